Source: an optimization exercise on an open RTL-to-GDS flow (aim: small area). Production flows keep margins and buffers that such runs may drop. RTL that was checked went through simulation tests only; none was proved equivalent to the original. The runs stand in the order in which they began. Some may have run side by side, so a run need not build on the results above it, and the first need not be the original design. Not every run is shown, and edits may drop behaviour that the tests do not exercise. No functional check of the RTL was part of run 2. The clock port is modelled as an ideal driver; clocking choices that lean on that would not hold on a real chip. No activity file was given, so power comes from the tool's default toggle rates.

==> design/flow/design.v <==
module regfile_mp #(
  parameter int DATA_W   = 32,
  parameter int ADDR_W   = 5,
  parameter int ZERO_REG = 1,
  parameter int BYPASS   = 1
) (
  input  logic              clk,
  input  logic              rst_n,
  input  logic [ADDR_W-1:0] raddr1,
  output logic [DATA_W-1:0] dout1,
  output logic              rpend1,
  input  logic [ADDR_W-1:0] raddr2,
  output logic [DATA_W-1:0] dout2,
  output logic              rpend2,
  input  logic              wr0,
  input  logic [ADDR_W-1:0] waddr0,
  input  logic [DATA_W-1:0] din0,
  input  logic              wr1,
  input  logic [ADDR_W-1:0] waddr1,
  input  logic [DATA_W-1:0] din1,
  input  logic              rsv,
  input  logic [ADDR_W-1:0] rsv_addr,
  output logic              rsv_ok,
  output logic [ADDR_W:0]   pend_cnt
);
  localparam int DEPTH = 1 << ADDR_W;
  logic [DATA_W-1:0] mem [DEPTH];
  logic [DEPTH-1:0]  pend;
  logic [DEPTH-1:0]  pend_nxt;
  logic              we0;
  logic              we1;
  logic              rsv_hit;
  logic              set_en;
  logic              dec0;
  logic              dec1;
  assign we0 = wr0 && !(ZERO_REG != 0 && waddr0 == '0);
  assign we1 = wr1 && !(ZERO_REG != 0 && waddr1 == '0)
               && !(we0 && waddr0 == waddr1);
  assign rsv_hit = rsv && !pend[rsv_addr];
  assign rsv_ok  = rst_n && rsv_hit;
  assign set_en  = rsv_hit && !(ZERO_REG != 0 && rsv_addr == '0);
  assign dec0 = we0 && pend[waddr0];
  assign dec1 = we1 && pend[waddr1];
  function automatic logic [DATA_W:0] rd(input logic [ADDR_W-1:0] a);
    logic [DATA_W:0] r;
    r = {pend[a], mem[a]};
    if (BYPASS != 0) begin
      if (we0 && waddr0 == a)
        r = {1'b0, din0};
      else if (we1 && waddr1 == a)
        r = {1'b0, din1};
    end
    if (ZERO_REG != 0 && a == '0)
      r = '0;
    if (!rst_n)
      r = '0;
    rd = r;
  endfunction
  always_comb begin
    {rpend1, dout1} = rd(raddr1);
    {rpend2, dout2} = rd(raddr2);
  end
  always_comb begin
    pend_nxt = pend;
    if (we0)
      pend_nxt[waddr0] = 1'b0;
    if (we1)
      pend_nxt[waddr1] = 1'b0;
    if (set_en)
      pend_nxt[rsv_addr] = 1'b1;
  end
  always_ff @(posedge clk or negedge rst_n) begin
    if (!rst_n) begin
      for (int i = 0; i < DEPTH; i++)
        mem[i] <= '0;
    end else begin
      if (we1)
        mem[waddr1] <= din1;
      if (we0)
        mem[waddr0] <= din0;
    end
  end
  always_ff @(posedge clk or negedge rst_n) begin
    if (!rst_n) begin
      pend     <= '0;
      pend_cnt <= '0;
    end else begin
      pend     <= pend_nxt;
      pend_cnt <= pend_cnt
                  + {{ADDR_W{1'b0}}, set_en}
                  - {{ADDR_W{1'b0}}, dec0}
                  - {{ADDR_W{1'b0}}, dec1};
    end
  end
endmodule
==> design/flow/run.sh <==
#!/bin/bash
# synth_recipe.tcl (not shown) runs the flow's synth.tcl, then flattens the netlist and writes it again
# the make line also repeats each setting of config.mk as NAME=value (left out here)
make -C /OpenROAD-flow-scripts/flow DESIGN_CONFIG=/design/flow/config.mk WORK_HOME=/design/flow/orfs CLKGATE_MAP_FILE= SYNTH_SCRIPT=/design/flow/synth_recipe.tcl finish
==> design/flow/config.mk <==
export PLATFORM = sky130hd
export DESIGN_NAME = regfile_mp
export DESIGN_NICKNAME = regfile_mp
export VERILOG_FILES = /design/flow/design.v
export SDC_FILE = /design/flow/constraint.sdc
export NUM_CORES = 8
export LEC_CHECK = 0
export CAP_MARGIN = 20
export CORE_MARGIN = 2
export CORE_UTILIZATION = 25
export SLEW_MARGIN = 20
==> design/flow/constraint.sdc <==
create_clock -name core_clock -period 10.0 [get_ports {clk}]
set_input_delay 2.0000 -clock core_clock [delete_from_list [all_inputs] [get_ports {clk}]]
set_output_delay 2.0000 -clock core_clock [all_outputs]
set_load 0.01 [all_outputs]
==> flow_summary_export.csv, run 1 <==
group,metric,value,unit
clocking,postCtsResizedCells,0,
global_route,first_global_vias,62400,
floorplanning,initial_utilization,25.1,%
clocking,cts.sink_count,1030,
worst_setup_path,setup.worst_path.class,"input port to primary output",
layout,multiInputGateArea,0.0350,sq mm
clocking,post_cts_buffers,0,
sta,max_fclk,0.111,GHz
place,place.gp.congestion,1.04,
drt,postRouteWirelength,405000,um
clocking,root_buffer,"sky130_fd_sc_hd__clkbuf_16",
layout,fin_nets,6861,
synthesis,ys_top_cells_by_area,"sky130_fd_sc_hd__dfrtp_1 (41%), sky130_fd_sc_hd__mux2i_1 (16%), sky130_fd_sc_hd__o21ai_0 (6.7%), sky130_fd_sc_hd__nand2_1 (6.0%), sky130_fd_sc_hd__a22oi_1 (5.5%)",
sta,setup_viol,0,
synthesis,postSynth.topFlopCell,"sky130_fd_sc_hd__dfrtp_1",
worst_setup_path,end_kind,"primary output",
global_route,groute.usage.overall,30.3,%
sta,skew,0.00986,ns
worst_setup_path,arrival,7.02,ns
clocking,max-clock-path-buffers,3,
synthesis,synth.ff_latch_count,1030,
sta,period_minus_slack,9.02,ns
drt,post_drt_via_cell_ratio,6.66,
floorplanning,die_w,508,um
layout,final_core_util,29.1,%
place,place.detailed.hpwl,243000,um
clocking,clk_latency,0.79,ns
hold_path,hp-class,"flop to flop",
worst_setup_path,critPathMaxFanout,17,
drt,drt_iter0_drc,15000,
floorplanning,die-area,0.258,sq mm
worst_setup_path,setup.reg_to_reg.worst_slack,6.23,ns
sta,max-slew-margin-rel,8.50,%
synthesis,yosysUniqueCellTypes,67,
drt,antenna_left,0,
synthesis,synthDominantCellAreaShare,40.6,%
synthesis,synth_top_cell_by_area,"sky130_fd_sc_hd__dfrtp_1",
place,numPortBuffers,166,
clocking,htree_num_levels,3,
power,power_density,193,mW/mm^2
synthesis,synthArstFlopShare,100,%
floorplanning,design.core.area,0.253,sq mm
power,p_leak,32.5,nW
synthesis,postSynthAreaPerCell,9.10,sq um
drt,drtPass1Iterations,14,
sta,finalHoldViolCount,0,
synthesis,synthMostInstantiatedCell,"sky130_fd_sc_hd__dfrtp_1",
clocking,tritoncts_clock_tree,"done",
global_route,maximum_number_of_pins_on_one_net_before_global_route_repair,142,
synthesis,synth_warnings,2,
clocking,cts_hold_buf,0,
drt,drt_wl_cell,39.5,um
floorplanning,die_y,508,um
layout,sequential_area,0.0258,sq mm
sta,worstMarginPinSlew,1.37,ns
job,max_cap_viol_count,0,
sta,totalNegativeSetupSlack,0,ns
clocking,cts.reportedPaths.clkPinSlew,0.06,ns
sta,layout_worst_path_cycle_share,90.2,%
outcome,run_status,"no timing/DRC/antenna violations",
synthesis,synth_edf_count,0,
sta,grt_setup_unrepaired,"no",
synthesis,netlist_top_cells_count,"sky130_fd_sc_hd__dfrtp_1 (1,030), sky130_fd_sc_hd__mux2i_1 (1,013), sky130_fd_sc_hd__nand2_1 (1,011), sky130_fd_sc_hd__o21ai_0 (849), sky130_fd_sc_hd__clkbuf_1 (583)",
sta,final-max-slew-violation-count,0,
floorplanning,floorplan.io_pins,167,
worst_setup_path,setup.worst_path.start_class,"input port",
synthesis,netlist_instances,6980,
global_route,grt_pass1_wl,545000,um
worst_setup_path,critPathRequiredTime,8.00,ns
layout,fillerInstances,26300,
global_route,gr-total-overflow,0,
layout,layout-drive-gt1-share,10.7,%
synthesis,post_synth_design_cell_area,0.0635,sq mm
drt,num_vias,68200,
global_route,grt_antenna_before_repair,42,
clocking,numCtsBuffers,119,
floorplanning,placement_rows,185,
layout,synthToLayoutAreaGrowth,16.1,%
power,vdd_drop_max,0.148,mV
synthesis,synth-seq-area-share,40.6,%
drt,post-route-drc-count,0,
## logic make-up after synthesis
kind of cell | Yosys count | synth area share (%)
AOI/OAI and AO/OA | 2270 | 23.1
xor gates and xnor gates | 41 | 0.566
adders and majority gates | 24 | 0.497
buffers and inverters | 867 | 5.89
DFF | 1030 | 40.6
muxes | 1063 | 17.7
and+or+nand+nor | 1685 | 11.7
## path summary, 6_finish.rpt
check,startpoint,end,depth (start not counted)
setup / recovery,waddr0[0],dout2[5],15
hold / removal,mem[1][20],mem[1][20],2
setup reg to reg,pend[0],pend_cnt[5],14
hold reg to reg,mem[1][20],mem[1][20],2
max in group asynchronous,rst_n,mem[11][8],5
min in group asynchronous,rst_n,pend_cnt[5],1
## through the flow
stage	hold slack [ns]	setup WS, ns	cell area (sq um)	power (mW)	std cells
after floorplan	0.527	3.05	63500	7.79	6980
after global placement	0.559	1.17	69000	9.26	9970
after detailed placement	0.567	1.16	69200	9.36	9976
after CTS	0.583	1.15	73300	14.0	10200
after global routing	0.607	0.942	73600	14.6	10200
final	0.584	0.984	73700	14.3	10200
## area by class of cell
type	instances	area share, %
timing repair buffer	478	6.00
multi-input combinational	5083	47.5
clock inverter	50	0.877
sequential	1030	35.0
inverter	31	0.158
tap	3366	5.71
clock buffer	171	4.68
antenna	36	0.122
## worst max-delay path, stage by stage
cell and delay, ns:
sky130_fd_sc_hd__clkdlybuf4s50_1 0.48, sky130_fd_sc_hd__buf_4 0.29, sky130_fd_sc_hd__inv_1 0.12, sky130_fd_sc_hd__ha_1 0.30, sky130_fd_sc_hd__and2_1 0.19, sky130_fd_sc_hd__ha_1 0.18
sky130_fd_sc_hd__nor2b_1 0.10, sky130_fd_sc_hd__buf_4 0.19, sky130_fd_sc_hd__a31oi_2 0.23, sky130_fd_sc_hd__and4_2 0.55, sky130_fd_sc_hd__nor3_4 0.26, sky130_fd_sc_hd__buf_4 0.50
sky130_fd_sc_hd__o21ai_0 0.35, sky130_fd_sc_hd__o22ai_1 0.40, sky130_fd_sc_hd__clkdlybuf4s50_1 0.81
## state kept, by name (all words and copies together), names as in the netlist
register and flops:
mem 992, pend 32, pend_cnt 6
## where the power goes
group	switching [mW]	leakage (nW)	internal [mW]
Clock	2.06	2.01	2.68
Sequential	1.41	12.9	5.29
Combinational	1.64	17.6	1.18
Total	5.10	32.5	9.16
## layout by cell type (no fill, tap or decap), drive strengths merged, types with 19 or more instances in the layout
cell	netlist	final
dfrtp	1030	1030
o21ai	1015	1015
mux2i	1013	1013
nand2	1011	1011
a22oi	468	468
buf	252	325
a221oi	225	225
nor2	225	225
a22o	218	218
a21oi	172	172
clkbuf	584	171
clkdlybuf4s50	0	153
nand4	141	141
nand3	96	96
nor3	53	53
o22ai	50	50
o221ai	47	47
mux4	46	46
inv	31	38
diode	0	36
nor4	30	30
clkinv	0	25
xnor2	24	24
ha	22	22
and2	22	22
and3	21	21
a31oi	20	20
nand2b	19	19
## layer usage
layer  GRT usage (%)  share of wire, %  up-vias
li1                -                 -    25300
met1            36.5                35    32800
met2            39.5                38     7457
met3            17.0                17     2587
met4            22.3               9.7       47
met5            1.20              0.18        -
==> inputs of run 2 (changes only) <==
==> design/flow/design.v (replaced) <==
module regfile_mp #(
  parameter int DATA_W   = 32,
  parameter int ADDR_W   = 5,
  parameter int ZERO_REG = 1,
  parameter int BYPASS   = 1
) (
  input  logic              clk,
  input  logic              rst_n,
  input  logic [ADDR_W-1:0] raddr1,
  output logic [DATA_W-1:0] dout1,
  output logic              rpend1,
  input  logic [ADDR_W-1:0] raddr2,
  output logic [DATA_W-1:0] dout2,
  output logic              rpend2,
  input  logic              wr0,
  input  logic [ADDR_W-1:0] waddr0,
  input  logic [DATA_W-1:0] din0,
  input  logic              wr1,
  input  logic [ADDR_W-1:0] waddr1,
  input  logic [DATA_W-1:0] din1,
  input  logic              rsv,
  input  logic [ADDR_W-1:0] rsv_addr,
  output logic              rsv_ok,
  output logic [ADDR_W:0]   pend_cnt
);
  localparam int DEPTH = 1 << ADDR_W;
  localparam int LO    = (ZERO_REG != 0) ? 1 : 0;
  localparam int NT    = DEPTH - LO + 2;
  localparam int NG    = (NT + 2) / 3;
  logic [DATA_W-1:0] mem [DEPTH];
  logic [DEPTH-1:0]  valid;
  logic [DEPTH-1:0]  pend;
  logic [DEPTH-1:0]  we0_w, we1_w, hold_w;
  logic [DEPTH-1:0]  rdec1, rdec2, rsdec;
  logic [DATA_W-1:0] nd0, nd1;
  logic              we0, we1;
  logic              f01, f11, f02, f12;
  logic              rsv_hit, set_en, dec0, dec1;
  assign we0 = wr0 && !(ZERO_REG != 0 && waddr0 == '0);
  assign we1 = wr1 && !(ZERO_REG != 0 && waddr1 == '0)
               && !(we0 && waddr0 == waddr1);
  always_comb begin
    for (int i = 0; i < DEPTH; i++) begin
      we0_w[i]  = (i >= LO) && wr0 && (waddr0 == ADDR_W'(i));
      we1_w[i]  = (i >= LO) && wr1 && (waddr1 == ADDR_W'(i)) && !we0_w[i];
      hold_w[i] = !(we0_w[i] || we1_w[i]);
      rdec1[i]  = (i >= LO) && (raddr1 == ADDR_W'(i));
      rdec2[i]  = (i >= LO) && (raddr2 == ADDR_W'(i));
      rsdec[i]  = (i >= LO) && (rsv_addr == ADDR_W'(i));
    end
  end
  assign nd0 = ~din0;
  assign nd1 = ~din1;
  for (genvar i = 0; i < DEPTH; i++) begin : g_word
    if (i < LO) begin : g_zero
      assign mem[i]   = '0;
      assign valid[i] = 1'b0;
      assign pend[i]  = 1'b0;
    end else begin : g_reg
      logic [DATA_W-1:0] nxt;
      for (genvar b = 0; b < DATA_W; b++) begin : g_bit
        rf_wbit u_w (
          .nd0(nd0[b]), .ne0(!we0_w[i]),
          .nd1(nd1[b]), .ne1(!we1_w[i]),
          .h(hold_w[i]), .q(mem[i][b]), .y(nxt[b])
        );
      end
      always_ff @(posedge clk)
        mem[i] <= nxt;
      always_ff @(posedge clk or negedge rst_n) begin
        if (!rst_n) begin
          valid[i] <= 1'b0;
          pend[i]  <= 1'b0;
        end else begin
          if (!hold_w[i])
            valid[i] <= 1'b1;
          if (pend[i])
            pend[i] <= hold_w[i];
          else
            pend[i] <= rsv && rsdec[i];
        end
      end
    end
  end
  assign f01 = rst_n && (BYPASS != 0) && we0 && (waddr0 == raddr1);
  assign f11 = rst_n && (BYPASS != 0) && we1 && (waddr1 == raddr1);
  assign f02 = rst_n && (BYPASS != 0) && we0 && (waddr0 == raddr2);
  assign f12 = rst_n && (BYPASS != 0) && we1 && (waddr1 == raddr2);
  logic [3*NG-1:0] s1, s2;
  logic [DATA_W-1:0] t [3*NG];
  logic [3*NG-1:0] tp;
  always_comb begin
    s1 = '0;
    s2 = '0;
    tp = '0;
    for (int k = 0; k < 3*NG; k++) t[k] = '0;
    for (int i = LO; i < DEPTH; i++) begin
      s1[i-LO] = rdec1[i] && valid[i] && (BYPASS == 0 || hold_w[i]);
      s2[i-LO] = rdec2[i] && valid[i] && (BYPASS == 0 || hold_w[i]);
      t[i-LO]  = mem[i];
    end
    s1[NT-2] = f01;
    s1[NT-1] = f11;
    s2[NT-2] = f02;
    s2[NT-1] = f12;
    t[NT-2]  = din0;
    t[NT-1]  = din1;
  end
  for (genvar b = 0; b < DATA_W; b++) begin : g_rd
    logic [NG-1:0] y1, y2;
    for (genvar g = 0; g < NG; g++) begin : g_grp
      rf_aoi3 u_r1 (
        .a1(s1[3*g]),   .a2(t[3*g][b]),
        .b1(s1[3*g+1]), .b2(t[3*g+1][b]),
        .c1(s1[3*g+2]), .c2(t[3*g+2][b]),
        .y(y1[g])
      );
      rf_aoi3 u_r2 (
        .a1(s2[3*g]),   .a2(t[3*g][b]),
        .b1(s2[3*g+1]), .b2(t[3*g+1][b]),
        .c1(s2[3*g+2]), .c2(t[3*g+2][b]),
        .y(y2[g])
      );
    end
    assign dout1[b] = !(&y1);
    assign dout2[b] = !(&y2);
  end
  always_comb begin
    logic p1, p2, pr;
    p1 = 1'b0;
    p2 = 1'b0;
    pr = 1'b0;
    dec0 = 1'b0;
    dec1 = 1'b0;
    for (int i = LO; i < DEPTH; i++) begin
      p1   = p1 | (rdec1[i] && pend[i] && (BYPASS == 0 || hold_w[i]));
      p2   = p2 | (rdec2[i] && pend[i] && (BYPASS == 0 || hold_w[i]));
      pr   = pr | (rsdec[i] && pend[i]);
      dec0 = dec0 | (we0_w[i] && pend[i]);
      dec1 = dec1 | (we1_w[i] && pend[i]);
    end
    rpend1  = p1;
    rpend2  = p2;
    rsv_hit = rsv && !pr;
  end
  assign rsv_ok = rst_n && rsv_hit;
  assign set_en = rsv_hit && !(ZERO_REG != 0 && rsv_addr == '0);
  always_ff @(posedge clk or negedge rst_n) begin
    if (!rst_n)
      pend_cnt <= '0;
    else
      pend_cnt <= pend_cnt
                  + {{ADDR_W{1'b0}}, set_en}
                  - {{ADDR_W{1'b0}}, dec0}
                  - {{ADDR_W{1'b0}}, dec1};
  end
endmodule
module rf_wbit (
  input  logic nd0,
  input  logic ne0,
  input  logic nd1,
  input  logic ne1,
  input  logic h,
  input  logic q,
  output logic y
);
  assign y = !((nd0 || ne0) && (nd1 || ne1) && !(h && q));
endmodule
module rf_aoi3 (
  input  logic a1,
  input  logic a2,
  input  logic b1,
  input  logic b2,
  input  logic c1,
  input  logic c2,
  output logic y
);
  assign y = !((a1 && a2) || (b1 && b2) || (c1 && c2));
endmodule
--- a/design/flow/config.mk
+++ b/design/flow/config.mk
@@ -5,7 +5,11 @@
 export SDC_FILE = /design/flow/constraint.sdc
 export NUM_CORES = 8
 export LEC_CHECK = 0
+export ABC_CLOCK_PERIOD_IN_PS = 10000
 export CAP_MARGIN = 20
 export CORE_MARGIN = 2
-export CORE_UTILIZATION = 25
+export CORE_UTILIZATION = 55
+export PLACE_DENSITY = 0.65
 export SLEW_MARGIN = 20
+export SYNTH_HIERARCHICAL = 1
+export SYNTH_MINIMUM_KEEP_SIZE = 0
==> flow_summary_export.csv, run 2 <==
group,metric,value,unit
layout,final_cell_mix,"sky130_fd_sc_hd__nand2_1 (1,049), sky130_fd_sc_hd__o221ai_2 (996), sky130_fd_sc_hd__dfxtp_1 (992)",
global_route,grt_antenna_before_repair,5,
drt,post-route-drc-count,0,
global_route,groute.usage.overall,54.4,%
worst_setup_path,setup.reg_to_reg.worst_slack,6.33,ns
clocking,root_buffer,"sky130_fd_sc_hd__clkbuf_16",
global_route,gr-total-overflow,0,
clocking,cts.sink_count,1060,
synthesis,yosysUniqueCellTypes,69,
synthesis,synthArstFlopShare,6.42,%
hold_path,hold_start,"valid[2]",
sta,grt_setup_unrepaired,"no",
outcome,run_status,"no timing/DRC/antenna violations",
clocking,tritoncts_clock_tree,"done",
clocking,clk_latency,0.75,ns
worst_setup_path,critical_path.reg2reg.endpoint,"pend_cnt[5]",
worst_setup_path,rr_startpoint,"pend[26]",
synthesis,post_synth_design_cell_area,0.0531,sq mm
floorplanning,die-area,0.0991,sq mm
layout,largest_registers,"mem x992, pend x31, valid x31",
synthesis,netlist_instances,4788,
global_route,maximum_number_of_pins_on_one_net_before_global_route_repair,58,
power,power_density,223,mW/mm^2
layout,fillerInstances,7703,
layout,largest_reg_flops,992,
synthesis,synth.ff_latch_count,1060,
drt,post_drt_via_cell_ratio,8.70,
layout,registers.top_by_ff_count,"mem",
synthesis,synth_warnings,11,
layout,final_cell_area,0.0626,sq mm
sta,skew,0.00593,ns
clocking,post_cts_buffers,0,
worst_setup_path,worst-r2r-cell-count,14,
drt,drtPass1Iterations,17,
synthesis,postSynth.topFlopCell,"sky130_fd_sc_hd__dfxtp_1",
global_route,first_global_vias,54300,
synthesis,postSynthAreaPerCell,11.1,sq um
clocking,postCtsResizedCells,0,
sta,period_minus_slack,9.30,ns
drt,antenna_left,0,
layout,final_core_util,65.0,%
sta,layout_worst_path_cycle_share,93.0,%
drt,num_vias,57400,
floorplanning,floorplan.io_pins,167,
sta,totalNegativeSetupSlack,0,ns
job,max_cap_viol_count,0,
global_route,grt_pass1_wl,393000,um
sta,final-max-slew-violation-count,0,
clocking,cts_hold_buf,0,
floorplanning,die_y,315,um
worst_setup_path,setup.worst_path.start_class,"input port",
hold_path,whs_endpoint,"valid[2]",
clocking,max-clock-path-buffers,3,
synthesis,synthMostInstantiatedCell,"sky130_fd_sc_hd__nand2_1",
layout,synthToLayoutAreaGrowth,17.8,%
worst_setup_path,end_kind,"primary output",
layout,layout.cells.most_common,"sky130_fd_sc_hd__nand2_1",
synthesis,synth_top_cell_by_area,"sky130_fd_sc_hd__dfxtp_1",
sta,finalHoldViolCount,0,
power,vdd_drop_max,0.202,mV
drt,postRouteWirelength,282000,um
floorplanning,design.core.area,0.0963,sq mm
power,p_leak,21.5,nW
layout,layout-drive-gt1-share,30.4,%
worst_setup_path,critPathRequiredTime,8.00,ns
drt,drt_wl_cell,42.7,um
synthesis,synth-seq-area-share,40.6,%
sta,max_fclk,0.108,GHz
hold_path,hp-class,"flop to flop",
drt,drt_iter0_drc,12800,
place,numPortBuffers,166,
floorplanning,die_w,315,um
sta,setup_viol,0,
floorplanning,initial_utilization,55.2,%
synthesis,ys_top_cells_by_area,"sky130_fd_sc_hd__dfxtp_1 (37%), sky130_fd_sc_hd__o221ai_2 (28%), sky130_fd_sc_hd__a222oi_1 (13%), sky130_fd_sc_hd__nand2_1 (7.7%), sky130_fd_sc_hd__dfrtp_1 (3.2%)",
worst_setup_path,critPathMaxFanout,33,
clocking,numCtsBuffers,115,
place,place.detailed.hpwl,159000,um
sta,max-slew-margin-rel,15.1,%
clocking,cts.reportedPaths.clkPinSlew,0.06,ns
sta,worstMarginPinSlew,1.27,ns
synthesis,synthDominantCellAreaShare,37.4,%
layout,fin_nets,5331,
worst_setup_path,setup.worst_path.class,"input port to primary output",
floorplanning,placement_rows,114,
place,dpl-instance-area,0.0585,sq mm
clocking,htree_num_levels,3,
worst_setup_path,arrival,7.30,ns
hold_path,holdPathStages,1,
place,place.gp.congestion,1.09,
synthesis,synth_edf_count,0,
synthesis,netlist_top_cells_count,"sky130_fd_sc_hd__nand2_1 (1,085), sky130_fd_sc_hd__o221ai_2 (996), sky130_fd_sc_hd__dfxtp_1 (992), sky130_fd_sc_hd__a222oi_1 (705), sky130_fd_sc_hd__nand4_1 (204)",
## run 2: stage by stage
| step | power (mW) | setup slack (ns) | cells | hold slack, ns |
|---|---|---|---|---|
| after floorplan | 8.01 | 0.839 | 4788 | 0.435 |
| after global placement | 9.02 | 1.12 | 6385 | 0.449 |
| after detailed placement | 9.13 | 1.07 | 6387 | 0.454 |
| after CTS | 13.7 | 1.05 | 6601 | 0.468 |
| after global routing | 14.4 | 0.693 | 6602 | 0.482 |
| final | 14.0 | 0.705 | 6604 | 0.469 |
## run 2: worst max-delay path, stage by stage
cell	delay [ns]
sky130_fd_sc_hd__clkdlybuf4s50_1	0.72
sky130_fd_sc_hd__nand2b_1	0.68
sky130_fd_sc_hd__nor2_1	0.20
sky130_fd_sc_hd__nor2_4	0.95
sky130_fd_sc_hd__nand2_1	0.29
sky130_fd_sc_hd__nor2_4	0.52
sky130_fd_sc_hd__buf_4	0.40
sky130_fd_sc_hd__a222oi_1	0.12
sky130_fd_sc_hd__nand4_1	0.31
sky130_fd_sc_hd__nor2_1	0.14
sky130_fd_sc_hd__nand4_1	0.30
sky130_fd_sc_hd__clkdlybuf4s50_1	0.61
## run 2: power by group
part	switching (mW)	total [mW]	internal, mW
logic	1.69	3.01	1.32
clock network	1.92	4.68	2.76
registers	0.936	6.26	5.33
total	4.54	14.0	9.41
## run 2: cells by family (layout without fill, tap and decap cells)
group                    Yosys count  count (layout)  share of synthesized area (%)
AO/OA/AOI/OAI                   1838            1838                           43.4
XOR/XNOR                          29              29                          0.478
adder cells (fa/ha/maj)            8               8                          0.217
buffers and inverters            167             705                           1.26
flip-flops                      1060            1060                           40.6
multiplexers                      13              13                          0.254
other                              0               2                              0
AND/OR/NAND/NOR                 1673            1673                           13.8
## run 2: modules after synthesis, one instance, submodules excluded
module	cells inside	flip-flops and latches
rf_wbit	2	0
rf_aoi3	1	0
regfile_mp	2100	1060
## run 2: routing by layer
layer	track usage, %	share of wire [%]	wire, um	up-vias
met2	73.7	39	109000	5842
met4	41.9	9.6	27100	8
met1	65.5	34	94800	27600
met3	26.4	18	50300	1722
li1	-	-	-	22300
met5	1.50	0.080	226	-
## run 2: cell type report
type                       instances  area, sq um  share of cell area, %
multi-input combinational       3561        31600                   50.4
timing repair buffer             384         3390                   5.41
tap                             1276         1600                   2.55
sequential                      1060        21600                   34.4
clock inverter                    49          729                   1.16
antenna                            2         5.00                0.00799
clock buffer                     165         3380                   5.39
inverter                         107          404                  0.645
## run 2: worst max path at each step
stage,from,endpoint,slack (ns),depth (start not counted)
CTS,waddr0[3],dout1[15],1.05,12
global placement,waddr0[3],dout1[9],1.12,12
finish,waddr0[3],dout1[9],0.70,12
floorplan,waddr0[1],dout2[0],0.84,11
detailed placement,waddr0[3],dout1[15],1.07,12
global route,waddr0[3],dout1[9],0.69,12
==> inputs of run 3 (changes only) <==
--- a/design/flow/design.v
+++ b/design/flow/design.v
@@ -39,18 +39,26 @@
   assign we0 = wr0 && !(ZERO_REG != 0 && waddr0 == '0);
   assign we1 = wr1 && !(ZERO_REG != 0 && waddr1 == '0)
                && !(we0 && waddr0 == waddr1);
+  logic [DEPTH-1:0] wany_w, ne0_w, ne1_w;
   always_comb begin
     for (int i = 0; i < DEPTH; i++) begin
       we0_w[i]  = (i >= LO) && wr0 && (waddr0 == ADDR_W'(i));
       we1_w[i]  = (i >= LO) && wr1 && (waddr1 == ADDR_W'(i)) && !we0_w[i];
-      hold_w[i] = !(we0_w[i] || we1_w[i]);
+      wany_w[i] = we0_w[i] || we1_w[i];
       rdec1[i]  = (i >= LO) && (raddr1 == ADDR_W'(i));
       rdec2[i]  = (i >= LO) && (raddr2 == ADDR_W'(i));
       rsdec[i]  = (i >= LO) && (rsv_addr == ADDR_W'(i));
     end
   end
-  assign nd0 = ~din0;
-  assign nd1 = ~din1;
+  for (genvar i = 0; i < DEPTH; i++) begin : g_wdrv
+    rf_inv u_ne0 (.a(we0_w[i]),  .y(ne0_w[i]));
+    rf_inv u_ne1 (.a(we1_w[i]),  .y(ne1_w[i]));
+    rf_inv u_h   (.a(wany_w[i]), .y(hold_w[i]));
+  end
+  for (genvar b = 0; b < DATA_W; b++) begin : g_din
+    rf_inv u_nd0 (.a(din0[b]), .y(nd0[b]));
+    rf_inv u_nd1 (.a(din1[b]), .y(nd1[b]));
+  end
   for (genvar i = 0; i < DEPTH; i++) begin : g_word
     if (i < LO) begin : g_zero
       assign mem[i]   = '0;
@@ -60,8 +68,8 @@
       logic [DATA_W-1:0] nxt;
       for (genvar b = 0; b < DATA_W; b++) begin : g_bit
         rf_wbit u_w (
-          .nd0(nd0[b]), .ne0(!we0_w[i]),
-          .nd1(nd1[b]), .ne1(!we1_w[i]),
+          .nd0(nd0[b]), .ne0(ne0_w[i]),
+          .nd1(nd1[b]), .ne1(ne1_w[i]),
           .h(hold_w[i]), .q(mem[i][b]), .y(nxt[b])
         );
       end
@@ -86,25 +94,32 @@
   assign f11 = rst_n && (BYPASS != 0) && we1 && (waddr1 == raddr1);
   assign f02 = rst_n && (BYPASS != 0) && we0 && (waddr0 == raddr2);
   assign f12 = rst_n && (BYPASS != 0) && we1 && (waddr1 == raddr2);
-  logic [3*NG-1:0] s1, s2;
+  logic [3*NG-1:0] ns1, ns2, s1, s2;
   logic [DATA_W-1:0] t [3*NG];
-  logic [3*NG-1:0] tp;
   always_comb begin
-    s1 = '0;
-    s2 = '0;
-    tp = '0;
+    ns1 = '1;
+    ns2 = '1;
     for (int k = 0; k < 3*NG; k++) t[k] = '0;
     for (int i = LO; i < DEPTH; i++) begin
-      s1[i-LO] = rdec1[i] && valid[i] && (BYPASS == 0 || hold_w[i]);
-      s2[i-LO] = rdec2[i] && valid[i] && (BYPASS == 0 || hold_w[i]);
-      t[i-LO]  = mem[i];
-    end
-    s1[NT-2] = f01;
-    s1[NT-1] = f11;
-    s2[NT-2] = f02;
-    s2[NT-1] = f12;
-    t[NT-2]  = din0;
-    t[NT-1]  = din1;
+      ns1[i-LO] = !(rdec1[i] && valid[i] && (BYPASS == 0 || hold_w[i]));
+      ns2[i-LO] = !(rdec2[i] && valid[i] && (BYPASS == 0 || hold_w[i]));
+      t[i-LO]   = mem[i];
+    end
+    ns1[NT-2] = !f01;
+    ns1[NT-1] = !f11;
+    ns2[NT-2] = !f02;
+    ns2[NT-1] = !f12;
+    t[NT-2]   = din0;
+    t[NT-1]   = din1;
+  end
+  for (genvar k = 0; k < 3*NG; k++) begin : g_sdrv
+    if (k < NT) begin : g_used
+      rf_inv u_s1 (.a(ns1[k]), .y(s1[k]));
+      rf_inv u_s2 (.a(ns2[k]), .y(s2[k]));
+    end else begin : g_pad
+      assign s1[k] = 1'b0;
+      assign s2[k] = 1'b0;
+    end
   end
   for (genvar b = 0; b < DATA_W; b++) begin : g_rd
     logic [NG-1:0] y1, y2;
@@ -166,6 +181,12 @@
 );
   assign y = !((nd0 || ne0) && (nd1 || ne1) && !(h && q));
 endmodule
+module rf_inv (
+  input  logic a,
+  output logic y
+);
+  assign y = !a;
+endmodule
 module rf_aoi3 (
   input  logic a1,
   input  logic a2,
==> design/flow/flow/run.sh (new file) <==
#!/bin/bash
# Own layout flow: the standard synthesis; then each combinational
# cell is set to the smallest-area drive strength of its kind (registers
# are left as synthesis made them); then the standard layout with
# small port buffers and a clock tree of small buffers without dummy
# loads, whose leaf buffers are upsized where their sinks' clock slew
# would be high.
set -euo pipefail
F=$PWD/flow
bash standard.sh synth > synth.log 2>&1
openroad -no_init -exit flow/downsize.tcl > downsize.log 2>&1
bash standard.sh \
  "BUFFER_PORTS_ARGS=-buffer_cell sky130_fd_sc_hd__buf_1" \
  "CTS_ARGS=-sink_clustering_enable -repair_clock_nets -dont_use_dummy_load -buf_list sky130_fd_sc_hd__clkbuf_8 -sink_clustering_size 14 -sink_clustering_max_diameter 80" \
  "POST_CTS_TCL=$F/cts_fix.tcl" \
  finish > layout.log 2>&1
==> design/flow/flow/cts_fix.tcl (new file) <==
estimate_parasitics -placement
set db [ord::get_db]
set n 0
foreach inst [get_cells -quiet clkbuf_leaf*] {
  set x [get_pins -of_objects $inst -filter "direction==output"]
  if {[get_property $x slew_max] > 0.100} {
    set db_inst [[ord::get_db_block] findInst [get_full_name $inst]]
    set m [[$db_inst getMaster] getName]
    if {[regexp {^(sky130_fd_sc_hd__clkbuf_)([0-9]+)$} $m -> base size] && $size < 16} {
      $db_inst swapMaster [$db findMaster ${base}[expr {$size * 2}]]
      incr n
    }
  }
}
puts "cts_fix: upsized $n clock buffers"
if {$n > 0} {
  detailed_placement
  check_placement -verbose
  estimate_parasitics -placement
}
==> design/flow/flow/downsize.tcl (new file) <==
# Set each combinational cell of 1_synth.odb to the smallest-area drive
# strength of its kind (of equal areas, the strongest). Registers are left
# as synthesis made them.
set r orfs/results/$::env(FLOW_PLATFORM)/regfile_mp/base
read_db $r/1_synth.odb
set db [ord::get_db]
set block [ord::get_db_block]
# best master per kind
set best [dict create]
foreach lib [$db getLibs] {
  foreach m [$lib getMasters] {
    set name [$m getName]
    if {[regexp {lpflow|probe} $name]} continue
    if {![regexp {^(sky130_fd_sc_hd__[a-z0-9]+)_([0-9]+)$} $name -> kind size]} continue
    set area [expr {[$m getWidth] * [$m getHeight]}]
    if {[dict exists $best $kind]} {
      lassign [dict get $best $kind] barea bsize bm
      if {$area > $barea || ($area == $barea && $size < $bsize)} continue
    }
    dict set best $kind [list $area $size $m]
  }
}
set n 0
foreach inst [$block getInsts] {
  set name [[$inst getMaster] getName]
  if {![regexp {^(sky130_fd_sc_hd__([a-z0-9]+))_([0-9]+)$} $name -> kind fn size]} continue
  if {[regexp {^(s?e?df|dl|sdl)} $fn]} continue
  if {![dict exists $best $kind]} continue
  set m [lindex [dict get $best $kind] 2]
  if {[$m getName] eq $name} continue
  $inst swapMaster $m
  incr n
}
puts "resized $n instances"
write_db $r/1_synth.odb
==> design/flow/standard.sh (new file) <==
#!/bin/bash
# synth_recipe.tcl (not shown) runs the flow's synth.tcl, then flattens the netlist and writes it again
# the make line also repeats each setting of config.mk as NAME=value (left out here)
make -C /OpenROAD-flow-scripts/flow DESIGN_CONFIG=/design/flow/config.mk WORK_HOME=/design/flow/orfs CLKGATE_MAP_FILE= SYNTH_SCRIPT=/design/flow/synth_recipe.tcl "${@:-finish}"
--- a/design/flow/config.mk
+++ b/design/flow/config.mk
@@ -8,8 +8,9 @@
 export ABC_CLOCK_PERIOD_IN_PS = 10000
 export CAP_MARGIN = 20
 export CORE_MARGIN = 2
-export CORE_UTILIZATION = 55
-export PLACE_DENSITY = 0.65
+export CORE_UTILIZATION = 45
+export GPL_TIMING_DRIVEN = 0
+export PLACE_DENSITY = 0.55
 export SLEW_MARGIN = 20
 export SYNTH_HIERARCHICAL = 1
 export SYNTH_MINIMUM_KEEP_SIZE = 0
removed: design/flow/run.sh
==> flow_summary_export.csv, run 3 <==
group,metric,value,unit
synthesis,postSynthAreaPerCell,9.63,sq um
drt,num_vias,56900,
global_route,global_route.usage.met1,64.1,%
place,dpl-instance-area,0.0499,sq mm
sta,max_fclk,0.104,GHz
worst_setup_path,cp_cell_sequence,"buf_1 -> or4b_2 -> buf_1 -> o21ai_1 -> clkinv_2 -> nand4_1 -> inv_2 -> a222oi_1 -> nand4_1 -> nor2_1 -> nand4_1 -> buf_1",
synthesis,post_synth_design_cell_area,0.0474,sq mm
place,place.detailed.hpwl,156000,um
layout,layout-drive-gt1-share,7.05,%
hold_path,hp-class,"flop to flop",
drt,drt_iter0_drc,14500,
sta,final-max-slew-violation-count,0,
worst_setup_path,critPathMaxFanout,37,
layout,final-instance-count-excl-fill,6579,
drt,post_drt_via_cell_ratio,8.64,
global_route,groute.usage.overall,51.5,%
sta,layout_worst_path_cycle_share,96.2,%
global_route,gr-total-overflow,0,
clocking,cts.sink_count,1060,
global_route,gr-max-usage-layer,"met2",
layout,fin_nets,5282,
global_route,maximum_number_of_pins_on_one_net_before_global_route_repair,39,
clocking,tritoncts_clock_tree,"done",
layout,final_core_util,48.8,%
clocking,clk_latency,0.78,ns
place,place.gp.congestion,0.987,
power,p_leak,18.5,nW
power,vdd_drop_max,0.144,mV
worst_setup_path,arrival,7.62,ns
clocking,cts.reportedPaths.clkPinSlew,0.09,ns
drt,postRouteWirelength,294000,um
job,max_cap_viol_count,0,
global_route,grt_antenna_before_repair,13,
layout,final_cell_area,0.0512,sq mm
floorplanning,die_y,329,um
sta,postLayoutSetupSlackWorst,0.378,ns
floorplanning,design.core.area,0.105,sq mm
layout,layout.cells.most_common,"sky130_fd_sc_hd__nand2_1",
sta,period_minus_slack,9.62,ns
floorplanning,floorplan.io_pins,167,
layout,final_cell_mix,"sky130_fd_sc_hd__nand2_1 (1,069), sky130_fd_sc_hd__o221ai_1 (997), sky130_fd_sc_hd__dfxtp_1 (992)",
layout,synthToLayoutAreaGrowth,7.92,%
layout,largest_registers,"mem x992, pend x31, valid x31",
layout,multiInputGateArea,0.0247,sq mm
worst_setup_path,crit_path_max_incr_delay,0.93,ns
outcome,run_status,"no timing/DRC/antenna violations",
worst_setup_path,setup.worst_path.class,"input port to primary output",
worst_setup_path,crit_slowest_cell,"sky130_fd_sc_hd__clkinv_2",
worst_setup_path,end_kind,"primary output",
layout,largest_reg_flops,992,
sta,setup_viol,0,
sta,totalNegativeSetupSlack,0,ns
place,numPortBuffers,159,
sta,max-slew-margin-rel,7.99,%
global_route,first_global_vias,52500,
worst_setup_path,cp_num_buf_inv,5,
global_route,grt_util_met2,70.0,%
floorplanning,initial_utilization,45.2,%
worst_setup_path,critical-path-top-delay-family,"simple AND/OR/NAND/NOR gates",
layout,registers.top_by_ff_count,"mem",
worst_setup_path,critPathRequiredTime,8.00,ns
synthesis,synth_warnings,11,
place,dp.cells,6483,
sta,worstMarginPinSlew,1.38,ns
floorplanning,die-area,0.108,sq mm
global_route,grt_pass1_wl,398000,um
layout,fillerInstances,10200,
worst_setup_path,setup.worst_path.start_class,"input port",
place,pre_cts_ws,1.06,ns
drt,antenna_left,0,
layout,sequential_area,0.0216,sq mm
drt,drt_wl_cell,44.7,um
floorplanning,placement_rows,119,
sta,finalHoldViolCount,0,
sta,skew,0.0160,ns
global_route,grt_use_met3,22.2,%
synthesis,netlist_instances,4925,
sta,grt_setup_unrepaired,"no",
floorplanning,die_w,329,um
drt,drtPass1Iterations,15,
power,power_density,211,mW/mm^2
drt,post-route-drc-count,0,
==> run 3: cell types whose count changed in the layout (fill, tap and decap cells not counted), moves of 38 or more <==
cell / previous run / this run
sky130_fd_sc_hd__o221ai_2: 996 / 0
sky130_fd_sc_hd__o221ai_1: 27 / 997
sky130_fd_sc_hd__buf_4: 213 / 3
sky130_fd_sc_hd__buf_1: 0 / 188
sky130_fd_sc_hd__inv_2: 57 / 238
sky130_fd_sc_hd__clkdlybuf4s50_1: 165 / 0
sky130_fd_sc_hd__clkbuf_16: 117 / 2
sky130_fd_sc_hd__nand4_1: 204 / 270
sky130_fd_sc_hd__nor3_2: 58 / 1
sky130_fd_sc_hd__clkbuf_8: 27 / 83
sky130_fd_sc_hd__o21ai_1: 0 / 38
==> run 3: power by group <==
part	internal, mW	switching [mW]	leakage, nW	total [mW]
combinational	0.856	1.41	8.85	2.27
sequential	5.32	0.901	9.08	6.22
clock	0.778	1.54	0.621	2.32
total	6.95	3.86	18.5	10.8
==> run 3: layout make-up <==
| cell class | instances | area share [%] |
|---|---|---|
| inverters | 246 | 1.82 |
| multi-input cells | 3552 | 48.3 |
| clock buffers | 85 | 2.33 |
| flip-flops and latches | 1060 | 42.1 |
| well taps | 1391 | 3.40 |
| repair buffers | 168 | 1.45 |
| diodes | 10 | 0.0489 |
| plain buffers | 67 | 0.491 |
==> run 3: worst register-to-register path, stage by stage, from the launching register on <==
cell and delay [ns]:
sky130_fd_sc_hd__dfrtp_1 0.47, sky130_fd_sc_hd__inv_2 0.12, sky130_fd_sc_hd__nor3_1 0.05, sky130_fd_sc_hd__a2111oi_0 0.45
sky130_fd_sc_hd__nand3_1 0.19, sky130_fd_sc_hd__or4_1 0.67, sky130_fd_sc_hd__fa_1 0.44, sky130_fd_sc_hd__ha_1 0.29
sky130_fd_sc_hd__inv_2 0.05, sky130_fd_sc_hd__ha_1 0.18, sky130_fd_sc_hd__inv_2 0.04, sky130_fd_sc_hd__fa_1 0.42
sky130_fd_sc_hd__inv_2 0.06, sky130_fd_sc_hd__a21o_1 0.11, sky130_fd_sc_hd__a21oi_1 0.07, sky130_fd_sc_hd__xnor2_1 0.12
==> run 3: per-layer routing <==
layer	routed length (um)	vias up
li1	-	21900
met1	102000	27400
met2	115000	5982
met3	49800	1567
met4	26800	24
met5	532	-
==> run 3: path summary, 6_finish.rpt <==
kind	startpoint	cells past startpoint	slack [ns]	endpoint
worst max-delay path	wr0	12	0.38	dout1[17]
worst min-delay path	mem[5][19]	2	0.49	mem[5][19]
worst max register to register	pend[5]	15	6.13	pend_cnt[5]
worst min register to register	mem[5][19]	2	0.49	mem[5][19]
max in group asynchronous	rst_n	3	8.06	valid[22]
min in group asynchronous	rst_n	1	1.16	pend[16]
==> run 3: through the flow <==
| stage | hold WS (ns) | total power, mW |
|---|---|---|
| 2_1_floorplan | 0.453 | 7.45 |
| 3_3_place_gp | 0.464 | 8.27 |
| 3_5_place_dp | 0.470 | 8.37 |
| 5_1_grt | 0.514 | 11.2 |
| 6_report | 0.495 | 10.8 |
==> inputs of run 4 (changes only) <==
--- a/design/flow/design.v
+++ b/design/flow/design.v
@@ -25,34 +25,52 @@
 );
   localparam int DEPTH = 1 << ADDR_W;
   localparam int LO    = (ZERO_REG != 0) ? 1 : 0;
+  localparam int LB    = 2;                
+  localparam int NL    = 1 << LB;
+  localparam int NH    = 1 << (ADDR_W - LB);
   localparam int NT    = DEPTH - LO + 2;
   localparam int NG    = (NT + 2) / 3;
+  localparam int NPG   = (DEPTH - LO + 2) / 3;
   logic [DATA_W-1:0] mem [DEPTH];
   logic [DEPTH-1:0]  valid;
   logic [DEPTH-1:0]  pend;
-  logic [DEPTH-1:0]  we0_w, we1_w, hold_w;
-  logic [DEPTH-1:0]  rdec1, rdec2, rsdec;
+  logic [DEPTH-1:0]  we0_w, we1_w, wany_w, ne0_w, ne1_w, hold_w, rs_w;
   logic [DATA_W-1:0] nd0, nd1;
   logic              we0, we1;
   logic              f01, f11, f02, f12;
-  logic              rsv_hit, set_en, dec0, dec1;
+  logic              rhit, rsv_hit, set_en, dec0, dec1;
+  function automatic logic [NL-1:0] dec_lo(input logic [ADDR_W-1:0] a);
+    for (int j = 0; j < NL; j++) dec_lo[j] = (a[LB-1:0] == LB'(j));
+  endfunction
+  function automatic logic [NH-1:0] dec_hi(input logic [ADDR_W-1:0] a);
+    for (int k = 0; k < NH; k++) dec_hi[k] = (a[ADDR_W-1:LB] == (ADDR_W-LB)'(k));
+  endfunction
+  logic [NL-1:0] lw0, lw1, lr1, lr2, lrs;
+  logic [NH-1:0] hw0, hw1, hr1, hr2, hrs;
+  assign lw0 = dec_lo(waddr0) & {NL{wr0}};
+  assign lw1 = dec_lo(waddr1) & {NL{wr1}};
+  assign lr1 = dec_lo(raddr1);
+  assign lr2 = dec_lo(raddr2);
+  assign lrs = dec_lo(rsv_addr) & {NL{rsv}};
+  assign hw0 = dec_hi(waddr0);
+  assign hw1 = dec_hi(waddr1);
+  assign hr1 = dec_hi(raddr1);
+  assign hr2 = dec_hi(raddr2);
+  assign hrs = dec_hi(rsv_addr);
   assign we0 = wr0 && !(ZERO_REG != 0 && waddr0 == '0);
   assign we1 = wr1 && !(ZERO_REG != 0 && waddr1 == '0)
                && !(we0 && waddr0 == waddr1);
-  logic [DEPTH-1:0] wany_w, ne0_w, ne1_w;
   always_comb begin
     for (int i = 0; i < DEPTH; i++) begin
-      we0_w[i]  = (i >= LO) && wr0 && (waddr0 == ADDR_W'(i));
-      we1_w[i]  = (i >= LO) && wr1 && (waddr1 == ADDR_W'(i)) && !we0_w[i];
-      wany_w[i] = we0_w[i] || we1_w[i];
-      rdec1[i]  = (i >= LO) && (raddr1 == ADDR_W'(i));
-      rdec2[i]  = (i >= LO) && (raddr2 == ADDR_W'(i));
-      rsdec[i]  = (i >= LO) && (rsv_addr == ADDR_W'(i));
+      we0_w[i] = (i >= LO) && lw0[i % NL] && hw0[i / NL];
+      we1_w[i] = (i >= LO) && lw1[i % NL] && hw1[i / NL] && !we0_w[i];
+      rs_w[i]  = (i >= LO) && lrs[i % NL] && hrs[i / NL];
     end
   end
   for (genvar i = 0; i < DEPTH; i++) begin : g_wdrv
     rf_inv u_ne0 (.a(we0_w[i]),  .y(ne0_w[i]));
     rf_inv u_ne1 (.a(we1_w[i]),  .y(ne1_w[i]));
+    assign wany_w[i] = !(ne0_w[i] && ne1_w[i]);
     rf_inv u_h   (.a(wany_w[i]), .y(hold_w[i]));
   end
   for (genvar b = 0; b < DATA_W; b++) begin : g_din
@@ -80,12 +98,8 @@
           valid[i] <= 1'b0;
           pend[i]  <= 1'b0;
         end else begin
-          if (!hold_w[i])
-            valid[i] <= 1'b1;
-          if (pend[i])
-            pend[i] <= hold_w[i];
-          else
-            pend[i] <= rsv && rsdec[i];
+          valid[i] <= valid[i] || wany_w[i];
+          pend[i]  <= pend[i] ? hold_w[i] : rs_w[i];
         end
       end
     end
@@ -101,8 +115,10 @@
     ns2 = '1;
     for (int k = 0; k < 3*NG; k++) t[k] = '0;
     for (int i = LO; i < DEPTH; i++) begin
-      ns1[i-LO] = !(rdec1[i] && valid[i] && (BYPASS == 0 || hold_w[i]));
-      ns2[i-LO] = !(rdec2[i] && valid[i] && (BYPASS == 0 || hold_w[i]));
+      ns1[i-LO] = !(lr1[i % NL] && hr1[i / NL] && valid[i]
+                    && (BYPASS == 0 || hold_w[i]));
+      ns2[i-LO] = !(lr2[i % NL] && hr2[i / NL] && valid[i]
+                    && (BYPASS == 0 || hold_w[i]));
       t[i-LO]   = mem[i];
     end
     ns1[NT-2] = !f01;
@@ -140,26 +156,42 @@
     assign dout1[b] = !(&y1);
     assign dout2[b] = !(&y2);
   end
+  logic [3*NPG-1:0] pw, pe0, pe1, prs;
   always_comb begin
-    logic p1, p2, pr;
-    p1 = 1'b0;
-    p2 = 1'b0;
-    pr = 1'b0;
-    dec0 = 1'b0;
-    dec1 = 1'b0;
+    pw  = '0;
+    pe0 = '0;
+    pe1 = '0;
+    prs = '0;
     for (int i = LO; i < DEPTH; i++) begin
-      p1   = p1 | (rdec1[i] && pend[i] && (BYPASS == 0 || hold_w[i]));
-      p2   = p2 | (rdec2[i] && pend[i] && (BYPASS == 0 || hold_w[i]));
-      pr   = pr | (rsdec[i] && pend[i]);
-      dec0 = dec0 | (we0_w[i] && pend[i]);
-      dec1 = dec1 | (we1_w[i] && pend[i]);
-    end
-    rpend1  = p1;
-    rpend2  = p2;
-    rsv_hit = rsv && !pr;
-  end
-  assign rsv_ok = rst_n && rsv_hit;
-  assign set_en = rsv_hit && !(ZERO_REG != 0 && rsv_addr == '0);
+      pw[i-LO]  = pend[i];
+      pe0[i-LO] = we0_w[i];
+      pe1[i-LO] = we1_w[i];
+      prs[i-LO] = rs_w[i];
+    end
+  end
+  logic [NPG-1:0] yd0, yd1, yrs;
+  for (genvar g = 0; g < NPG; g++) begin : g_pt
+    rf_aoi3 u_d0 (
+      .a1(pe0[3*g]), .a2(pw[3*g]), .b1(pe0[3*g+1]), .b2(pw[3*g+1]),
+      .c1(pe0[3*g+2]), .c2(pw[3*g+2]), .y(yd0[g])
+    );
+    rf_aoi3 u_d1 (
+      .a1(pe1[3*g]), .a2(pw[3*g]), .b1(pe1[3*g+1]), .b2(pw[3*g+1]),
+      .c1(pe1[3*g+2]), .c2(pw[3*g+2]), .y(yd1[g])
+    );
+    rf_aoi3 u_rs (
+      .a1(prs[3*g]), .a2(pw[3*g]), .b1(prs[3*g+1]), .b2(pw[3*g+1]),
+      .c1(prs[3*g+2]), .c2(pw[3*g+2]), .y(yrs[g])
+    );
+  end
+  assign dec0 = !(&yd0);
+  assign dec1 = !(&yd1);
+  assign rhit = !(&yrs);
+  assign rpend1  = pend[raddr1] && !(f01 || f11);
+  assign rpend2  = pend[raddr2] && !(f02 || f12);
+  assign rsv_hit = rsv && !rhit;
+  assign rsv_ok  = rst_n && rsv_hit;
+  assign set_en  = rsv_hit && !(ZERO_REG != 0 && rsv_addr == '0);
   always_ff @(posedge clk or negedge rst_n) begin
     if (!rst_n)
       pend_cnt <= '0;
--- a/design/flow/flow/run.sh
+++ b/design/flow/flow/run.sh
@@ -1,5 +1,6 @@
 #!/bin/bash
-# Own layout flow: the standard synthesis; then each combinational
+# Own layout flow: the standard synthesis; then synthesis's buffers are
+# removed and each combinational
 # cell is set to the smallest-area drive strength of its kind (registers
 # are left as synthesis made them); then the standard layout with
 # small port buffers and a clock tree of small buffers without dummy
--- a/design/flow/flow/downsize.tcl
+++ b/design/flow/flow/downsize.tcl
@@ -1,8 +1,12 @@
-# Set each combinational cell of 1_synth.odb to the smallest-area drive
+# Remove synthesis's buffers, then set each combinational cell of 1_synth.odb to the smallest-area drive
 # strength of its kind (of equal areas, the strongest). Registers are left
 # as synthesis made them.
 set r orfs/results/$::env(FLOW_PLATFORM)/regfile_mp/base
+read_liberty $::env(FLOW_HOME)/platforms/$::env(FLOW_PLATFORM)/lib/sky130_fd_sc_hd__tt_025C_1v80.lib
 read_db $r/1_synth.odb
+read_sdc $r/1_synth.sdc
+# buffers synthesis inserted (the layout adds its own where needed)
+remove_buffers
 set db [ord::get_db]
 set block [ord::get_db_block]
 # best master per kind
--- a/design/flow/config.mk
+++ b/design/flow/config.mk
@@ -8,9 +8,9 @@
 export ABC_CLOCK_PERIOD_IN_PS = 10000
 export CAP_MARGIN = 20
 export CORE_MARGIN = 2
-export CORE_UTILIZATION = 45
+export CORE_UTILIZATION = 50
 export GPL_TIMING_DRIVEN = 0
-export PLACE_DENSITY = 0.55
+export PLACE_DENSITY = 0.58
 export SLEW_MARGIN = 20
 export SYNTH_HIERARCHICAL = 1
 export SYNTH_MINIMUM_KEEP_SIZE = 0
==> flow_summary_export.csv, run 4 <==
group,metric,value,unit
power,power.clock.fraction,21.4,%
sta,skew,0.0310,ns
power,power_switching,3.76,mW
hold_path,whs_endpoint,"mem[14][12]",
global_route,groute.usage.overall,54.9,%
layout,layout.cells.most_common,"sky130_fd_sc_hd__nand2_1",
drt,drtPass1Iterations,14,
worst_setup_path,setup.worst_path.class,"input port to primary output",
sta,totalNegativeSetupSlack,-0.734,ns
synthesis,netlist_instances,4738,
hold_path,holdPathStages,2,
layout,registers.top_by_ff_count,"mem",
sta,setup_viol,8,
power,power.total,10.7,mW
worst_setup_path,arrival,8.26,ns
global_route,grt_pass1_wl,377000,um
synthesis,post_synth_design_cell_area,0.0466,sq mm
worst_setup_path,end_kind,"primary output",
sta,hold_slack,0.498,ns
place,numPortBuffers,166,
place,place.gp.congestion,1.05,
floorplanning,die_w,309,um
floorplanning,design.core.area,0.0921,sq mm
drt,num_vias,55700,
power,power_density,214,mW/mm^2
drt,postRouteWirelength,277000,um
outcome,run_status,"failed layout checks",
drt,antenna_left,0,
place,place.detailed.hpwl,145000,um
sta,finalHoldViolCount,0,
floorplanning,die-area,0.0957,sq mm
layout,fin_nets,5110,
sta,layout_worst_path_cycle_share,103,%
layout,fillerInstances,8540,
layout,layout-drive-gt1-share,7.59,%
drt,post_drt_via_cell_ratio,8.90,
layout,largest_reg_flops,992,
global_route,gr-total-overflow,0,
worst_setup_path,critPathRequiredTime,8.00,ns
layout,final-instance-count-excl-fill,6258,
hold_path,hp-class,"flop to flop",
clocking,cts.sink_count,1060,
hold_path,hold_start,"mem[14][12]",
global_route,first_global_vias,51400,
floorplanning,floorplan.io_pins,167,
power,vdd_drop_max,0.136,mV
clocking,clk_latency,0.77,ns
power,p_int,6.97,mW
layout,largest_registers,"mem x992, pend x31, valid x31",
synthesis,postSynthAreaPerCell,9.84,sq um
global_route,grt_antenna_before_repair,11,
sta,postLayoutSetupSlackWorst,-0.256,ns
drt,post-route-drc-count,0,
power,pwr-share-comb,20.7,%
power,switching_share,35.1,%
layout,final_cell_mix,"sky130_fd_sc_hd__nand2_1 (1,069), sky130_fd_sc_hd__o221ai_1 (992), sky130_fd_sc_hd__dfxtp_1 (992)",
worst_setup_path,critical_path.reg2reg.endpoint,"pend_cnt[5]",
outcome,checkFailReasons,"negative setup slack",
global_route,maximum_number_of_pins_on_one_net_before_global_route_repair,36,
sta,max-slew-margin-rel,10.9,%
worst_setup_path,critPathMaxFanout,35,
clocking,tritoncts_clock_tree,"done",
drt,drt_iter0_drc,15800,
job,max_cap_viol_count,0,
sta,period_minus_slack,10.26,ns
worst_setup_path,worst-r2r-cell-count,10,
clocking,cts.reportedPaths.clkPinSlew,0.09,ns
floorplanning,die_y,309,um
drt,drt_wl_cell,44.3,um
sta,final-max-slew-violation-count,0,
floorplanning,placement_rows,111,
synthesis,synth_warnings,11,
sta,max_fclk,0.0975,GHz
sta,grt_setup_unrepaired,"no",
worst_setup_path,rr_startpoint,"pend[31]",
power,p_leak,18.4,nW
power,pwr-share-seq,57.9,%
layout,synthToLayoutAreaGrowth,7.69,%
worst_setup_path,setup.worst_path.start_class,"input port",
sta,worstMarginPinSlew,1.33,ns
floorplanning,initial_utilization,50.6,%
worst_setup_path,cp-startpoint,"waddr0[4]",
place,dp.cells,6161,
worst_setup_path,setup.reg_to_reg.worst_slack,6.56,ns
-- run 4: critical path, stage by stage --
cell                       delay [ns]
sky130_fd_sc_hd__buf_1           0.49
sky130_fd_sc_hd__or3b_2          0.55
sky130_fd_sc_hd__nor2_1          0.22
sky130_fd_sc_hd__nor3_1          0.13
sky130_fd_sc_hd__inv_2           0.89
sky130_fd_sc_hd__nand2_1         0.18
sky130_fd_sc_hd__inv_2           0.86
sky130_fd_sc_hd__nand4_1         0.22
sky130_fd_sc_hd__inv_2           0.91
sky130_fd_sc_hd__a222oi_1        0.23
sky130_fd_sc_hd__nand4_1         0.55
sky130_fd_sc_hd__nor2_1          0.34
sky130_fd_sc_hd__nand4_1         0.39
sky130_fd_sc_hd__buf_1           0.20
-- run 4: worst max-delay path by stage --
| stage | to | slack [ns] | cells after the start |
|---|---|---|---|
| global placement | dout1[30] | 0.14 | 9 |
| floorplan | dout1[0] | 3.55 | 12 |
| global route | dout1[21] | 0.04 | 14 |
| detailed placement | dout1[28] | 0.67 | 14 |
| finish | dout2[28] | -0.26 | 14 |
-- run 4: metrics by stage --
step | utilization [%] | setup slack, ns | cell area [sq um]
after floorplan | - | 3.55 | 46600
after global placement | 53.0 | 0.142 | 48800
after detailed placement | 53.1 | 0.673 | 48900
after global routing | 54.5 | 0.0439 | 50200
final | 54.5 | -0.256 | 50200
-- run 4: metal layers --
metal	up-vias	track usage (%)	routed length [um]
met2	6393	70.3	103000
met4	12	41.5	25700
met5	-	3.64	494
li1	21300	-	-
met3	1542	30.1	54400
met1	26400	67.4	93800
-- run 4: area by class of cell --
type,count,area (sq um),share of cell area (%)
antenna,9,22.5,0.0449
clock buffer,86,1190,2.38
inverter,232,898,1.79
multi-input combinational,3457,24200,48.3
sequential,1060,21600,43.0
tap,1243,1560,3.10
timing repair buffer,171,732,1.46
-- run 4: power by group through the flow --
stage,Clock [mW],Combinational [mW],Sequential (mW)
floorplan,0,1.43,6.02
global placement,0,1.99,6.20
detailed placement,0,2.06,6.23
global route,2.40,2.35,6.32
finish,2.30,2.22,6.21
==> inputs of run 5 (changes only) <==
--- a/design/flow/flow/run.sh
+++ b/design/flow/flow/run.sh
@@ -12,6 +12,6 @@
 openroad -no_init -exit flow/downsize.tcl > downsize.log 2>&1
 bash standard.sh \
   "BUFFER_PORTS_ARGS=-buffer_cell sky130_fd_sc_hd__buf_1" \
-  "CTS_ARGS=-sink_clustering_enable -repair_clock_nets -dont_use_dummy_load -buf_list sky130_fd_sc_hd__clkbuf_8 -sink_clustering_size 14 -sink_clustering_max_diameter 80" \
+  "CTS_ARGS=-sink_clustering_enable -repair_clock_nets -dont_use_dummy_load -buf_list sky130_fd_sc_hd__clkbuf_4 -sink_clustering_size 10 -sink_clustering_max_diameter 80" \
   "POST_CTS_TCL=$F/cts_fix.tcl" \
   finish > layout.log 2>&1
--- a/design/flow/flow/cts_fix.tcl
+++ b/design/flow/flow/cts_fix.tcl
@@ -3,7 +3,7 @@
 set n 0
 foreach inst [get_cells -quiet clkbuf_leaf*] {
   set x [get_pins -of_objects $inst -filter "direction==output"]
-  if {[get_property $x slew_max] > 0.100} {
+  if {[get_property $x slew_max] > 0.095} {
     set db_inst [[ord::get_db_block] findInst [get_full_name $inst]]
     set m [[$db_inst getMaster] getName]
     if {[regexp {^(sky130_fd_sc_hd__clkbuf_)([0-9]+)$} $m -> base size] && $size < 16} {
==> flow_summary_export.csv, run 5 <==
group,metric,value,unit
drt,drt_iter0_drc,15600,
power,power.clock.fraction,23.2,%
drt,routed_metal_1_wire_length,94100,um
worst_setup_path,arrival,8.27,ns
layout,layout-drive-gt1-share,8.20,%
sta,totalNegativeSetupSlack,-0.710,ns
power,power_density,217,mW/mm^2
sta,max_fclk,0.0973,GHz
drt,post-route-drc-count,0,
sta,setup_viol,7,
layout,largest_registers,"mem x992, pend x31, valid x31",
place,dp.cells,6161,
clocking,cts.reportedPaths.clkPinSlew,0.08,ns
sta,postLayoutSetupSlackWorst,-0.274,ns
drt,top_signal_layer_used,"met5",
clocking,tritoncts_clock_tree,"done",
outcome,checkFailReasons,"negative setup slack",
worst_setup_path,cp_cell_sequence,"buf_1 -> or3b_2 -> nor2_1 -> nor3_1 -> inv_2 -> nand2_1 -> inv_2 -> nand4_1 -> inv_2 -> a222oi_1 -> nand4_1 -> nor2_1 -> nand4_1 -> buf_1",
global_route,groute.usage.overall,54.9,%
hold_path,hp-class,"flop to flop",
sta,period_minus_slack,10.27,ns
power,pwr-share-comb,20.2,%
worst_setup_path,end_kind,"primary output",
drt,antenna_left,0,
place,place.detailed.hpwl,145000,um
sta,layout_worst_path_cycle_share,103,%
layout,final_cell_mix,"sky130_fd_sc_hd__nand2_1 (1,069), sky130_fd_sc_hd__o221ai_1 (992), sky130_fd_sc_hd__dfxtp_1 (992)",
global_route,gr-total-overflow,0,
floorplanning,floorplan.io_pins,167,
synthesis,netlist_instances,4738,
layout,registers.top_by_ff_count,"mem",
sta,final-max-slew-violation-count,0,
layout,final_core_util,54.9,%
synthesis,post_synth_design_cell_area,0.0466,sq mm
worst_setup_path,setup.worst_path.class,"input port to primary output",
clocking,cts.sink_count,1060,
floorplanning,die_w,309,um
power,power_switching,3.82,mW
power,vdd_drop_max,0.135,mV
layout,synthToLayoutAreaGrowth,8.53,%
worst_setup_path,critPathRequiredTime,8.00,ns
power,switching_share,34.7,%
sta,max-slew-margin-rel,10.2,%
power,pwr-share-seq,56.6,%
sta,worstMarginPinSlew,1.35,ns
global_route,grt_pass1_wl,377000,um
place,place.gp.congestion,1.05,
drt,post_drt_via_cell_ratio,8.92,
global_route,grt_antenna_before_repair,14,
drt,drt_wl_cell,44.0,um
worst_setup_path,cp_num_buf_inv,5,
drt,postRouteWirelength,277000,um
power,p_leak,18.6,nW
synthesis,postSynthAreaPerCell,9.84,sq um
sta,finalHoldViolCount,0,
layout,layout.cells.most_common,"sky130_fd_sc_hd__nand2_1",
sta,grt_setup_unrepaired,"yes",
floorplanning,die-area,0.0957,sq mm
drt,met2_wirelength,102000,um
drt,num_vias,56100,
worst_setup_path,critical-path-top-delay-family,"buffers and inverters",
floorplanning,die_y,309,um
worst_setup_path,crit_path_max_incr_delay,0.99,ns
hold_path,holdPathStages,2,
power,p_int,7.16,mW
layout,final-instance-count-excl-fill,6297,
layout,fin_nets,5142,
worst_setup_path,worst-r2r-cell-count,10,
sta,hold_slack,0.491,ns
worst_setup_path,crit_slowest_cell,"sky130_fd_sc_hd__inv_2",
power,power.total,11.0,mW
floorplanning,initial_utilization,50.6,%
clocking,clk_latency,1.06,ns
global_route,first_global_vias,51700,
worst_setup_path,worstSetupPathDepth,14,
worst_setup_path,critPathMaxFanout,35,
place,numPortBuffers,166,
job,max_cap_viol_count,0,
floorplanning,design.core.area,0.0921,sq mm
layout,largest_reg_flops,992,
drt,drtPass1Iterations,17,
outcome,run_status,"failed layout checks",
global_route,maximum_number_of_pins_on_one_net_before_global_route_repair,36,
worst_setup_path,setup.worst_path.start_class,"input port",
synthesis,synth_warnings,11,
drt,detailroute.wirelength.met3,54300,um
sta,skew,0.0242,ns
floorplanning,placement_rows,111,
## run 5: cell types whose count changed in the layout (fill, tap and decap cells not counted), sizes merged
cell,previous run,this run
buf,170,172
clkbuf,87,117
inv,226,227
clkinv,6,5
diode,9,16
## run 5: power groups by stage
stage | clock network [mW] | logic (mW) | registers, mW
floorplan | 0 | 1.43 | 6.02
global placement | 0 | 1.99 | 6.20
detailed placement | 0 | 2.06 | 6.23
global route | 2.67 | 2.35 | 6.32
finish | 2.55 | 2.22 | 6.21
## run 5: layer usage
layer,up-vias,GRT usage [%]
met5,-,3.44
met4,12,43.0
met3,1649,30.7
met2,6437,69.8
met1,26600,66.9
li1,21400,-
## run 5: per-stage QoR
stage               area [sq um]  setup slack, ns
floorplan                  46600             3.55
global placement           48800            0.142
detailed placement         48900            0.673
global route               50600          -0.0292
finish                     50600           -0.274
## run 5: layout make-up
class | count | area, sq um
fillers | 8537 | 41500
multi-input cells | 3457 | 24200
flip-flops and latches | 1060 | 21600
well taps | 1243 | 1560
clock buffers | 116 | 1530
inverters | 232 | 887
repair buffers | 173 | 772
diodes | 16 | 40.0
## run 5: final timing paths
path	start	endpoint	slack, ns
setup / recovery	waddr0[4]	dout1[28]	-0.27
setup reg to reg	pend[31]	pend_cnt[5]	6.46
hold / removal	mem[8][11]	mem[8][11]	0.49
min in group asynchronous	rst_n	pend[24]	0.89
max in group asynchronous	rst_n	valid[10]	8.42
hold reg to reg	mem[8][11]	mem[8][11]	0.49
## run 5: worst min-delay path, stage by stage (launching register included)
cell,delay [ns]
sky130_fd_sc_hd__dfxtp_1,0.35
sky130_fd_sc_hd__nand2_1,0.06
sky130_fd_sc_hd__o221ai_1,0.06
==> inputs of run 6 (changes only) <==
--- a/design/flow/design.v
+++ b/design/flow/design.v
@@ -25,20 +25,24 @@
 );
   localparam int DEPTH = 1 << ADDR_W;
   localparam int LO    = (ZERO_REG != 0) ? 1 : 0;
+  localparam int NW    = DEPTH - LO;       
   localparam int LB    = 2;                
   localparam int NL    = 1 << LB;
   localparam int NH    = 1 << (ADDR_W - LB);
-  localparam int NT    = DEPTH - LO + 2;
+  localparam int NT    = NW + 2;
   localparam int NG    = (NT + 2) / 3;
-  localparam int NPG   = (DEPTH - LO + 2) / 3;
-  logic [DATA_W-1:0] mem [DEPTH];
-  logic [DEPTH-1:0]  valid;
-  logic [DEPTH-1:0]  pend;
-  logic [DEPTH-1:0]  we0_w, we1_w, wany_w, ne0_w, ne1_w, hold_w, rs_w;
-  logic [DATA_W-1:0] nd0, nd1;
-  logic              we0, we1;
-  logic              f01, f11, f02, f12;
-  logic              rhit, rsv_hit, set_en, dec0, dec1;
+  localparam int NPG   = (NW + 2) / 3;
+  logic [NW-1:0][DATA_W-1:0] mem;
+  logic [NW-1:0]             valid;
+  logic [NW-1:0]             pend;
+  wire  [NW-1:0][DATA_W-1:0] nxt;
+  wire  [NW-1:0]             ne0_w, ne1_w, hold_w;
+  wire  [DATA_W-1:0]         nd0, nd1;
+  logic [NW-1:0]             we0_w, we1_w, wany_w, rs_w;
+  logic                      we0, we1;
+  logic                      f01, f11, f02, f12;
+  logic                      rsv_hit, set_en;
+  wire                       rhit, dec0, dec1;
   function automatic logic [NL-1:0] dec_lo(input logic [ADDR_W-1:0] a);
     for (int j = 0; j < NL; j++) dec_lo[j] = (a[LB-1:0] == LB'(j));
   endfunction
@@ -61,46 +65,41 @@
   assign we1 = wr1 && !(ZERO_REG != 0 && waddr1 == '0)
                && !(we0 && waddr0 == waddr1);
   always_comb begin
-    for (int i = 0; i < DEPTH; i++) begin
-      we0_w[i] = (i >= LO) && lw0[i % NL] && hw0[i / NL];
-      we1_w[i] = (i >= LO) && lw1[i % NL] && hw1[i / NL] && !we0_w[i];
-      rs_w[i]  = (i >= LO) && lrs[i % NL] && hrs[i / NL];
-    end
-  end
-  for (genvar i = 0; i < DEPTH; i++) begin : g_wdrv
-    rf_inv u_ne0 (.a(we0_w[i]),  .y(ne0_w[i]));
-    rf_inv u_ne1 (.a(we1_w[i]),  .y(ne1_w[i]));
-    assign wany_w[i] = !(ne0_w[i] && ne1_w[i]);
-    rf_inv u_h   (.a(wany_w[i]), .y(hold_w[i]));
+    for (int k = 0; k < NW; k++) begin
+      we0_w[k]  = lw0[(k + LO) % NL] && hw0[(k + LO) / NL];
+      we1_w[k]  = lw1[(k + LO) % NL] && hw1[(k + LO) / NL] && !we0_w[k];
+      wany_w[k] = we0_w[k] || we1_w[k];
+      rs_w[k]   = lrs[(k + LO) % NL] && hrs[(k + LO) / NL];
+    end
+  end
+  for (genvar k = 0; k < NW; k++) begin : g_wdrv
+    rf_inv u_ne0 (.a(we0_w[k]),  .y(ne0_w[k]));
+    rf_inv u_ne1 (.a(we1_w[k]),  .y(ne1_w[k]));
+    rf_inv u_h   (.a(wany_w[k]), .y(hold_w[k]));
   end
   for (genvar b = 0; b < DATA_W; b++) begin : g_din
     rf_inv u_nd0 (.a(din0[b]), .y(nd0[b]));
     rf_inv u_nd1 (.a(din1[b]), .y(nd1[b]));
   end
-  for (genvar i = 0; i < DEPTH; i++) begin : g_word
-    if (i < LO) begin : g_zero
-      assign mem[i]   = '0;
-      assign valid[i] = 1'b0;
-      assign pend[i]  = 1'b0;
-    end else begin : g_reg
-      logic [DATA_W-1:0] nxt;
-      for (genvar b = 0; b < DATA_W; b++) begin : g_bit
-        rf_wbit u_w (
-          .nd0(nd0[b]), .ne0(ne0_w[i]),
-          .nd1(nd1[b]), .ne1(ne1_w[i]),
-          .h(hold_w[i]), .q(mem[i][b]), .y(nxt[b])
-        );
-      end
-      always_ff @(posedge clk)
-        mem[i] <= nxt;
-      always_ff @(posedge clk or negedge rst_n) begin
-        if (!rst_n) begin
-          valid[i] <= 1'b0;
-          pend[i]  <= 1'b0;
-        end else begin
-          valid[i] <= valid[i] || wany_w[i];
-          pend[i]  <= pend[i] ? hold_w[i] : rs_w[i];
-        end
+  for (genvar k = 0; k < NW; k++) begin : g_word
+    for (genvar b = 0; b < DATA_W; b++) begin : g_bit
+      rf_wbit u_w (
+        .nd0(nd0[b]), .ne0(ne0_w[k]),
+        .nd1(nd1[b]), .ne1(ne1_w[k]),
+        .h(hold_w[k]), .q(mem[k][b]), .y(nxt[k][b])
+      );
+    end
+  end
+  always_ff @(posedge clk)
+    mem <= nxt;
+  always_ff @(posedge clk or negedge rst_n) begin
+    if (!rst_n) begin
+      valid <= '0;
+      pend  <= '0;
+    end else begin
+      for (int k = 0; k < NW; k++) begin
+        valid[k] <= valid[k] || wany_w[k];
+        pend[k]  <= pend[k] ? hold_w[k] : rs_w[k];
       end
     end
   end
@@ -108,18 +107,20 @@
   assign f11 = rst_n && (BYPASS != 0) && we1 && (waddr1 == raddr1);
   assign f02 = rst_n && (BYPASS != 0) && we0 && (waddr0 == raddr2);
   assign f12 = rst_n && (BYPASS != 0) && we1 && (waddr1 == raddr2);
-  logic [3*NG-1:0] ns1, ns2, s1, s2;
-  logic [DATA_W-1:0] t [3*NG];
+  logic [NL-1:0] lm1, lm2;
+  assign lm1 = lr1 & {NL{!(BYPASS != 0 && (f01 || f11))}};
+  assign lm2 = lr2 & {NL{!(BYPASS != 0 && (f02 || f12))}};
+  logic [3*NG-1:0]             ns1, ns2;
+  wire  [3*NG-1:0]             s1, s2;
+  logic [3*NG-1:0][DATA_W-1:0] t;
   always_comb begin
     ns1 = '1;
     ns2 = '1;
-    for (int k = 0; k < 3*NG; k++) t[k] = '0;
-    for (int i = LO; i < DEPTH; i++) begin
-      ns1[i-LO] = !(lr1[i % NL] && hr1[i / NL] && valid[i]
-                    && (BYPASS == 0 || hold_w[i]));
-      ns2[i-LO] = !(lr2[i % NL] && hr2[i / NL] && valid[i]
-                    && (BYPASS == 0 || hold_w[i]));
-      t[i-LO]   = mem[i];
+    t   = '0;
+    for (int k = 0; k < NW; k++) begin
+      ns1[k] = !(lm1[(k + LO) % NL] && hr1[(k + LO) / NL] && valid[k]);
+      ns2[k] = !(lm2[(k + LO) % NL] && hr2[(k + LO) / NL] && valid[k]);
+      t[k]   = mem[k];
     end
     ns1[NT-2] = !f01;
     ns1[NT-1] = !f11;
@@ -137,24 +138,24 @@
       assign s2[k] = 1'b0;
     end
   end
+  wire [DATA_W-1:0][NG-1:0] y1, y2;
   for (genvar b = 0; b < DATA_W; b++) begin : g_rd
-    logic [NG-1:0] y1, y2;
     for (genvar g = 0; g < NG; g++) begin : g_grp
       rf_aoi3 u_r1 (
         .a1(s1[3*g]),   .a2(t[3*g][b]),
         .b1(s1[3*g+1]), .b2(t[3*g+1][b]),
         .c1(s1[3*g+2]), .c2(t[3*g+2][b]),
-        .y(y1[g])
+        .y(y1[b][g])
       );
       rf_aoi3 u_r2 (
         .a1(s2[3*g]),   .a2(t[3*g][b]),
         .b1(s2[3*g+1]), .b2(t[3*g+1][b]),
         .c1(s2[3*g+2]), .c2(t[3*g+2][b]),
-        .y(y2[g])
+        .y(y2[b][g])
       );
     end
-    assign dout1[b] = !(&y1);
-    assign dout2[b] = !(&y2);
+    assign dout1[b] = !(&y1[b]);
+    assign dout2[b] = !(&y2[b]);
   end
   logic [3*NPG-1:0] pw, pe0, pe1, prs;
   always_comb begin
@@ -162,14 +163,12 @@
     pe0 = '0;
     pe1 = '0;
     prs = '0;
-    for (int i = LO; i < DEPTH; i++) begin
-      pw[i-LO]  = pend[i];
-      pe0[i-LO] = we0_w[i];
-      pe1[i-LO] = we1_w[i];
-      prs[i-LO] = rs_w[i];
-    end
-  end
-  logic [NPG-1:0] yd0, yd1, yrs;
+    pw[NW-1:0]  = pend;
+    pe0[NW-1:0] = we0_w;
+    pe1[NW-1:0] = we1_w;
+    prs[NW-1:0] = rs_w;
+  end
+  wire [NPG-1:0] yd0, yd1, yrs;
   for (genvar g = 0; g < NPG; g++) begin : g_pt
     rf_aoi3 u_d0 (
       .a1(pe0[3*g]), .a2(pw[3*g]), .b1(pe0[3*g+1]), .b2(pw[3*g+1]),
@@ -187,8 +186,10 @@
   assign dec0 = !(&yd0);
   assign dec1 = !(&yd1);
   assign rhit = !(&yrs);
-  assign rpend1  = pend[raddr1] && !(f01 || f11);
-  assign rpend2  = pend[raddr2] && !(f02 || f12);
+  logic [DEPTH-1:0] pend_all;
+  assign pend_all = {pend, {LO{1'b0}}};
+  assign rpend1  = pend_all[raddr1] && !(f01 || f11);
+  assign rpend2  = pend_all[raddr2] && !(f02 || f12);
   assign rsv_hit = rsv && !rhit;
   assign rsv_ok  = rst_n && rsv_hit;
   assign set_en  = rsv_hit && !(ZERO_REG != 0 && rsv_addr == '0);
--- a/design/flow/flow/run.sh
+++ b/design/flow/flow/run.sh
@@ -12,6 +12,6 @@
 openroad -no_init -exit flow/downsize.tcl > downsize.log 2>&1
 bash standard.sh \
   "BUFFER_PORTS_ARGS=-buffer_cell sky130_fd_sc_hd__buf_1" \
-  "CTS_ARGS=-sink_clustering_enable -repair_clock_nets -dont_use_dummy_load -buf_list sky130_fd_sc_hd__clkbuf_4 -sink_clustering_size 10 -sink_clustering_max_diameter 80" \
+  "CTS_ARGS=-sink_clustering_enable -repair_clock_nets -dont_use_dummy_load -buf_list sky130_fd_sc_hd__clkbuf_8 -sink_clustering_size 14 -sink_clustering_max_diameter 80" \
   "POST_CTS_TCL=$F/cts_fix.tcl" \
   finish > layout.log 2>&1
--- a/design/flow/flow/cts_fix.tcl
+++ b/design/flow/flow/cts_fix.tcl
@@ -3,7 +3,7 @@
 set n 0
 foreach inst [get_cells -quiet clkbuf_leaf*] {
   set x [get_pins -of_objects $inst -filter "direction==output"]
-  if {[get_property $x slew_max] > 0.095} {
+  if {[get_property $x slew_max] > 0.100} {
     set db_inst [[ord::get_db_block] findInst [get_full_name $inst]]
     set m [[$db_inst getMaster] getName]
     if {[regexp {^(sky130_fd_sc_hd__clkbuf_)([0-9]+)$} $m -> base size] && $size < 16} {
==> flow_summary_export.csv, run 6 <==
group,metric,value,unit
layout,largest_registers,"mem x992, pend x31, valid x31",
clocking,cts.sink_count,1060,
layout,fin_nets,5135,
sta,setup_viol,0,
layout,fillerInstances,8670,
synthesis,synth_warnings,7,
worst_setup_path,critPathRequiredTime,8.00,ns
global_route,grt_pass1_wl,380000,um
place,place.gp.congestion,1.10,
global_route,first_global_vias,50900,
worst_setup_path,critPathMaxFanout,32,
global_route,gr-total-overflow,0,
layout,registers.top_by_ff_count,"mem",
worst_setup_path,setup.worst_path.start_class,"input port",
layout,largest_reg_flops,992,
synthesis,netlist_instances,4764,
floorplanning,initial_utilization,50.2,%
layout,layout-drive-gt1-share,7.53,%
layout,final_cell_area,0.0503,sq mm
synthesis,postSynthAreaPerCell,9.81,sq um
worst_setup_path,crit_path_max_incr_delay,0.81,ns
sta,finalHoldViolCount,0,
floorplanning,floorplan.io_pins,167,
worst_setup_path,end_kind,"primary output",
hold_path,hp-class,"flop to flop",
drt,num_vias,56000,
power,power.total,10.8,mW
clocking,tritoncts_clock_tree,"done",
layout,final_cell_mix,"sky130_fd_sc_hd__nand2_1 (1,068), sky130_fd_sc_hd__o221ai_1 (992), sky130_fd_sc_hd__dfxtp_1 (992)",
worst_setup_path,cp_cell_sequence,"buf_1 -> xnor2_1 -> nand3_1 -> nor3_1 -> a21boi_4 -> buf_8 -> nand4_1 -> inv_2 -> a222oi_1 -> nand4_1 -> nor2_1 -> nand4_1 -> buf_1",
outcome,run_status,"no timing/DRC/antenna violations",
clocking,clk_latency,0.77,ns
drt,drtPass1Iterations,19,
place,place.detailed.hpwl,145000,um
synthesis,post_synth_design_cell_area,0.0467,sq mm
layout,final-instance-count-excl-fill,6293,
global_route,groute.usage.overall,55.5,%
sta,skew,0.0102,ns
floorplanning,design.core.area,0.0930,sq mm
worst_setup_path,setup.worst_path.class,"input port to primary output",
worst_setup_path,crit_slowest_cell,"sky130_fd_sc_hd__nor2_1",
power,power_density,214,mW/mm^2
worst_setup_path,arrival,7.56,ns
drt,post_drt_via_cell_ratio,8.91,
drt,post-route-drc-count,0,
place,numPortBuffers,166,
worst_setup_path,critPathMostFrequentCell,"sky130_fd_sc_hd__nand4_1",
layout,synthToLayoutAreaGrowth,7.70,%
drt,drt_wl_cell,44.5,um
drt,drt_iter0_drc,15700,
clocking,cts.reportedPaths.clkPinSlew,0.10,ns
power,p_leak,18.3,nW
floorplanning,placement_rows,112,
floorplanning,die_y,310,um
sta,layout_worst_path_cycle_share,95.6,%
sta,final-max-slew-violation-count,0,
sta,period_minus_slack,9.56,ns
global_route,grt_antenna_before_repair,15,
floorplanning,die_w,310,um
sta,max_fclk,0.105,GHz
drt,postRouteWirelength,280000,um
sta,grt_setup_unrepaired,"no",
sta,worstMarginPinSlew,1.31,ns
power,vdd_drop_max,0.160,mV
floorplanning,die-area,0.0959,sq mm
global_route,maximum_number_of_pins_on_one_net_before_global_route_repair,34,
layout,layout.cells.most_common,"sky130_fd_sc_hd__nand2_1",
place,dpl-instance-area,0.0491,sq mm
sta,max-slew-margin-rel,12.3,%
job,max_cap_viol_count,0,
place,dp.cells,6200,
drt,antenna_left,0,
==> run 6: critical path: cells and delay by family <==
family | cells | cell delay (ns)
simple gates | 6 | 2.76
buf+inv | 4 | 1.67
compound gates | 2 | 0.89
xor+xnor | 1 | 0.20
==> run 6: area by class of cell <==
cell class              instances  area, sq um  area share, %
multi-input cells            3482        24400           48.4
flip-flops and latches       1060        21600           42.8
well taps                    1254         1570           3.12
clock buffers                  85         1200           2.39
inverters                     233          881           1.75
repair buffers                171          736           1.46
diodes                          8         20.0         0.0398
==> run 6: through the flow <==
stage	hold WS, ns	TNS (ns)	setup WS (ns)	utilization [%]
floorplan	0.453	0	2.90	-
global placement	0.464	-89.52	-1.85	52.6
detailed placement	0.470	0	1.24	52.8
global route	0.515	0	0.644	54.1
finish	0.497	0	0.436	54.1
==> run 6: final timing paths <==
| check | start | endpoint | slack, ns | depth (start not counted) |
|---|---|---|---|---|
| max | raddr2[0] | dout2[12] | 0.44 | 13 |
| min | mem[821] | mem[821] | 0.50 | 2 |
| max reg2reg | pend[0] | pend_cnt[5] | 6.33 | 12 |
| min reg2reg | mem[821] | mem[821] | 0.50 | 2 |
| max in group asynchronous | rst_n | valid[9] | 8.16 | 4 |
| min in group asynchronous | rst_n | pend_cnt[4] | 1.05 | 1 |
==> run 6: where the power goes <==
group          internal [mW]  switching (mW)
Combinational          0.871            1.37
Sequential              5.32           0.898
Clock                  0.787            1.52
==> run 6: layer usage <==
layer / track usage, % / vias to the layer above / share of wire, %
li1: - / 21400 / -
met1: 67.9 / 26700 / 34
met2: 70.6 / 6359 / 37
met3: 32.0 / 1623 / 20
met4: 40.7 / 24 / 9.5
met5: 4.85 / - / 0.21
==> inputs of run 7 (changes only) <==
--- a/design/flow/config.mk
+++ b/design/flow/config.mk
@@ -8,9 +8,9 @@
 export ABC_CLOCK_PERIOD_IN_PS = 10000
 export CAP_MARGIN = 20
 export CORE_MARGIN = 2
-export CORE_UTILIZATION = 50
+export CORE_UTILIZATION = 60
 export GPL_TIMING_DRIVEN = 0
-export PLACE_DENSITY = 0.58
+export PLACE_DENSITY = 0.68
 export SLEW_MARGIN = 20
 export SYNTH_HIERARCHICAL = 1
 export SYNTH_MINIMUM_KEEP_SIZE = 0
==> flow_summary_export.csv, run 7 <==
group,metric,value,unit
worst_setup_path,critical_path.reg2reg.endpoint,"pend_cnt[5]",
global_route,first_global_vias,51500,
sta,layout_worst_path_cycle_share,92.3,%
power,vdd_drop_max,0.171,mV
sta,final-max-slew-violation-count,0,
worst_setup_path,setup.worst_path.start_class,"input port",
sta,period_minus_slack,9.23,ns
hold_path,hp-class,"flop to flop",
sta,finalHoldViolCount,0,
synthesis,postSynthAreaPerCell,9.81,sq um
global_route,maximum_number_of_pins_on_one_net_before_global_route_repair,34,
job,max_cap_viol_count,0,
clocking,cts.sink_count,1060,
sta,max-slew-margin-rel,10.3,%
hold_path,whs_endpoint,"mem[151]",
sta,setup_viol,0,
worst_setup_path,arrival,7.23,ns
worst_setup_path,setup.worst_path.class,"input port to primary output",
global_route,grt_antenna_before_repair,13,
clocking,tritoncts_clock_tree,"done",
floorplanning,die-area,0.0802,sq mm
power,pwr-share-comb,20.8,%
power,switching_share,35.0,%
power,power.clock.fraction,21.1,%
global_route,groute.usage.overall,59.6,%
floorplanning,die_y,283,um
drt,post-route-drc-count,0,
drt,post_drt_via_cell_ratio,9.29,
synthesis,synth_warnings,7,
power,power_density,214,mW/mm^2
place,place.detailed.hpwl,136000,um
worst_setup_path,worst-r2r-cell-count,12,
power,p_int,6.96,mW
layout,layout.cells.most_common,"sky130_fd_sc_hd__nand2_1",
sta,skew,0.0116,ns
sta,worstMarginPinSlew,1.34,ns
global_route,gr-total-overflow,0,
hold_path,holdPathStages,2,
worst_setup_path,rr_startpoint,"pend[3]",
place,dp.cells,5985,
drt,num_vias,56500,
floorplanning,initial_utilization,60.4,%
outcome,run_status,"no timing/DRC/antenna violations",
floorplanning,floorplan.io_pins,167,
drt,postRouteWirelength,257000,um
clocking,cts.reportedPaths.clkPinSlew,0.10,ns
layout,largest_registers,"mem x992, pend x31, valid x31",
sta,max_fclk,0.108,GHz
place,numPortBuffers,166,
layout,final-instance-count-excl-fill,6083,
sta,hold_slack,0.494,ns
sta,grt_setup_unrepaired,"no",
drt,drtPass1Iterations,25,
drt,drt_iter0_drc,17700,
layout,largest_reg_flops,992,
floorplanning,placement_rows,102,
drt,drt_wl_cell,42.2,um
synthesis,post_synth_design_cell_area,0.0467,sq mm
global_route,grt_pass1_wl,355000,um
layout,synthToLayoutAreaGrowth,7.09,%
hold_path,hold_start,"mem[151]",
layout,registers.top_by_ff_count,"mem",
worst_setup_path,end_kind,"primary output",
worst_setup_path,setup.reg_to_reg.worst_slack,6.35,ns
floorplanning,die_w,283,um
layout,fin_nets,5134,
worst_setup_path,critPathRequiredTime,8.00,ns
synthesis,netlist_instances,4764,
power,pwr-share-seq,58.2,%
power,p_leak,18.3,nW
worst_setup_path,critPathMaxFanout,32,
floorplanning,design.core.area,0.0773,sq mm
layout,final_cell_mix,"sky130_fd_sc_hd__nand2_1 (1,068), sky130_fd_sc_hd__o221ai_1 (992), sky130_fd_sc_hd__dfxtp_1 (992)",
clocking,clk_latency,0.74,ns
power,power_switching,3.74,mW
place,place.gp.congestion,1.06,
layout,layout-drive-gt1-share,7.53,%
drt,antenna_left,0,
-- run 7: through the flow --
stage	power, mW	setup WS [ns]	util [%]	area, sq um	setup TNS, ns
3_5_place_dp	8.29	1.49	63.1	48800	0
5_1_grt	11.0	0.689	64.7	50000	0
6_report	10.7	0.768	64.7	50100	0
2_1_floorplan	7.45	2.90	-	46800	0
3_3_place_gp	8.15	-1.62	63.0	48700	-73.77
-- run 7: layout make-up --
class                   instances  area (sq um)
diodes                         13          32.5
clock buffers                  85          1180
fillers                      6638         27300
inverters                     233           875
multi-input cells            3482         24400
flip-flops and latches       1060         21600
well taps                    1040          1300
repair buffers                170           728
-- run 7: worst max-delay path by stage --
stage	start	end
6_report	rst_n	dout1[7]
5_1_grt	rst_n	dout1[1]
3_5_place_dp	rst_n	dout1[7]
3_3_place_gp	rst_n	dout2[7]
2_1_floorplan	waddr0[4]	dout1[0]
-- run 7: critical path, cell delays in order --
cell and delay, ns:
sky130_fd_sc_hd__buf_2 0.56, sky130_fd_sc_hd__buf_12 0.30, sky130_fd_sc_hd__buf_16 0.19, sky130_fd_sc_hd__nand2_1 0.07
sky130_fd_sc_hd__a21oi_1 0.22, sky130_fd_sc_hd__o21a_1 0.33, sky130_fd_sc_hd__a21boi_4 0.15, sky130_fd_sc_hd__buf_16 0.21
sky130_fd_sc_hd__nand4_1 0.11, sky130_fd_sc_hd__inv_2 0.44, sky130_fd_sc_hd__a222oi_1 0.60, sky130_fd_sc_hd__nand4_1 0.61
sky130_fd_sc_hd__nor2_1 0.74, sky130_fd_sc_hd__nand4_1 0.40, sky130_fd_sc_hd__buf_1 0.23
-- run 7: per-layer routing --
layer | global-route usage (%) | vias to the layer above | routed length, um
met1 | 71.2 | 26200 | 81700
met4 | 46.1 | 12 | 26900
met2 | 75.3 | 6960 | 92600
li1 | - | 21400 | -
met5 | 4.23 | - | 473
met3 | 36.6 | 1894 | 54900
-- run 7: power groups by stage --
stage | clock network (mW) | registers [mW] | logic (mW)
6_report | 2.25 | 6.22 | 2.22
2_1_floorplan | 0 | 6.01 | 1.44
3_3_place_gp | 0 | 6.19 | 1.96
3_5_place_dp | 0 | 6.23 | 2.05
5_1_grt | 2.33 | 6.32 | 2.34
==> inputs of run 8 (changes only) <==
--- a/design/flow/design.v
+++ b/design/flow/design.v
@@ -31,7 +31,8 @@
   localparam int NH    = 1 << (ADDR_W - LB);
   localparam int NT    = NW + 2;
   localparam int NG    = (NT + 2) / 3;
-  localparam int NPG   = (NW + 2) / 3;
+  localparam int NPG   = NW / 3;
+  localparam int NPR   = NW - 3 * NPG;
   logic [NW-1:0][DATA_W-1:0] mem;
   logic [NW-1:0]             valid;
   logic [NW-1:0]             pend;
@@ -157,31 +158,25 @@
     assign dout1[b] = !(&y1[b]);
     assign dout2[b] = !(&y2[b]);
   end
-  logic [3*NPG-1:0] pw, pe0, pe1, prs;
-  always_comb begin
-    pw  = '0;
-    pe0 = '0;
-    pe1 = '0;
-    prs = '0;
-    pw[NW-1:0]  = pend;
-    pe0[NW-1:0] = we0_w;
-    pe1[NW-1:0] = we1_w;
-    prs[NW-1:0] = rs_w;
-  end
-  wire [NPG-1:0] yd0, yd1, yrs;
+  wire [NPG+NPR-1:0] yd0, yd1, yrs;
   for (genvar g = 0; g < NPG; g++) begin : g_pt
     rf_aoi3 u_d0 (
-      .a1(pe0[3*g]), .a2(pw[3*g]), .b1(pe0[3*g+1]), .b2(pw[3*g+1]),
-      .c1(pe0[3*g+2]), .c2(pw[3*g+2]), .y(yd0[g])
+      .a1(we0_w[3*g]), .a2(pend[3*g]), .b1(we0_w[3*g+1]), .b2(pend[3*g+1]),
+      .c1(we0_w[3*g+2]), .c2(pend[3*g+2]), .y(yd0[g])
     );
     rf_aoi3 u_d1 (
-      .a1(pe1[3*g]), .a2(pw[3*g]), .b1(pe1[3*g+1]), .b2(pw[3*g+1]),
-      .c1(pe1[3*g+2]), .c2(pw[3*g+2]), .y(yd1[g])
+      .a1(we1_w[3*g]), .a2(pend[3*g]), .b1(we1_w[3*g+1]), .b2(pend[3*g+1]),
+      .c1(we1_w[3*g+2]), .c2(pend[3*g+2]), .y(yd1[g])
     );
     rf_aoi3 u_rs (
-      .a1(prs[3*g]), .a2(pw[3*g]), .b1(prs[3*g+1]), .b2(pw[3*g+1]),
-      .c1(prs[3*g+2]), .c2(pw[3*g+2]), .y(yrs[g])
+      .a1(rs_w[3*g]), .a2(pend[3*g]), .b1(rs_w[3*g+1]), .b2(pend[3*g+1]),
+      .c1(rs_w[3*g+2]), .c2(pend[3*g+2]), .y(yrs[g])
     );
+  end
+  for (genvar r = 0; r < NPR; r++) begin : g_ptr
+    assign yd0[NPG+r] = !(we0_w[3*NPG+r] && pend[3*NPG+r]);
+    assign yd1[NPG+r] = !(we1_w[3*NPG+r] && pend[3*NPG+r]);
+    assign yrs[NPG+r] = !(rs_w[3*NPG+r] && pend[3*NPG+r]);
   end
   assign dec0 = !(&yd0);
   assign dec1 = !(&yd1);
--- a/design/flow/config.mk
+++ b/design/flow/config.mk
@@ -8,9 +8,9 @@
 export ABC_CLOCK_PERIOD_IN_PS = 10000
 export CAP_MARGIN = 20
 export CORE_MARGIN = 2
-export CORE_UTILIZATION = 60
+export CORE_UTILIZATION = 50
 export GPL_TIMING_DRIVEN = 0
-export PLACE_DENSITY = 0.68
+export PLACE_DENSITY = 0.58
 export SLEW_MARGIN = 20
 export SYNTH_HIERARCHICAL = 1
 export SYNTH_MINIMUM_KEEP_SIZE = 0
==> flow_summary_export.csv, run 8 <==
group,metric,value,unit
outcome,run_status,"no timing/DRC/antenna violations",
global_route,maximum_number_of_pins_on_one_net_before_global_route_repair,34,
worst_setup_path,cp_cell_sequence,"buf_1 -> or3_1 -> o31a_1 -> a31oi_1 -> a21boi_4 -> buf_16 -> nand4_1 -> inv_2 -> a222oi_1 -> nand4_1 -> nor2_1 -> nand4_1 -> buf_1",
drt,post_drt_via_cell_ratio,8.74,
sta,max-slew-margin-rel,13.7,%
layout,fin_nets,5130,
global_route,gr-max-usage-layer,"met2",
place,place.detailed.hpwl,144000,um
job,max_cap_viol_count,0,
sta,final-max-slew-violation-count,0,
drt,antenna_left,0,
floorplanning,initial_utilization,50.3,%
layout,final-instance-count-excl-fill,6285,
sta,worstMarginPinSlew,1.29,ns
floorplanning,design.core.area,0.0929,sq mm
hold_path,whs_endpoint,"mem[137]",
global_route,gr-total-overflow,0,
power,vdd_drop_max,0.179,mV
power,p_int,6.99,mW
worst_setup_path,rr_startpoint,"pend[15]",
worst_setup_path,critPathMaxFanout,32,
power,power.total,10.8,mW
worst_setup_path,critPathMostFrequentCell,"sky130_fd_sc_hd__nand4_1",
sta,grt_setup_unrepaired,"no",
drt,drtPass1Iterations,14,
layout,final_core_util,54.1,%
worst_setup_path,worst-r2r-cell-count,12,
power,pwr-share-seq,57.6,%
floorplanning,die_y,310,um
drt,num_vias,54900,
layout,largest_registers,"mem x992, pend x31, valid x31",
global_route,first_global_vias,50600,
sta,hold_slack,0.494,ns
worst_setup_path,setup.worst_path.start_class,"input port",
layout,layout.cells.most_common,"sky130_fd_sc_hd__nand2_1",
global_route,grt_pass1_wl,370000,um
floorplanning,placement_rows,112,
layout,fillerInstances,8648,
worst_setup_path,cp_num_buf_inv,4,
layout,layout-drive-gt1-share,7.64,%
drt,postRouteWirelength,269000,um
sta,setup_viol,0,
global_route,groute.usage.overall,53.6,%
sta,max_fclk,0.110,GHz
worst_setup_path,setup.reg_to_reg.worst_slack,5.82,ns
sta,skew,0.0676,ns
synthesis,postSynthAreaPerCell,9.80,sq um
place,place.gp.congestion,1.03,
floorplanning,floorplan.io_pins,167,
worst_setup_path,critical_path.reg2reg.endpoint,"pend_cnt[5]",
worst_setup_path,critPathRequiredTime,8.00,ns
layout,registers.top_by_ff_count,"mem",
layout,final_cell_area,0.0503,sq mm
layout,synthToLayoutAreaGrowth,7.65,%
drt,drt_wl_cell,42.9,um
drt,post-route-drc-count,0,
floorplanning,die_w,310,um
power,pwr-share-comb,20.6,%
global_route,grt_use_met3,26.9,%
power,switching_share,35.1,%
layout,largest_reg_flops,992,
power,power.clock.fraction,21.8,%
global_route,grt_antenna_before_repair,18,
global_route,global_route.usage.met1,66.4,%
place,dpl-instance-area,0.0491,sq mm
place,numPortBuffers,166,
synthesis,netlist_instances,4770,
synthesis,post_synth_design_cell_area,0.0467,sq mm
power,power_switching,3.77,mW
global_route,grt_util_met2,70.1,%
sta,finalHoldViolCount,0,
clocking,clk_latency,0.82,ns
clocking,tritoncts_clock_tree,"done",
power,power_density,214,mW/mm^2
layout,final_cell_mix,"sky130_fd_sc_hd__nand2_1 (1,073), sky130_fd_sc_hd__o221ai_1 (992), sky130_fd_sc_hd__dfxtp_1 (992)",
worst_setup_path,arrival,7.12,ns
hold_path,hp-class,"flop to flop",
sta,period_minus_slack,9.12,ns
hold_path,hold_start,"mem[137]",
hold_path,holdPathStages,2,
power,p_leak,18.4,nW
worst_setup_path,crit_path_max_incr_delay,0.81,ns
drt,drt_iter0_drc,14700,
clocking,cts.sink_count,1060,
worst_setup_path,crit_slowest_cell,"sky130_fd_sc_hd__nor2_1",
place,dp.cells,6194,
floorplanning,die-area,0.0959,sq mm
clocking,cts.reportedPaths.clkPinSlew,0.09,ns
worst_setup_path,setup.worst_path.class,"input port to primary output",
synthesis,synth_warnings,7,
worst_setup_path,end_kind,"primary output",
sta,layout_worst_path_cycle_share,91.2,%
worst_setup_path,critical-path-top-delay-family,"simple AND/OR/NAND/NOR gates",
==> run 8: worst max-delay path by stage <==
stage	end	depth (start not counted)	slack, ns	startpoint
after global routing	dout2[7]	12	1.02	waddr0[4]
after floorplan	dout1[0]	10	2.91	waddr0[4]
final	dout1[15]	13	0.88	waddr0[4]
after global placement	dout1[31]	12	-1.55	rst_n
after detailed placement	dout2[24]	13	1.43	waddr0[4]
==> run 8: layout make-up <==
cell class	instances	area, sq um	share of cell area [%]
inverter	235	882	1.75
multi-input combinational	3475	24300	48.4
antenna	5	12.5	0.0249
tap	1254	1570	3.12
timing repair buffer	170	721	1.43
clock buffer	86	1230	2.44
sequential	1060	21600	42.9
==> run 8: metal layers <==
layer  vias up  part of all wire (%)  wire (um)
met1     26300                    34      92400
met3      1336                    19      50200
met5         -                 0.072        193
met2      5830                    38     103000
li1      21400                     -          -
met4        22                   9.0      24100
==> run 8: worst min-delay path, stage by stage (launching register included) <==
cell and delay, ns:
sky130_fd_sc_hd__dfxtp_1 0.35, sky130_fd_sc_hd__nand2_1 0.05, sky130_fd_sc_hd__o221ai_1 0.06
==> run 8: through the flow <==
step                setup TNS (ns)  setup slack [ns]
floorplan                        0              2.91
global placement            -76.07             -1.55
detailed placement               0              1.43
global route                     0              1.02
finish                           0             0.878
==> run 8: power by group through the flow <==
stage	clock, mW	sequential [mW]	combinational (mW)
after floorplan	0	6.01	1.43
after detailed placement	0	6.22	2.09
final	2.34	6.20	2.22
after global routing	2.45	6.30	2.37
after global placement	0	6.19	2.00

==> separate check: timing with driven ports <==
Ports are ideal in the flow. The routed layouts listed here were re-timed in OpenROAD. Step 1: set_driving_cell puts a clkbuf_16 on clk and a buf_2 on each other input, an assumption about the parent block. Step 2 moves the port delays by t, midway between the first and last clock arrival at a register: inputs arrive t later, outputs are due t later. That takes back most of the time a late clock gives input paths. Three values: ideal ports, drivers, drivers and shift; two values: the first two.
run	shift t [ns]	setup slack, ns	worst hold slack (ns)	latest minus earliest clock arrival (ns)	worst slew at a driven data input, ns
run 1	0.904	0.984 / 0.950 / 0.950	0.584 / 0.584 / 0.584	0.112 / 0.112	0.23
run 2	0.809	0.705 / 0.683 / 0.683	0.469 / 0.469 / 0.469	0.055 / 0.055	0.06
run 3	0.890	0.378 / 0.354 / 0.354	0.495 / 0.495 / 0.495	0.092 / 0.092	0.14
run 4	0.873	-0.256 / -0.292 / -0.292	0.498 / 0.498 / 0.498	0.116 / 0.117	0.15
run 5	1.188	-0.274 / -0.307 / -0.307	0.491 / 0.491 / 0.491	0.149 / 0.149	0.14
run 6	0.867	0.436 / 0.409 / 0.409	0.497 / 0.497 / 0.497	0.084 / 0.084	0.11
run 7	0.832	0.768 / 0.746 / 0.746	0.494 / 0.494 / 0.494	0.061 / 0.061	0.17
run 8	0.863	0.878 / 0.858 / 0.858	0.494 / 0.494 / 0.494	0.076 / 0.076	0.12
The setup slack of run 4, which loses most, moves by -0.036 ns with the drivers and by -0.036 ns with both steps.
